From an optimization exercise on the open Yosys and OpenROAD flow, aimed at small area; shortcuts taken in it are not production practice. The RTL was checked by simulation tests, not by an equivalence proof against the original design. The runs stand in the order in which they began. Some may have run side by side, so a run need not build on the results above it, and the first need not be the original design. The series may have gaps, and a smaller design here may also do less where the tests do not look. Power is estimated from default activity; no workload was simulated.

File: flow/design.v
`default_nettype none
`timescale 1ns/1ps
package msg_char_streamer_pkg;
  localparam int MESSAGE_LENGTH = 160;   
  localparam int CHAR_LENGTH    = 8;     
  localparam int LEN_WIDTH      = 8;     
  localparam int MSG_WIDTH      = MESSAGE_LENGTH * CHAR_LENGTH;
  localparam logic [1:0] LABEL_HAM  = 2'b00;
  localparam logic [1:0] LABEL_SPAM = 2'b01;
  localparam logic [LEN_WIDTH-1:0] c_MAX_LEN = LEN_WIDTH'(MESSAGE_LENGTH);
  function automatic logic [LEN_WIDTH-1:0] clamp_len(input logic [LEN_WIDTH-1:0] len);
    clamp_len = (len > c_MAX_LEN) ? c_MAX_LEN : len;
  endfunction
endpackage
`default_nettype wire
`default_nettype none
`timescale 1ns/1ps
module msg_shift_buffer #(
  parameter int NCHAR = 160,
  parameter int CHAR  = 8
) (
  input  wire logic                  clk,
  input  wire logic                  i_load,
  input  wire logic [NCHAR*CHAR-1:0] i_data,
  input  wire logic [7:0]            i_index,
  output logic      [CHAR-1:0]       o_char
);
  localparam int NGRP = (NCHAR + 15) / 16;
  logic [CHAR-1:0] r_mem [NCHAR];
  always_ff @(posedge clk) begin
    if (i_load) begin
      for (int i = 0; i < NCHAR; i++) begin
        r_mem[i] <= i_data[CHAR*(NCHAR-i)-1 -: CHAR];
      end
    end
  end
  logic [15:0]     w_lo;
  logic [NGRP-1:0] w_hi;
  logic [CHAR-1:0] w_grp [NGRP];
  always_comb begin
    for (int l = 0; l < 16; l++) w_lo[l] = (i_index[3:0] == 4'(l));
    for (int g = 0; g < NGRP; g++) w_hi[g] = (i_index[7:4] == 4'(g));
    for (int g = 0; g < NGRP; g++) begin
      w_grp[g] = '0;
      for (int l = 0; l < 16; l++) begin
        if (16*g + l < NCHAR) w_grp[g] = w_grp[g] | ({CHAR{w_lo[l]}} & r_mem[16*g + l]);
      end
    end
    o_char = '0;
    for (int g = 0; g < NGRP; g++) o_char = o_char | ({CHAR{w_hi[g]}} & w_grp[g]);
  end
endmodule
`default_nettype wire
`default_nettype none
`timescale 1ns/1ps
module msg_char_streamer (
  input  wire logic                   clk,
  input  wire logic                   reset,
  input  wire logic                   load_valid,
  output      logic                   load_ready,
  input  wire logic [msg_char_streamer_pkg::MSG_WIDTH-1:0]   load_msg,
  input  wire logic [msg_char_streamer_pkg::LEN_WIDTH-1:0]   load_length,
  input  wire logic [1:0]             load_label,
  output      logic                   char_valid,
  input  wire logic                   char_ready,
  output      logic [msg_char_streamer_pkg::CHAR_LENGTH-1:0] char_data,
  output      logic [msg_char_streamer_pkg::LEN_WIDTH-1:0]   char_index,
  output      logic                   char_first,
  output      logic                   char_last,
  output      logic [1:0]             char_label,
  output      logic                   done,
  output      logic [msg_char_streamer_pkg::LEN_WIDTH-1:0]   done_count,
  output      logic                   busy
);
  logic                   r_ready;
  logic                   r_valid;
  logic                   r_done;
  logic [msg_char_streamer_pkg::LEN_WIDTH-1:0]   r_index;
  logic [msg_char_streamer_pkg::LEN_WIDTH-1:0]   r_len;
  logic [1:0]             r_label;
  logic                   w_load_fire;
  logic                   w_char_fire;
  logic                   w_last;
  logic                   w_len_zero;
  logic [msg_char_streamer_pkg::LEN_WIDTH-1:0]   w_index_inc;
  assign w_load_fire = r_ready && load_valid;
  assign w_char_fire = r_valid && char_ready;
  assign w_len_zero  = (load_length == '0);
  assign w_index_inc = r_index + msg_char_streamer_pkg::LEN_WIDTH'(1);
  assign w_last      = (w_index_inc == r_len);
  always_ff @(posedge clk or negedge reset) begin
    if (!reset) begin
      r_ready <= 1'b0;
      r_valid <= 1'b0;
      r_done  <= 1'b0;
    end else begin
      r_ready <= r_done || (!r_valid && !r_done && !w_load_fire);
      r_valid <= (w_load_fire && !w_len_zero) || (r_valid && !(char_ready && w_last));
      r_done  <= (w_load_fire && w_len_zero) || (w_char_fire && w_last);
    end
  end
  always_ff @(posedge clk) begin
    if (r_ready) begin
      r_len   <= msg_char_streamer_pkg::clamp_len(load_length);
      r_label <= load_label;
      r_index <= '0;
    end else if (w_char_fire) begin
      r_index <= w_index_inc;
    end
  end
  msg_shift_buffer #(
    .NCHAR (msg_char_streamer_pkg::MESSAGE_LENGTH),
    .CHAR  (msg_char_streamer_pkg::CHAR_LENGTH)
  ) u_shift_buffer (
    .clk     (clk),
    .i_load  (r_ready),
    .i_data  (load_msg),
    .i_index (r_index),
    .o_char  (char_data)
  );
  assign load_ready = r_ready;
  assign char_valid = r_valid;
  assign char_index = r_index;
  assign char_first = (r_index == '0);
  assign char_last  = w_last;
  assign char_label = r_label;
  assign done       = r_done;
  assign done_count = r_len;
  assign busy       = r_valid || r_done;
endmodule
`default_nettype wire
File: flow/run.sh
#!/bin/bash
# synth_recipe.tcl (not shown) runs the flow's synth.tcl, then flattens the netlist and writes it again
# the make line also repeats each setting of config.mk as NAME=value (left out here)
make -C /OpenROAD-flow-scripts/flow DESIGN_CONFIG=/design/flow/config.mk WORK_HOME=/design/flow/orfs CLKGATE_MAP_FILE= SYNTH_SCRIPT=/design/flow/synth_recipe.tcl finish
File: flow/config.mk
export PLATFORM = sky130hd
export DESIGN_NAME = msg_char_streamer
export DESIGN_NICKNAME = msg_char_streamer
export VERILOG_FILES = /design/flow/design.v
export SDC_FILE = /design/flow/constraint.sdc
export NUM_CORES = 4
export LEC_CHECK = 0
export CAP_MARGIN = 20
export CORE_MARGIN = 2
export CORE_UTILIZATION = 40
export SLEW_MARGIN = 20
File: flow/constraint.sdc
create_clock -name core_clock -period 4.0 [get_ports {clk}]
set_input_delay 0.8000 -clock core_clock [delete_from_list [all_inputs] [get_ports {clk}]]
set_output_delay 0.8000 -clock core_clock [all_outputs]
set_load 0.01 [all_outputs]
==> notes.md, run 1 <==
Avg Cell Area, Syn 17.61 sq um; area leader, netlist edfxtp_1; number of flops mapped to enable cells by yosys 1290; die height roughly 360 microns; status aborted with a tool error; Seq/Total Area, Yosys 0.7905; Unique masters post-synth 79; most frequent cell after synthesis edfxtp_1; Die Span X 355.1 microns; Post-synth top cells 1290 x edfxtp_1, 189 x a22oi_1, 130 x a21oi_1, 97 x nand2_1, 95 x a221oi_1; Initial Util 0.4040; stage reached I/O pin placement (3_2_place_iop); ys flop type edfxtp_1; First Error [ERROR PPL-0024] Number of IO pins (1326) exceeds maximum number of available positions (1282). Increase the die perimeter from 1420.26um to 1803.36um.; area share of the leading cell type in the synthesized netlist 0.7858; Mapped Area 49300 sq um; Rows between 100 and 150; Area contributors post-synth edfxtp_1 79%, a22oi_1 2.9%, a222oi_1 1.8%; Synth Instances 2800; Synth Register Bits 1301; yosys warns 4; Post-Syn Nets 4098; FFs w/ async S/R, synth 0.002306
[kinds of logic after synthesis]
group,count (synthesis),share of synthesized area
AOI/OAI and AO/OA,868,0.1351
xor gates and xnor gates,15,0.002665
adders and majority gates,4,0.001015
buffers and inverters,220,0.02239
DFF,1301,0.7905
muxes,67,0.01563
and+or+nand+nor,325,0.03269
==> run 2, diff against run 1 <==
--- a/flow/config.mk
+++ b/flow/config.mk
@@ -6,6 +6,6 @@
 export NUM_CORES = 4
 export LEC_CHECK = 0
 export CAP_MARGIN = 20
-export CORE_MARGIN = 2
-export CORE_UTILIZATION = 40
+export CORE_AREA = 2 2 458 458
+export DIE_AREA = 0 0 460 460
 export SLEW_MARGIN = 20
==> notes.md, run 2 <==
status complete, but fails checks (was aborted with a tool error); SO Viols setup timing; Comb pwr share 0.440; vias per cell 5.076; latest clock arrival within the worst-skew pair 800 ps; Regs by FF count u_shift_buffer.r_mem: 1280 flops, r_index: 8 flops, r_len: 8 flops; Die Span X 460 microns (was 355.1 microns); register area 38990 sq um; final setup vio count 8; Worst R2R Setup Slack 1390 ps; max reg flops 1280; worst-margin pin slew 1085 ps; final wirelength 295.7 mm; final instance area 75510 sq um; Layout Cells excl Fill around 7500; Crit path arrival time between 4000 and 5000 ps; core area 206900 sq um; number of flops mapped to enable cells by yosys 1290 (unchanged); Clock transition at path regs approximately 60 ps; fin crit share 1.244; initial antenna violation count 148; HPWL after DPL 231.7 mm; Static Leak 0.02491 uW; Post-CTS Hold Buffers 0; CP Max Fanout 13; Post-synth top cells 1290 x edfxtp_1, 189 x a22oi_1, 130 x a21oi_1, 97 x nand2_1, 95 x a221oi_1 (unchanged); sequential share of power 0.301; Area Overhead vs Synth 53.17%; Clk pwr share 0.259; area share of the leading cell type in the synthesized netlist 0.7858 (unchanged); Overflow after GRT 0; I/O Buffers 1325; Rows 167 (was 128); Unique masters post-synth 79 (unchanged); Synth Register Bits 1301 (unchanged); CP startpoint kind flip-flop; Setup Total Neg Slack -6143 ps; largest net degree at the start of global routing 180; global-route wire length before repair 368.7 mm; pre-CTS WS -856.8 ps; VDD IR max 587.0 uV; # IOs 1326; Seq/Total Area, Yosys 0.7905 (unchanged); Vias 37831; most common cell after layout, fill and taps aside clkdlybuf4s50_1; launch point of the worst reg-to-reg path r_ready$_DFF_PN0_; H-tree level count 4; Root Driver clkbuf_16; area leader, netlist edfxtp_1 (unchanged); Setup WS post-layout -974.6 ps; Longest Clk Path Bufs 3; DRC viols 0; Post-Syn Nets 4098 (unchanged); share of layout cells above drive strength 1 0.1887; Max Slew Vio Count 0; multi-input logic area 10040 sq um; Initial Util 0.2383 (was 0.4040); Final GP Congestion 0.9089; WP data required 3200 ps; Max Fclk 201.0 MHz; Area contributors post-synth edfxtp_1 79%, a22oi_1 2.9%, a222oi_1 1.8% (unchanged); most frequent cell after synthesis edfxtp_1 (unchanged); number of global-route vias before repair between 30000 and 40000; R2R cell count 2; yosys warns 4 (unchanged); WHS between 150 and 200 ps; ys flop type edfxtp_1 (unchanged); DR iter-0 viols roughly 5600; RSZ-0062 raised after global routing true; WL/cell between 30 and 40 microns; most frequent cells in the layout 1315 x clkdlybuf4s50_1, 1290 x edfxtp_1, 383 x buf_4; Synth Instances 2800 (unchanged); Worst Skew 22.84 ps; Setup CP Type reg2out; Hold Path Class in2async; FFs w/ async S/R, synth 0.002306 (unchanged); register with the most flip-flops u_shift_buffer.r_mem; Cell Area, Placed 69400 sq um; Critical Path End Type output port; Max-Cap Viols 0; final hold violation count 0; P_int ~32000 uW; pwr dens between 600 and 700 nW/um^2; CTS Buf Count ~150; Switch Pwr 20440 uW; die area 211600 sq um; CTS tree done; Nets 5849; Sink Count approximately 1300; CP startpoint r_index[0]$_SDFFE_PP0P_; Mapped Area 49300 sq um (unchanged); Placed Instances 7066; Avg Cell Area, Syn 17.61 sq um (unchanged); sw frac 0.3902; first-pass detailed-route iteration total 6; reg2reg end u_shift_buffer.r_mem[155][3]$_DFFE_PP_; min Tclk post-route 4975 ps; die height 460 microns (was 355.1 microns); fillers a little under 20000; Total GRT Usage 0.2676; Worst slew margin 0.2767; Detail Route Antenna Nets 0
run 2: cell counts after synthesis:
Identical to the previous run, type by type.
run 2: through the flow:
step	total power, uW	utilization
finish	52390	0.3650
global route	53780	0.3646
CTS	52390	0.3622
detailed placement	37860	0.3355
global placement	37840	0.3353
floorplan	23110	-
run 2: layer usage:
| metal | up-vias | GRT usage | share of wire |
|---|---|---|---|
| li1 | 15417 | - | - |
| met1 | 19167 | 0.3259 | 0.38 |
| met2 | 2739 | 0.4582 | 0.49 |
| met3 | 448 | 0.07419 | 0.097 |
| met4 | 60 | 0.08122 | 0.030 |
| met5 | - | 0 | 0.0013 |
run 2: critical path, cell delays in order (launching register included):
cell and delay (ps):
dfxtp_4 360, buf_6 120, ha_4 170, buf_12 150
buf_12 140, buf_4 180, a222oi_1 450, buf_4 200
nor2_1 40, a21oi_1 180, buf_4 180, a21oi_1 70
buf_4 130, nor4_2 260, buf_4 200, buf_4 110
nand4_1 170, buf_4 220
run 2: final cells by class:
cell class | instances | area share
multi-input cells | 1280 | 0.1330
clock buffers | 191 | 0.05231
well taps | 2704 | 0.04480
flip-flops and latches | 1301 | 0.5164
clock inverters | 81 | 0.01042
diodes | 79 | 0.002618
repair buffers | 1808 | 0.2399
inverters | 9 | 0.0006131
run 2: logic make-up after synthesis:
logic type	synth area share
buf+inv	0.02239
fa+ha+maj	0.001015
mux	0.01563
simple gates	0.03269
flops	0.7905
compound gates	0.1351
xor+xnor	0.002665
run 2: how the worst max path moves through the flow:
| stage | endpoint | slack (ps) | cells after the start |
|---|---|---|---|
| after floorplan | r_ready$_DFF_PN0_ | -5550 | 3 |
| after global placement | char_data[7] | -1410 | 12 |
| after detailed placement | char_data[0] | -860 | 12 |
| after CTS | char_data[4] | -980 | 11 |
| after global routing | char_data[4] | -1070 | 11 |
| final | char_data[4] | -970 | 17 |
run 2: power groups by stage:
stage | clock network, uW | registers [uW] | logic (uW)
4_1_cts | 13800 | 15800 | 22800
5_1_grt | 14300 | 15800 | 23700
3_5_place_dp | 0 | 16100 | 21800
6_report | 13600 | 15800 | 23000
2_1_floorplan | 0 | 16200 | 6860
3_3_place_gp | 0 | 16100 | 21800
run 2: repair_timing:
item,in CTS,in global routing
gates resized for setup,115,47
setup endpoints to repair,10,9
gates cloned,3,3
setup buffers,23,8
hold endpoints to repair,0,0
pin swaps,32,34
==> run 3, diff against run 2 <==
--- a/flow/design.v
+++ b/flow/design.v
@@ -25,30 +25,66 @@
   input  wire logic [7:0]            i_index,
   output logic      [CHAR-1:0]       o_char
 );
-  localparam int NGRP = (NCHAR + 15) / 16;
-  logic [CHAR-1:0] r_mem [NCHAR];
+  logic [NCHAR*CHAR-1:0] r_buf;
   always_ff @(posedge clk) begin
     if (i_load) begin
-      for (int i = 0; i < NCHAR; i++) begin
-        r_mem[i] <= i_data[CHAR*(NCHAR-i)-1 -: CHAR];
-      end
+      r_buf <= i_data;
     end
   end
-  logic [15:0]     w_lo;
-  logic [NGRP-1:0] w_hi;
-  logic [CHAR-1:0] w_grp [NGRP];
-  always_comb begin
-    for (int l = 0; l < 16; l++) w_lo[l] = (i_index[3:0] == 4'(l));
-    for (int g = 0; g < NGRP; g++) w_hi[g] = (i_index[7:4] == 4'(g));
-    for (int g = 0; g < NGRP; g++) begin
-      w_grp[g] = '0;
-      for (int l = 0; l < 16; l++) begin
-        if (16*g + l < NCHAR) w_grp[g] = w_grp[g] | ({CHAR{w_lo[l]}} & r_mem[16*g + l]);
-      end
+  logic [NCHAR-1:0] w_sel;
+  msg_rd_dec #(.NCHAR(NCHAR)) u_dec (
+    .i_index (i_index),
+    .o_sel   (w_sel)
+  );
+  for (genvar b = 0; b < CHAR; b++) begin : g_bit
+    logic [NCHAR-1:0] w_col;
+    for (genvar i = 0; i < NCHAR; i++) begin : g_col
+      assign w_col[i] = r_buf[CHAR*(NCHAR-1-i) + b];
     end
-    o_char = '0;
-    for (int g = 0; g < NGRP; g++) o_char = o_char | ({CHAR{w_hi[g]}} & w_grp[g]);
+    msg_rd_bit #(.NCHAR(NCHAR)) u_bit (
+      .i_sel  (w_sel),
+      .i_data (w_col),
+      .o_bit  (o_char[b])
+    );
   end
+endmodule
+module msg_rd_dec #(
+  parameter int NCHAR = 160
+) (
+  input  wire logic [7:0]       i_index,
+  output logic      [NCHAR-1:0] o_sel
+);
+  for (genvar i = 0; i < NCHAR; i++) begin : g_sel
+    assign o_sel[i] = (i_index == 8'(i));
+  end
+endmodule
+module msg_rd_bit #(
+  parameter int NCHAR = 160
+) (
+  input  wire logic [NCHAR-1:0] i_sel,
+  input  wire logic [NCHAR-1:0] i_data,
+  output logic                  o_bit
+);
+  localparam int NG = (NCHAR + 2) / 3;
+  logic [NG-1:0] w_grp_n;
+  for (genvar g = 0; g < NCHAR / 3; g++) begin : g_grp
+    msg_rd_aoi3 u_aoi (
+      .i_sel  (i_sel [3*g +: 3]),
+      .i_data (i_data[3*g +: 3]),
+      .o_n    (w_grp_n[g])
+    );
+  end
+  if (NCHAR % 3 != 0) begin : g_rest
+    assign w_grp_n[NG-1] = ~|(i_sel[NCHAR-1:3*(NCHAR/3)] & i_data[NCHAR-1:3*(NCHAR/3)]);
+  end
+  assign o_bit = ~&w_grp_n;
+endmodule
+module msg_rd_aoi3 (
+  input  wire logic [2:0] i_sel,
+  input  wire logic [2:0] i_data,
+  output logic            o_n
+);
+  assign o_n = ~|(i_sel & i_data);
 endmodule
 `default_nettype wire
 `default_nettype none
@@ -76,18 +112,19 @@
   logic                   r_valid;
   logic                   r_done;
   logic [msg_char_streamer_pkg::LEN_WIDTH-1:0]   r_index;
+  logic [msg_char_streamer_pkg::LEN_WIDTH-1:0]   r_nindex;    
+  logic [msg_char_streamer_pkg::CHAR_LENGTH-1:0] r_data;      
   logic [msg_char_streamer_pkg::LEN_WIDTH-1:0]   r_len;
   logic [1:0]             r_label;
   logic                   w_load_fire;
   logic                   w_char_fire;
   logic                   w_last;
   logic                   w_len_zero;
-  logic [msg_char_streamer_pkg::LEN_WIDTH-1:0]   w_index_inc;
+  logic [msg_char_streamer_pkg::CHAR_LENGTH-1:0] w_next_char;
   assign w_load_fire = r_ready && load_valid;
   assign w_char_fire = r_valid && char_ready;
   assign w_len_zero  = (load_length == '0);
-  assign w_index_inc = r_index + msg_char_streamer_pkg::LEN_WIDTH'(1);
-  assign w_last      = (w_index_inc == r_len);
+  assign w_last      = (r_nindex == r_len);
   always_ff @(posedge clk or negedge reset) begin
     if (!reset) begin
       r_ready <= 1'b0;
@@ -101,11 +138,15 @@
   end
   always_ff @(posedge clk) begin
     if (r_ready) begin
-      r_len   <= msg_char_streamer_pkg::clamp_len(load_length);
-      r_label <= load_label;
-      r_index <= '0;
+      r_len    <= msg_char_streamer_pkg::clamp_len(load_length);
+      r_label  <= load_label;
+      r_index  <= '0;
+      r_nindex <= msg_char_streamer_pkg::LEN_WIDTH'(1);
+      r_data   <= load_msg[msg_char_streamer_pkg::MSG_WIDTH-1 -: msg_char_streamer_pkg::CHAR_LENGTH];
     end else if (w_char_fire) begin
-      r_index <= w_index_inc;
+      r_index  <= r_nindex;
+      r_nindex <= r_nindex + msg_char_streamer_pkg::LEN_WIDTH'(1);
+      r_data   <= w_next_char;
     end
   end
   msg_shift_buffer #(
@@ -115,11 +156,12 @@
     .clk     (clk),
     .i_load  (r_ready),
     .i_data  (load_msg),
-    .i_index (r_index),
-    .o_char  (char_data)
+    .i_index (r_nindex),
+    .o_char  (w_next_char)
   );
   assign load_ready = r_ready;
   assign char_valid = r_valid;
+  assign char_data  = r_data;
   assign char_index = r_index;
   assign char_first = (r_index == '0);
   assign char_last  = w_last;
--- a/flow/config.mk
+++ b/flow/config.mk
@@ -6,6 +6,7 @@
 export NUM_CORES = 4
 export LEC_CHECK = 0
 export CAP_MARGIN = 20
-export CORE_AREA = 2 2 458 458
-export DIE_AREA = 0 0 460 460
+export CORE_AREA = 2 2 378 378
+export DIE_AREA = 0 0 380 380
 export SLEW_MARGIN = 20
+export SYNTH_HIERARCHICAL = 1
==> notes.md, run 3 <==
sequential share of power 0.495 (was 0.301); initial antenna violation count 82 (was 148); Nets 5071 (was 5849); Overflow after GRT 0 (unchanged); reg2reg end r_data[7]$_DFFE_PP_ (was u_shift_buffer.r_mem[155][3]$_DFFE_PP_); WHS 224.6 ps (was 180.6 ps); CTS tree done (unchanged); core area 139900 sq um (was 206900 sq um); Area Overhead vs Synth 46.38% (was 53.17%); Setup WS post-layout -51.03 ps (was -974.6 ps); pwr dens 524.0 nW/um^2 (was 693.8 nW/um^2); Vias 32639 (was 37831); Rows 137 (was 167); Unique masters post-synth 39 (was 79); multi-input logic area 6927 sq um (was 10040 sq um); WP data required 4510 ps (was 3200 ps); worst-margin pin slew 1199 ps (was 1085 ps); Sink Count 1317 (was 1301); CP Max Fanout 11 (was 13); Worst Skew 33.79 ps (was 22.84 ps); most common cell after layout, fill and taps aside clkdlybuf4s50_1 (unchanged); first-pass detailed-route iteration total 10 (was 6); Final GP Congestion 0.9937 (was 0.9089); Comb pwr share 0.135 (was 0.440); final wirelength 215.0 mm (was 295.7 mm); VDD IR max 495.5 uV (was 587.0 uV); Max Fclk 246.9 MHz (was 201.0 MHz); number of global-route vias before repair 32098 (was 37709); Worst R2R Setup Slack -50 ps (was 1390 ps); H-tree level count 4 (unchanged); Switch Pwr 9060 uW (was 20440 uW); most frequent cells in the layout 1325 x clkdlybuf4s50_1, 1298 x edfxtp_1, 424 x a222oi_1 (was 1315 x clkdlybuf4s50_1, 1290 x edfxtp_1, 383 x buf_4); max reg flops 1280 (unchanged); pre-CTS WS -565.4 ps (was -856.8 ps); Setup Total Neg Slack -51.03 ps (was -6143 ps); fin crit share 1.013 (was 1.244); P_int 26460 uW (was 31950 uW); Synth Instances 2219 (was 2800); Initial Util 0.3311 (was 0.2383); Static Leak 0.02180 uW (was 0.02491 uW); register area 39380 sq um (was 38990 sq um); HPWL after DPL 170.3 mm (was 231.7 mm); CP startpoint kind flip-flop (unchanged); Clk pwr share 0.370 (was 0.259); Setup CP Type reg2reg (was reg2out); Die Span X 380 microns (was 460 microns); Worst slew margin 0.1975 (was 0.2767); share of layout cells above drive strength 1 0.09900 (was 0.1887); area share of the leading cell type in the synthesized netlist 0.8417 (was 0.7858); latest clock arrival within the worst-skew pair 780 ps (was 800 ps); I/O Buffers 1325 (unchanged); Hold Path Class in2async (unchanged); die height 380 microns (was 460 microns); FFs w/ async S/R, synth 0.002278 (was 0.002306); number of flops mapped to enable cells by yosys 1298 (was 1290); Cell Area, Placed 62820 sq um (was 69400 sq um); most frequent cell after synthesis edfxtp_1 (unchanged); crit path to r_data[7]$_DFFE_PP_ (was char_data[4]); fillers 11739 (was 19516); # IOs 1326 (unchanged); register with the most flip-flops u_shift_buffer.r_buf (was u_shift_buffer.r_mem); Longest Clk Path Bufs 3 (unchanged); Crit path arrival time 4560 ps (was 4170 ps); Post-CTS Hold Buffers 0 (unchanged); Seq/Total Area, Yosys 0.8503 (was 0.7905); Synth Register Bits 1317 (was 1301); ys flop type edfxtp_1 (unchanged); Critical Path End Type flip-flop (was output port); R2R cell count 10 (was 2); Post-synth top cells 1298 x edfxtp_1, 424 x a222oi_1, 159 x nor2_1, 109 x nand4_1, 31 x nand2_1 (was 1290 x edfxtp_1, 189 x a22oi_1, 130 x a21oi_1, 97 x nand2_1, 95 x a221oi_1); DRC viols 0 (unchanged); SO Viols setup timing (unchanged); Post-Syn Nets 3514 (was 4098); final instance area 67780 sq um (was 75510 sq um); Max Slew Vio Count 0 (unchanged); global-route wire length before repair 281.0 mm (was 368.7 mm); status complete, but fails checks (unchanged); Root Driver clkbuf_16 (unchanged); yosys warns 8 (was 4); min Tclk post-route 4051 ps (was 4975 ps); Area contributors post-synth edfxtp_1 84%, a222oi_1 9.2%, nand4_1 1.5% (was edfxtp_1 79%, a22oi_1 2.9%, a222oi_1 1.8%); area leader, netlist edfxtp_1 (unchanged); WL/cell 36.93 microns (was 39.67 microns); Mapped Area 46310 sq um (was 49300 sq um); die area 144400 sq um (was 211600 sq um); launch point of the worst reg-to-reg path r_nindex[4]$_SDFFE_PP0P_ (was r_ready$_DFF_PN0_); CTS Buf Count 143 (was 151); Clock transition at path regs 70 ps (was 60 ps); Avg Cell Area, Syn 20.87 sq um (was 17.61 sq um); CP startpoint r_nindex[4]$_SDFFE_PP0P_ (was r_index[0]$_SDFFE_PP0P_); Max-Cap Viols 0 (unchanged); DR iter-0 viols 6668 (was 5557); final setup vio count 1 (was 8); sw frac 0.2551 (was 0.3902); Total GRT Usage 0.2883 (was 0.2676); largest net degree at the start of global routing 173 (was 180); vias per cell 5.606 (was 5.076); final hold violation count 0 (unchanged); Detail Route Antenna Nets 0 (unchanged)
run 3: changes by cell type after synthesis, sizes merged, moves of 32 or more:
cell    delta
nor2     +108
a21oi    -120
a222oi   +337
mux2i     -32
a22oi    -189
a22o      -74
buf      -133
clkbuf    -34
a221oi    -96
nand2     -67
a31oi     -55
o21ai     -44
nand4    +101
run 3: worst max-delay path, stage by stage, from the launching register on:
cell	delay [ps]
dfxtp_1	410
buf_4	220
or4b_4	350
buf_4	190
nor2_1	230
a222oi_1	1010
nand4_1	340
nor4_4	500
buf_4	190
nand4_1	90
mux2_2	270
run 3: how the worst min path moves through the flow:
stage	from	slack [ps]	end	depth (start not counted)
CTS	reset	190	r_ready$_DFF_PN0_	1
finish	reset	220	r_ready$_DFF_PN0_	1
detailed placement	r_index[0]$_SDFFE_PP0P_	570	r_index[0]$_SDFFE_PP0P_	2
global route	reset	210	r_ready$_DFF_PN0_	1
global placement	r_index[0]$_SDFFE_PP0P_	570	r_index[0]$_SDFFE_PP0P_	2
floorplan	r_nindex[6]$_SDFFE_PP0P_	480	r_index[6]$_SDFFE_PP0P_	2
run 3: final cells by class:
cell class	count	share of cell area
tap	1876	0.03463
sequential	1317	0.5810
clock inverter	80	0.01240
timing repair buffer	1456	0.2117
antenna	57	0.002104
clock buffer	178	0.05597
inverter	1	0.00005538
multi-input combinational	857	0.1022
run 3: power groups by stage:
stage	Combinational (uW)	Sequential [uW]	Clock, uW
finish	4790	17600	13100
global route	5090	17600	13800
CTS	4860	17500	13300
detailed placement	4750	17800	0
global placement	4720	17800	0
floorplan	1070	20500	0
run 3: timing repair:
item / CTS / global route
pin swaps: 7 / 2
hold endpoints to repair: 0 / 0
setup endpoints to repair: 7 / 3
setup buffers: 2 / 0
resized for setup: 24 / 3
run 3: cells by family after synthesis:
kind of cell    synth area share
compound gates           0.09465
xor+xnor                0.002837
fa+ha+maj              0.0002702
buf+inv                 0.005809
flops                     0.8503
mux                     0.001946
simple gates             0.04421
run 3: metal layers:
layer,routed length (microns),GRT usage,vias up
met2,105200,0.4764,2454
met1,77390,0.3566,16388
li1,-,-,13361
met4,8609,0.1183,26
met3,23640,0.07985,410
met5,169,0,-
run 3: Yosys stat by module (local to each module, per instance), excerpt:
module,times used,flops+latches
msg_char_streamer,1,37
msg_rd_aoi3,424,0
run 3: through the flow:
stage	utilization	power, uW	cells
6_report	0.4846	35520	5822
5_1_grt	0.4842	36540	5801
4_1_cts	0.4834	35700	5765
3_5_place_dp	0.4491	22540	5505
3_3_place_gp	0.4491	22520	5505
2_1_floorplan	-	21530	2219
==> run 4, diff against run 3 <==
--- a/flow/design.v
+++ b/flow/design.v
@@ -17,31 +17,34 @@
 `timescale 1ns/1ps
 module msg_shift_buffer #(
   parameter int NCHAR = 160,
-  parameter int CHAR  = 8
+  parameter int CHAR  = 8,
+  parameter int NHI   = (NCHAR + 15) / 16
 ) (
   input  wire logic                  clk,
   input  wire logic                  i_load,
   input  wire logic [NCHAR*CHAR-1:0] i_data,
-  input  wire logic [7:0]            i_index,
+  input  wire logic [15:0]           i_lo_n,
+  input  wire logic [NHI-1:0]        i_hi_n,
   output logic      [CHAR-1:0]       o_char
 );
-  logic [NCHAR*CHAR-1:0] r_buf;
+  logic [(NCHAR-1)*CHAR-1:0] r_buf;
   always_ff @(posedge clk) begin
     if (i_load) begin
-      r_buf <= i_data;
+      r_buf <= i_data[(NCHAR-1)*CHAR-1:0];
     end
   end
-  logic [NCHAR-1:0] w_sel;
-  msg_rd_dec #(.NCHAR(NCHAR)) u_dec (
-    .i_index (i_index),
-    .o_sel   (w_sel)
+  logic [NCHAR-2:0] w_sel;
+  msg_rd_dec #(.NCHAR(NCHAR), .NHI(NHI)) u_dec (
+    .i_lo_n (i_lo_n),
+    .i_hi_n (i_hi_n),
+    .o_sel  (w_sel)
   );
   for (genvar b = 0; b < CHAR; b++) begin : g_bit
-    logic [NCHAR-1:0] w_col;
-    for (genvar i = 0; i < NCHAR; i++) begin : g_col
-      assign w_col[i] = r_buf[CHAR*(NCHAR-1-i) + b];
+    logic [NCHAR-2:0] w_col;
+    for (genvar k = 0; k < NCHAR - 1; k++) begin : g_col
+      assign w_col[k] = r_buf[CHAR*(NCHAR-2-k) + b];
     end
-    msg_rd_bit #(.NCHAR(NCHAR)) u_bit (
+    msg_rd_bit #(.N(NCHAR-1)) u_bit (
       .i_sel  (w_sel),
       .i_data (w_col),
       .o_bit  (o_char[b])
@@ -49,33 +52,39 @@
   end
 endmodule
 module msg_rd_dec #(
-  parameter int NCHAR = 160
+  parameter int NCHAR = 160,
+  parameter int NHI   = 10
 ) (
-  input  wire logic [7:0]       i_index,
-  output logic      [NCHAR-1:0] o_sel
+  input  wire logic [15:0]      i_lo_n,
+  input  wire logic [NHI-1:0]   i_hi_n,
+  output logic      [NCHAR-2:0] o_sel
 );
-  for (genvar i = 0; i < NCHAR; i++) begin : g_sel
-    assign o_sel[i] = (i_index == 8'(i));
+  for (genvar i = 1; i < NCHAR; i++) begin : g_sel
+    if (i % 16 == 0) begin : g_wrap
+      assign o_sel[i-1] = ~(i_lo_n[15] | i_hi_n[i/16 - 1]);
+    end else begin : g_in
+      assign o_sel[i-1] = ~(i_lo_n[i%16 - 1] | i_hi_n[i/16]);
+    end
   end
 endmodule
 module msg_rd_bit #(
-  parameter int NCHAR = 160
+  parameter int N = 159
 ) (
-  input  wire logic [NCHAR-1:0] i_sel,
-  input  wire logic [NCHAR-1:0] i_data,
-  output logic                  o_bit
+  input  wire logic [N-1:0] i_sel,
+  input  wire logic [N-1:0] i_data,
+  output logic              o_bit
 );
-  localparam int NG = (NCHAR + 2) / 3;
+  localparam int NG = (N + 2) / 3;
   logic [NG-1:0] w_grp_n;
-  for (genvar g = 0; g < NCHAR / 3; g++) begin : g_grp
+  for (genvar g = 0; g < N / 3; g++) begin : g_grp
     msg_rd_aoi3 u_aoi (
       .i_sel  (i_sel [3*g +: 3]),
       .i_data (i_data[3*g +: 3]),
       .o_n    (w_grp_n[g])
     );
   end
-  if (NCHAR % 3 != 0) begin : g_rest
-    assign w_grp_n[NG-1] = ~|(i_sel[NCHAR-1:3*(NCHAR/3)] & i_data[NCHAR-1:3*(NCHAR/3)]);
+  if (N % 3 != 0) begin : g_rest
+    assign w_grp_n[NG-1] = ~|(i_sel[N-1:3*(N/3)] & i_data[N-1:3*(N/3)]);
   end
   assign o_bit = ~&w_grp_n;
 endmodule
@@ -112,7 +121,8 @@
   logic                   r_valid;
   logic                   r_done;
   logic [msg_char_streamer_pkg::LEN_WIDTH-1:0]   r_index;
-  logic [msg_char_streamer_pkg::LEN_WIDTH-1:0]   r_nindex;    
+  logic [15:0]            r_lo_n;      
+  logic [9:0]             r_hi_n;      
   logic [msg_char_streamer_pkg::CHAR_LENGTH-1:0] r_data;      
   logic [msg_char_streamer_pkg::LEN_WIDTH-1:0]   r_len;
   logic [1:0]             r_label;
@@ -121,10 +131,12 @@
   logic                   w_last;
   logic                   w_len_zero;
   logic [msg_char_streamer_pkg::CHAR_LENGTH-1:0] w_next_char;
+  logic [msg_char_streamer_pkg::LEN_WIDTH-1:0]   w_index_inc;
   assign w_load_fire = r_ready && load_valid;
   assign w_char_fire = r_valid && char_ready;
   assign w_len_zero  = (load_length == '0);
-  assign w_last      = (r_nindex == r_len);
+  assign w_index_inc = r_index + msg_char_streamer_pkg::LEN_WIDTH'(1);
+  assign w_last      = (w_index_inc == r_len);
   always_ff @(posedge clk or negedge reset) begin
     if (!reset) begin
       r_ready <= 1'b0;
@@ -141,11 +153,13 @@
       r_len    <= msg_char_streamer_pkg::clamp_len(load_length);
       r_label  <= load_label;
       r_index  <= '0;
-      r_nindex <= msg_char_streamer_pkg::LEN_WIDTH'(1);
+      r_lo_n   <= ~16'd1;
+      r_hi_n   <= ~10'd1;
       r_data   <= load_msg[msg_char_streamer_pkg::MSG_WIDTH-1 -: msg_char_streamer_pkg::CHAR_LENGTH];
     end else if (w_char_fire) begin
-      r_index  <= r_nindex;
-      r_nindex <= r_nindex + msg_char_streamer_pkg::LEN_WIDTH'(1);
+      r_index  <= w_index_inc;
+      r_lo_n   <= {r_lo_n[14:0], r_lo_n[15]};
+      if (!r_lo_n[15]) r_hi_n <= {r_hi_n[8:0], r_hi_n[9]};
       r_data   <= w_next_char;
     end
   end
@@ -156,14 +170,15 @@
     .clk     (clk),
     .i_load  (r_ready),
     .i_data  (load_msg),
-    .i_index (r_nindex),
+    .i_lo_n  (r_lo_n),
+    .i_hi_n  (r_hi_n),
     .o_char  (w_next_char)
   );
   assign load_ready = r_ready;
   assign char_valid = r_valid;
   assign char_data  = r_data;
   assign char_index = r_index;
-  assign char_first = (r_index == '0);
+  assign char_first = !(r_lo_n[0] || r_hi_n[0]);
   assign char_last  = w_last;
   assign char_label = r_label;
   assign done       = r_done;
==> flow/flow/run.sh (new file) <==
#!/bin/bash
# Standard ORFS layout with two changes:
#  - the port buffers use the smallest buffer (buf_1) instead of the
#    resizer's default choice;
#  - clock tree synthesis clusters up to 30 sinks per leaf buffer and adds
#    no dummy loads.
set -euo pipefail
bash standard.sh \
  'BUFFER_PORTS_ARGS=-buffer_cell sky130_fd_sc_hd__buf_1' \
  'CTS_ARGS=-sink_clustering_enable -repair_clock_nets -dont_use_dummy_load -sink_clustering_size 30 -sink_clustering_max_diameter 100' \
  finish > standard_flow.log 2>&1
==> flow/standard.sh (new file) <==
#!/bin/bash
# synth_recipe.tcl (not shown) runs the flow's synth.tcl, then flattens the netlist and writes it again
# the make line also repeats each setting of config.mk as NAME=value (left out here)
make -C /OpenROAD-flow-scripts/flow DESIGN_CONFIG=/design/flow/config.mk WORK_HOME=/design/flow/orfs CLKGATE_MAP_FILE= SYNTH_SCRIPT=/design/flow/synth_recipe.tcl "${@:-finish}"
--- a/flow/config.mk
+++ b/flow/config.mk
@@ -8,5 +8,6 @@
 export CAP_MARGIN = 20
 export CORE_AREA = 2 2 378 378
 export DIE_AREA = 0 0 380 380
+export SETUP_SLACK_MARGIN = 0.1
 export SLEW_MARGIN = 20
 export SYNTH_HIERARCHICAL = 1
removed: flow/run.sh
==> notes.md, run 4 <==
max reg flops 1272 (was 1280); status complete, no violations (was complete, but fails checks); Synth Instances 2255 (was 2219); Final GP Congestion 0.9899 (was 0.9937); Detail Route Antenna Nets 0 (unchanged); area share of the leading cell type in the synthesized netlist 0.8305 (was 0.8417); global-route wire length before repair 277.0 mm (was 281.0 mm); Die Span X 380 microns (unchanged); Root Driver clkbuf_16 (unchanged); Crit path arrival time 4250 ps (was 4560 ps); Post-synth top cells 1290 x edfxtp_1, 424 x a222oi_1, 166 x nor2_1, 105 x nand4_1, 34 x dfxtp_1 (was 1298 x edfxtp_1, 424 x a222oi_1, 159 x nor2_1, 109 x nand4_1, 31 x nand2_1); yosys warns 8 (unchanged); FFs w/ async S/R, synth 0.002261 (was 0.002278); HPWL after DPL 170.4 mm (was 170.3 mm); pwr dens 586.7 nW/um^2 (was 524.0 nW/um^2); I/O Buffers 1325 (unchanged); Initial Util 0.3335 (was 0.3311); worst-margin pin slew 1205 ps (was 1199 ps); initial antenna violation count 74 (was 82); latest clock arrival within the worst-skew pair 710 ps (was 780 ps); final hold violation count 0 (unchanged); Clock transition at path regs 110 ps (was 70 ps); final wirelength 214.2 mm (was 215.0 mm); Synth Register Bits 1327 (was 1317); Vias 32626 (was 32639); fin crit share 0.9596 (was 1.013); ys flop type edfxtp_1 (unchanged); CTS Buf Count 56 (was 143); area leader, netlist edfxtp_1 (unchanged); Nets 5034 (was 5071); CP startpoint kind flip-flop (unchanged); number of global-route vias before repair 31748 (was 32098); die area 144400 sq um (unchanged); Worst Skew 85.19 ps (was 33.79 ps); Cell Area, Placed 54970 sq um (was 62820 sq um); Rows 137 (unchanged); H-tree level count 2 (was 4); Mapped Area 46640 sq um (was 46310 sq um); most frequent cells in the layout 1325 x buf_1, 1290 x edfxtp_1, 424 x a222oi_1 (was 1325 x clkdlybuf4s50_1, 1298 x edfxtp_1, 424 x a222oi_1); Overflow after GRT 0 (unchanged); Area contributors post-synth edfxtp_1 83%, a222oi_1 9.1%, dfxtp_1 1.5% (was edfxtp_1 84%, a222oi_1 9.2%, nand4_1 1.5%); number of flops mapped to enable cells by yosys 1290 (was 1298); Worst slew margin 0.1940 (was 0.1975); Max Slew Vio Count 0 (unchanged); share of layout cells above drive strength 1 0.07225 (was 0.09900); most common cell after layout, fill and taps aside buf_1 (was clkdlybuf4s50_1); fillers 13003 (was 11739); Unique masters post-synth 46 (was 39); VDD IR max 474.1 uV (was 495.5 uV); # IOs 1326 (unchanged); Sink Count 1327 (was 1317); core area 139900 sq um (unchanged); Layout Cells excl Fill 5648 (was 5822); register with the most flip-flops u_shift_buffer.r_buf (unchanged); final instance area 56560 sq um (was 67780 sq um); Hold Path Class in2reg (was in2async); Max-Cap Viols 0 (unchanged); min Tclk post-route 3838 ps (was 4051 ps); R2R cell count 8 (was 10); most frequent cell after synthesis edfxtp_1 (unchanged); Avg Cell Area, Syn 20.69 sq um (was 20.87 sq um); Post-Syn Nets 3550 (was 3514); Hold Path Depth 1; Max Fclk 260.5 MHz (was 246.9 MHz); die height 380 microns (unchanged); largest net degree at the start of global routing 136 (was 173); final setup vio count 0 (was 1); vias per cell 5.777 (was 5.606); Regs by FF count u_shift_buffer.r_buf: 1272 flops, r_lo_n: 16 flops, r_hi_n: 10 flops; WP data required 4420 ps (was 4510 ps); Area Overhead vs Synth 21.25% (was 46.38%); Seq/Total Area, Yosys 0.8467 (was 0.8503); Critical Path End Type flip-flop (unchanged); DR iter-0 viols 6667 (was 6668); RSZ-0062 raised after global routing false; final core area utilization 0.4043 (was 0.4846); CP Max Fanout 8 (was 11); Placed Instances 5555 (was 5505); WL/cell 37.93 microns (was 36.93 microns); Setup CP Type reg2reg (unchanged); DRC viols 0 (unchanged); Total GRT Usage 0.2854 (was 0.2883); Static Leak 0.01685 uW (was 0.02180 uW); CTS tree done (unchanged); Longest Clk Path Bufs 3 (unchanged); first-pass detailed-route iteration total 12 (was 10)
## run 4: cell count changes after synthesis, sizes merged, moves of 6 or more
cell	delta
or4b	-7
nor2b	+14
dfxtp	+18
a211oi	-8
a211o	+24
and2	-6
buf	+7
nor2	+13
xor2	-10
xnor2	+10
edfxtp	-8
nand4bb	-9
nand2	-13
and3	+14
## run 4: per-stage QoR
step                 TNS, ps  power (uW)  setup slack [ps]  hold slack, ps
global route               0       34090             140.3           188.0
CTS                        0       33070             136.5           179.4
floorplan           -7228090       21340             -5890           444.2
finish                     0       33180             161.6           245.0
detailed placement     -1370       26570            -438.3           512.5
global placement       -1563       26480            -405.9           501.3
## run 4: path summary, 6_finish.rpt
check,slack (ps),from,endpoint
setup / recovery,160,r_lo_n[5]$_SDFFE_PP1P_,r_data[3]$_DFFE_PP_
max in group asynchronous,3340,reset,r_ready$_DFF_PN0_
hold / removal,250,load_msg[825],u_shift_buffer.r_buf[825]$_DFFE_PP_
hold reg to reg,540,r_done$_DFF_PN0_,r_ready$_DFF_PN0_
min in group asynchronous,490,reset,r_ready$_DFF_PN0_
setup reg to reg,160,r_lo_n[5]$_SDFFE_PP1P_,r_data[3]$_DFFE_PP_
## run 4: power by group
group	switching, uW	internal [uW]	total (uW)
Combinational	6940	2540	9490
Sequential	1010	16000	17100
Clock	4140	2510	6640
Total	12100	21100	33200
## run 4: layout make-up
class / count / area (sq um) / share of cell area
well taps: 1876 / 2347 / 0.04150
clock buffers: 56 / 1401 / 0.02478
diodes: 35 / 87.58 / 0.001549
inverters: 4 / 15.01 / 0.0002655
repair buffers: 1475 / 6285 / 0.1111
multi-input cells: 875 / 6897 / 0.1219
flip-flops and latches: 1327 / 39520 / 0.6988
## run 4: kinds of logic after synthesis
family / Yosys count / synth area share
multiplexers: 8 / 0.001931
AND/OR/NAND/NOR: 385 / 0.04190
buffers and inverters: 53 / 0.007886
adder cells (fa/ha/maj): 1 / 0.0002682
flip-flops: 1327 / 0.8467
XOR/XNOR: 15 / 0.002816
AO/OA/AOI/OAI: 466 / 0.09852
## run 4: modules after synthesis (local to each module, per instance), a selection
module,cells inside,flops+latches
msg_char_streamer,213,55
msg_rd_aoi3,1,0
## run 4: worst max-delay path: stages (launching register included)
cell	delay, ps
dfxtp_2	680
buf_4	310
nor2_1	190
a222oi_1	740
nand4_1	240
nor4_1	780
buf_4	270
nand4_1	90
mux2_2	280
## run 4: layer usage
metal | vias up | GRT usage | routed length, microns | part of all wire
met5 | - | 0 | 282 | 0.0013
met2 | 2677 | 0.4806 | 104600 | 0.49
met4 | 48 | 0.1168 | 9823 | 0.046
met1 | 16375 | 0.3525 | 76290 | 0.36
li1 | 13135 | - | - | -
met3 | 391 | 0.06848 | 23190 | 0.11
## run 4: what timing repair did
item	4_1_cts	5_1_grt
pin swaps	3	1
setup endpoints to repair	7	2
hold buffers	1	0
resized for setup	12	2
hold endpoints to repair	3	0
setup buffers	0	0
==> run 5, diff against run 4 <==
--- a/flow/design.v
+++ b/flow/design.v
@@ -17,14 +17,12 @@
 `timescale 1ns/1ps
 module msg_shift_buffer #(
   parameter int NCHAR = 160,
-  parameter int CHAR  = 8,
-  parameter int NHI   = (NCHAR + 15) / 16
+  parameter int CHAR  = 8
 ) (
   input  wire logic                  clk,
   input  wire logic                  i_load,
   input  wire logic [NCHAR*CHAR-1:0] i_data,
-  input  wire logic [15:0]           i_lo_n,
-  input  wire logic [NHI-1:0]        i_hi_n,
+  input  wire logic [7:0]            i_index,
   output logic      [CHAR-1:0]       o_char
 );
   logic [(NCHAR-1)*CHAR-1:0] r_buf;
@@ -34,17 +32,16 @@
     end
   end
   logic [NCHAR-2:0] w_sel;
-  msg_rd_dec #(.NCHAR(NCHAR), .NHI(NHI)) u_dec (
-    .i_lo_n (i_lo_n),
-    .i_hi_n (i_hi_n),
-    .o_sel  (w_sel)
+  msg_rd_dec #(.NCHAR(NCHAR)) u_dec (
+    .i_index (i_index),
+    .o_sel   (w_sel)
   );
   for (genvar b = 0; b < CHAR; b++) begin : g_bit
     logic [NCHAR-2:0] w_col;
     for (genvar k = 0; k < NCHAR - 1; k++) begin : g_col
       assign w_col[k] = r_buf[CHAR*(NCHAR-2-k) + b];
     end
-    msg_rd_bit #(.N(NCHAR-1)) u_bit (
+    msg_rd_bit #(.NCHAR(NCHAR-1)) u_bit (
       .i_sel  (w_sel),
       .i_data (w_col),
       .o_bit  (o_char[b])
@@ -52,39 +49,33 @@
   end
 endmodule
 module msg_rd_dec #(
-  parameter int NCHAR = 160,
-  parameter int NHI   = 10
+  parameter int NCHAR = 160
 ) (
-  input  wire logic [15:0]      i_lo_n,
-  input  wire logic [NHI-1:0]   i_hi_n,
+  input  wire logic [7:0]       i_index,
   output logic      [NCHAR-2:0] o_sel
 );
   for (genvar i = 1; i < NCHAR; i++) begin : g_sel
-    if (i % 16 == 0) begin : g_wrap
-      assign o_sel[i-1] = ~(i_lo_n[15] | i_hi_n[i/16 - 1]);
-    end else begin : g_in
-      assign o_sel[i-1] = ~(i_lo_n[i%16 - 1] | i_hi_n[i/16]);
-    end
+    assign o_sel[i-1] = (i_index == 8'(i));
   end
 endmodule
 module msg_rd_bit #(
-  parameter int N = 159
+  parameter int NCHAR = 160
 ) (
-  input  wire logic [N-1:0] i_sel,
-  input  wire logic [N-1:0] i_data,
-  output logic              o_bit
+  input  wire logic [NCHAR-1:0] i_sel,
+  input  wire logic [NCHAR-1:0] i_data,
+  output logic                  o_bit
 );
-  localparam int NG = (N + 2) / 3;
+  localparam int NG = (NCHAR + 2) / 3;
   logic [NG-1:0] w_grp_n;
-  for (genvar g = 0; g < N / 3; g++) begin : g_grp
+  for (genvar g = 0; g < NCHAR / 3; g++) begin : g_grp
     msg_rd_aoi3 u_aoi (
       .i_sel  (i_sel [3*g +: 3]),
       .i_data (i_data[3*g +: 3]),
       .o_n    (w_grp_n[g])
     );
   end
-  if (N % 3 != 0) begin : g_rest
-    assign w_grp_n[NG-1] = ~|(i_sel[N-1:3*(N/3)] & i_data[N-1:3*(N/3)]);
+  if (NCHAR % 3 != 0) begin : g_rest
+    assign w_grp_n[NG-1] = ~|(i_sel[NCHAR-1:3*(NCHAR/3)] & i_data[NCHAR-1:3*(NCHAR/3)]);
   end
   assign o_bit = ~&w_grp_n;
 endmodule
@@ -121,8 +112,7 @@
   logic                   r_valid;
   logic                   r_done;
   logic [msg_char_streamer_pkg::LEN_WIDTH-1:0]   r_index;
-  logic [15:0]            r_lo_n;      
-  logic [9:0]             r_hi_n;      
+  logic [msg_char_streamer_pkg::LEN_WIDTH-1:0]   r_nindex;    
   logic [msg_char_streamer_pkg::CHAR_LENGTH-1:0] r_data;      
   logic [msg_char_streamer_pkg::LEN_WIDTH-1:0]   r_len;
   logic [1:0]             r_label;
@@ -131,12 +121,10 @@
   logic                   w_last;
   logic                   w_len_zero;
   logic [msg_char_streamer_pkg::CHAR_LENGTH-1:0] w_next_char;
-  logic [msg_char_streamer_pkg::LEN_WIDTH-1:0]   w_index_inc;
   assign w_load_fire = r_ready && load_valid;
   assign w_char_fire = r_valid && char_ready;
   assign w_len_zero  = (load_length == '0);
-  assign w_index_inc = r_index + msg_char_streamer_pkg::LEN_WIDTH'(1);
-  assign w_last      = (w_index_inc == r_len);
+  assign w_last      = (r_nindex == r_len);
   always_ff @(posedge clk or negedge reset) begin
     if (!reset) begin
       r_ready <= 1'b0;
@@ -153,13 +141,11 @@
       r_len    <= msg_char_streamer_pkg::clamp_len(load_length);
       r_label  <= load_label;
       r_index  <= '0;
-      r_lo_n   <= ~16'd1;
-      r_hi_n   <= ~10'd1;
+      r_nindex <= msg_char_streamer_pkg::LEN_WIDTH'(1);
       r_data   <= load_msg[msg_char_streamer_pkg::MSG_WIDTH-1 -: msg_char_streamer_pkg::CHAR_LENGTH];
     end else if (w_char_fire) begin
-      r_index  <= w_index_inc;
-      r_lo_n   <= {r_lo_n[14:0], r_lo_n[15]};
-      if (!r_lo_n[15]) r_hi_n <= {r_hi_n[8:0], r_hi_n[9]};
+      r_index  <= r_nindex;
+      r_nindex <= r_nindex + msg_char_streamer_pkg::LEN_WIDTH'(1);
       r_data   <= w_next_char;
     end
   end
@@ -170,15 +156,14 @@
     .clk     (clk),
     .i_load  (r_ready),
     .i_data  (load_msg),
-    .i_lo_n  (r_lo_n),
-    .i_hi_n  (r_hi_n),
+    .i_index (r_nindex),
     .o_char  (w_next_char)
   );
   assign load_ready = r_ready;
   assign char_valid = r_valid;
   assign char_data  = r_data;
   assign char_index = r_index;
-  assign char_first = !(r_lo_n[0] || r_hi_n[0]);
+  assign char_first = (r_index == '0);
   assign char_last  = w_last;
   assign char_label = r_label;
   assign done       = r_done;
==> notes.md, run 5 <==
most common cell after layout, fill and taps aside buf_1 (unchanged); DRC viols 0 (unchanged); Worst slew margin 0.1285 (was 0.1940); Max-Cap Viols 0 (unchanged); VDD IR max 369.8 uV (was 474.1 uV); H-tree level count 2 (unchanged); Seq/Total Area, Yosys 0.8486 (was 0.8467); status complete, no violations (unchanged); HPWL after DPL 167.9 mm (was 170.4 mm); DR iter-0 viols 7795 (was 6667); yosys warns 8 (unchanged); met2 wire len 100.1 mm (was 104.6 mm); register with the most flip-flops u_shift_buffer.r_buf (unchanged); Hold Path Class in2reg (unchanged); WP data required 4410 ps (was 4420 ps); Overflow after GRT 0 (unchanged); ys flop type edfxtp_1 (unchanged); CTS Buf Count 55 (was 56); final hold violation count 0 (unchanged); area leader, netlist edfxtp_1 (unchanged); Crit path arrival time 4260 ps (was 4250 ps); WL met1 79.44 mm (was 76.29 mm); met3 routed WL 24.82 mm (was 23.19 mm); pwr dens 497.7 nW/um^2 (was 586.7 nW/um^2); largest net degree at the start of global routing 173 (was 136); area share of the leading cell type in the synthesized netlist 0.8400 (was 0.8305); final setup vio count 0 (unchanged); most frequent cells in the layout 1325 x buf_1, 1290 x edfxtp_1, 424 x a222oi_1 (unchanged); CP Max Fanout 18 (was 8); core area 139900 sq um (unchanged); I/O Buffers 1325 (unchanged); Vias 32309 (was 32626); Unique masters post-synth 40 (was 46); # IOs 1326 (unchanged); Worst Skew 85.56 ps (was 85.19 ps); Synth Register Bits 1309 (was 1327); die area 144400 sq um (unchanged); Mapped Area 46110 sq um (was 46640 sq um); latest clock arrival within the worst-skew pair 700 ps (was 710 ps); share of layout cells above drive strength 1 0.07763 (was 0.07225); Sink Count 1309 (was 1327); fin crit share 0.9618 (was 0.9596); Root Driver clkbuf_16 (unchanged); initial antenna violation count 71 (was 74); crit-path most repeated cell buf_4; Final GP Congestion 0.9814 (was 0.9899); Placed Instances 5511 (was 5555); most frequent cell after synthesis edfxtp_1 (unchanged); global-route wire length before repair 274.1 mm (was 277.0 mm); WL/cell 37.51 microns (was 37.93 microns); cell family with the largest share of critical-path delay compound AO/OA/AOI/OAI gates (was simple AND/OR/NAND/NOR gates); die height 380 microns (unchanged); Static Leak 0.01664 uW (was 0.01685 uW); Layout Cells excl Fill 5614 (was 5648); Post-synth top cells 1290 x edfxtp_1, 424 x a222oi_1, 143 x nor2_1, 109 x nand4_1 (was 1290 x edfxtp_1, 424 x a222oi_1, 166 x nor2_1, 105 x nand4_1, 34 x dfxtp_1); CTS tree done (unchanged); first-pass detailed-route iteration total 11 (was 12); RSZ-0062 raised after global routing true (was false); Nets 4994 (was 5034); Rows 137 (unchanged); CP startpoint kind flip-flop (unchanged); top sig layer met5 (unchanged); Slowest cell on crit path a222oi_1 (was nor4_1); worst-margin pin slew 1307 ps (was 1205 ps); number of global-route vias before repair 31178 (was 31748); max reg flops 1272 (unchanged); Area contributors post-synth edfxtp_1 84%, a222oi_1 9.2%, nand4_1 1.5% (was edfxtp_1 83%, a222oi_1 9.1%, dfxtp_1 1.5%); Clock transition at path regs 120 ps (was 110 ps); Total GRT Usage 0.2800 (was 0.2854); Area Overhead vs Synth 21.75% (was 21.25%); CP cell instances nand4bb_2 > buf_4 > buf_4 > nor2_1 > a222oi_1 > nand2_1 > nor2_1 > buf_4 > nand4_1 > mux2_2 (was buf_4 > nor2_1 > a222oi_1 > nand4_1 > nor4_1 > buf_4 > nand4_1 > mux2_2); Synth Instances 2210 (was 2255); Initial Util 0.3297 (was 0.3335); Die Span X 380 microns (unchanged); FFs w/ async S/R, synth 0.002292 (was 0.002261); Setup WS post-layout 152.8 ps (was 161.6 ps); Critical Path End Type flip-flop (unchanged); pre-CTS WS -716.6 ps (was -438.3 ps); slowest stage delay, CP 1150 ps (was 780 ps); Max Slew Vio Count 0 (unchanged); buffers and inverters on the worst path 3 (was 2); Avg Cell Area, Syn 20.87 sq um (was 20.69 sq um); Post-Syn Nets 3505 (was 3550); Max Fclk 259.9 MHz (was 260.5 MHz); Setup CP Type reg2reg (unchanged); final wirelength 210.6 mm (was 214.2 mm); min Tclk post-route 3847 ps (was 3838 ps); vias per cell 5.755 (was 5.777); Cell Area, Placed 54460 sq um (was 54970 sq um); final instance area 56140 sq um (was 56560 sq um); Detail Route Antenna Nets 0 (unchanged); Longest Clk Path Bufs 3 (unchanged); number of flops mapped to enable cells by yosys 1290 (unchanged)
run 5: changes by cell type after synthesis, sizes merged, moves of 10 or more:
cell,change
a211o,-24
nor2b,-14
dfxtp,-18
xnor2,-10
xor2,+10
and3,-14
nand2,+13
run 5: cell families after synthesis:
| kind of cell | after synthesis | synth area share |
|---|---|---|
| flops | 1309 | 0.8486 |
| compound gates | 438 | 0.09375 |
| simple gates | 394 | 0.04640 |
| buf+inv | 45 | 0.006159 |
| xor+xnor | 15 | 0.002849 |
| mux | 8 | 0.001954 |
| fa+ha+maj | 1 | 0.0002713 |
run 5: cell type report:
cell class	count	area, sq um
Multi-Input combinational cell	856	6928
Fill cell	13066	83730
Inverter	1	3.754
Antenna cell	41	102.6
Clock buffer	55	1376
Timing Repair Buffer	1476	6235
Sequential cell	1309	39150
Tap cell	1876	2347
run 5: final timing paths:
kind / from / endpoint / slack, ps / cells after the start
worst min-delay path: load_msg[514] / u_shift_buffer.r_buf[514]$_DFFE_PP_ / 240 / 1
max in group asynchronous: reset / r_ready$_DFF_PN0_ / 3290 / 2
min in group asynchronous: reset / r_ready$_DFF_PN0_ / 520 / 2
worst min register to register: r_index[4]$_SDFFE_PP0P_ / r_index[4]$_SDFFE_PP0P_ / 480 / 2
worst max-delay path: r_nindex[2]$_SDFFE_PP0P_ / r_data[3]$_DFFE_PP_ / 150 / 10
worst max register to register: r_nindex[2]$_SDFFE_PP0P_ / r_data[3]$_DFFE_PP_ / 150 / 10
run 5: power by group:
| group | leakage, uW | switching [uW] | internal, uW |
|---|---|---|---|
| sequential | 0.0119 | 765 | 16700 |
| clock | 0.000678 | 4090 | 2460 |
| combinational | 0.00406 | 2650 | 1250 |
run 5: per-stage QoR:
stage                     power [uW]    util  hold slack [ps]   TNS, ps
after floorplan                21420       -            484.5  -7135960
after global placement         21540  0.3891            460.2     -3125
after detailed placement       21540  0.3893            460.1     -2899
after CTS                      28050  0.4005            204.6         0
after global routing           28730  0.4013            226.3         0
final                          27940  0.4014            242.0         0
run 5: per-layer routing:
| layer | GRT usage | vias to the layer above |
|---|---|---|
| li1 | - | 12999 |
| met1 | 0.3756 | 16293 |
| met2 | 0.4502 | 2670 |
| met3 | 0.06812 | 317 |
| met4 | 0.08466 | 30 |
| met5 | 0 | - |
run 5: modules after synthesis (local to each module, per instance), a selection:
module / cells inside / copies in the design / cell area (sq um) / flops+latches
msg_char_streamer: 140 / 1 / 1597 / 37
msg_rd_aoi3: 1 / 424 / 10.01 / 0
run 5: timing repair:
action / CTS / global route
hold endpoints to repair: 3 / 0
pin swaps: 16 / 6
hold buffers: 1 / 0
gates resized for setup: 24 / 3
setup buffers: 6 / 0
setup endpoints to repair: 8 / 6
==> run 6, diff against run 5 <==
--- a/flow/design.v
+++ b/flow/design.v
@@ -54,9 +54,31 @@
   input  wire logic [7:0]       i_index,
   output logic      [NCHAR-2:0] o_sel
 );
-  for (genvar i = 1; i < NCHAR; i++) begin : g_sel
-    assign o_sel[i-1] = (i_index == 8'(i));
+  localparam int NHI = (NCHAR - 2) / 16 + 1;
+  logic [15:0]    w_lo_n;
+  logic [NHI-1:0] w_hi_n;
+  msg_rd_predec #(.N(16))  u_lo (.i_val(i_index[3:0]), .o_hot_n(w_lo_n));
+  msg_rd_predec #(.N(NHI)) u_hi (.i_val(i_index[7:4]), .o_hot_n(w_hi_n));
+  for (genvar k = 0; k < NCHAR - 1; k++) begin : g_sel
+    msg_rd_nor2 u_sel (.i_a(w_lo_n[k % 16]), .i_b(w_hi_n[k / 16]), .o_y(o_sel[k]));
   end
+endmodule
+module msg_rd_predec #(
+  parameter int N = 16
+) (
+  input  wire logic [3:0]   i_val,
+  output logic      [N-1:0] o_hot_n
+);
+  for (genvar j = 0; j < N; j++) begin : g_hot
+    assign o_hot_n[j] = (i_val != 4'(j));
+  end
+endmodule
+module msg_rd_nor2 (
+  input  wire logic i_a,
+  input  wire logic i_b,
+  output logic      o_y
+);
+  assign o_y = ~(i_a | i_b);
 endmodule
 module msg_rd_bit #(
   parameter int NCHAR = 160
@@ -112,7 +134,6 @@
   logic                   r_valid;
   logic                   r_done;
   logic [msg_char_streamer_pkg::LEN_WIDTH-1:0]   r_index;
-  logic [msg_char_streamer_pkg::LEN_WIDTH-1:0]   r_nindex;    
   logic [msg_char_streamer_pkg::CHAR_LENGTH-1:0] r_data;      
   logic [msg_char_streamer_pkg::LEN_WIDTH-1:0]   r_len;
   logic [1:0]             r_label;
@@ -121,10 +142,12 @@
   logic                   w_last;
   logic                   w_len_zero;
   logic [msg_char_streamer_pkg::CHAR_LENGTH-1:0] w_next_char;
+  logic [msg_char_streamer_pkg::LEN_WIDTH-1:0]   w_index_inc;
   assign w_load_fire = r_ready && load_valid;
   assign w_char_fire = r_valid && char_ready;
   assign w_len_zero  = (load_length == '0);
-  assign w_last      = (r_nindex == r_len);
+  assign w_index_inc = r_index + msg_char_streamer_pkg::LEN_WIDTH'(1);
+  assign w_last      = (w_index_inc == r_len);
   always_ff @(posedge clk or negedge reset) begin
     if (!reset) begin
       r_ready <= 1'b0;
@@ -141,11 +164,9 @@
       r_len    <= msg_char_streamer_pkg::clamp_len(load_length);
       r_label  <= load_label;
       r_index  <= '0;
-      r_nindex <= msg_char_streamer_pkg::LEN_WIDTH'(1);
       r_data   <= load_msg[msg_char_streamer_pkg::MSG_WIDTH-1 -: msg_char_streamer_pkg::CHAR_LENGTH];
     end else if (w_char_fire) begin
-      r_index  <= r_nindex;
-      r_nindex <= r_nindex + msg_char_streamer_pkg::LEN_WIDTH'(1);
+      r_index  <= w_index_inc;
       r_data   <= w_next_char;
     end
   end
@@ -156,7 +177,7 @@
     .clk     (clk),
     .i_load  (r_ready),
     .i_data  (load_msg),
-    .i_index (r_nindex),
+    .i_index (r_index),
     .o_char  (w_next_char)
   );
   assign load_ready = r_ready;
==> notes.md, run 6 <==
Post-Syn Nets 3461 (was 3505); first-pass detailed-route iteration total 15 (was 11); Worst slew margin 0.1808 (was 0.1285); Placed Instances 5572 (was 5511); sequential share of power 0.598 (was 0.626); reg2reg end r_data[4]$_DFFE_PP_ (was r_data[3]$_DFFE_PP_); Crit path arrival time 4280 ps (was 4260 ps); latest clock arrival within the worst-skew pair 710 ps (was 700 ps); Area contributors post-synth edfxtp_1 85%, a222oi_1 9.3%, nor2_1 1.5% (was edfxtp_1 84%, a222oi_1 9.2%, nand4_1 1.5%); die area 144400 sq um (unchanged); Post-synth top cells 1290 x edfxtp_1, 424 x a222oi_1, 178 x nor2_1, 106 x nand4_1, 26 x nor4_1 (was 1290 x edfxtp_1, 424 x a222oi_1, 143 x nor2_1, 109 x nand4_1); Initial Util 0.3267 (was 0.3297); Clock transition at path regs 120 ps (about the same); largest net degree at the start of global routing 147 (was 173); final hold violation count 0 (unchanged); final core area utilization 0.4069 (was 0.4014); I/O Buffers 1325 (unchanged); R2R cell count 11 (was 10); RSZ-0062 raised after global routing true (unchanged); final instance area 56910 sq um (was 56140 sq um); Critical Path End Type flip-flop (unchanged); CP startpoint r_index[2]$_SDFFE_PP0P_ (was r_nindex[2]$_SDFFE_PP0P_); Hold Path Class in2reg (unchanged); pwr dens 475.6 nW/um^2 (was 497.7 nW/um^2); Detail Route Antenna Nets 0 (unchanged); yosys warns 8 (unchanged); max reg flops 1272 (unchanged); DR iter-0 viols 7575 (was 7795); worst hold path startpoint load_msg[30] (was load_msg[514]); Root Driver clkbuf_16 (unchanged); Power Total 27070 uW (was 27940 uW); Synth Instances 2165 (was 2210); Cell Area, Placed 55010 sq um (was 54460 sq um); most common cell after layout, fill and taps aside buf_1 (unchanged); DRC viols 0 (unchanged); VDD IR max 417.4 uV (was 369.8 uV); Die Span X 380 microns (unchanged); Seq/Total Area, Yosys 0.8528 (was 0.8486); launch point of the worst reg-to-reg path r_index[2]$_SDFFE_PP0P_ (was r_nindex[2]$_SDFFE_PP0P_); Switch Pwr 7220 uW (was 7513 uW); Sink Count 1301 (was 1309); Clk pwr share 0.241 (was 0.235); fin crit share 0.9724 (was 0.9618); Longest Clk Path Bufs 3 (unchanged); sw frac 0.2667 (was 0.2689); initial antenna violation count 68 (was 71); area leader, netlist edfxtp_1 (unchanged); core area 139900 sq um (unchanged); register with the most flip-flops u_shift_buffer.r_buf (unchanged); Layout Cells excl Fill 5683 (was 5614); WL/cell 36.93 microns (was 37.51 microns); Mapped Area 45700 sq um (was 46110 sq um); P_int 19850 uW (was 20430 uW); WHS 247.1 ps (was 242.0 ps); CTS Buf Count 56 (was 55); Nets 5069 (was 4994); Setup CP Type reg2reg (unchanged); Total GRT Usage 0.2802 (was 0.2800); most frequent cell after synthesis edfxtp_1 (unchanged); Static Leak 0.01693 uW (was 0.01664 uW); Max Slew Vio Count 0 (unchanged); Max-Cap Viols 0 (unchanged); vias per cell 5.696 (was 5.755); CP Max Fanout 13 (was 18); Area Overhead vs Synth 24.53% (was 21.75%); area share of the leading cell type in the synthesized netlist 0.8477 (was 0.8400); Vias 32372 (was 32309); Comb pwr share 0.160 (was 0.140); CP startpoint kind flip-flop (unchanged); HPWL after DPL 169.4 mm (was 167.9 mm); Final GP Congestion 1.028 (was 0.9814); min Tclk post-route 3890 ps (was 3847 ps); Worst Skew 82.25 ps (was 85.56 ps); global-route wire length before repair 273.5 mm (was 274.1 mm); Max Fclk 257.1 MHz (was 259.9 MHz); crit path to r_data[4]$_DFFE_PP_ (was r_data[3]$_DFFE_PP_); final wirelength 209.8 mm (was 210.6 mm); WP data required 4390 ps (was 4410 ps); Synth Register Bits 1301 (was 1309); final setup vio count 0 (unchanged); most frequent cells in the layout 1324 x buf_1, 1290 x edfxtp_1, 424 x a222oi_1 (was 1325 x buf_1, 1290 x edfxtp_1, 424 x a222oi_1); status complete, no violations (unchanged); number of flops mapped to enable cells by yosys 1290 (unchanged); H-tree level count 2 (unchanged); die height 380 microns (unchanged); share of layout cells above drive strength 1 0.09679 (was 0.07763); Avg Cell Area, Syn 21.11 sq um (was 20.87 sq um); worst-margin pin slew 1229 ps (was 1307 ps); ys flop type edfxtp_1 (unchanged); # IOs 1326 (unchanged); Unique masters post-synth 42 (was 40); Worst R2R Setup Slack 110 ps (was 150 ps); CTS tree done (unchanged); number of global-route vias before repair 31628 (was 31178); Overflow after GRT 0 (unchanged); FFs w/ async S/R, synth 0.002306 (was 0.002292); Rows 137 (unchanged)
[run 6: cell families (layout without fill, tap and decap cells)]
logic type,after synthesis,after routing,synth area share
compound gates,441,441,0.09594
flops,1301,1301,0.8528
buf+inv,15,1621,0.001889
other cells,0,36,0
xor+xnor,14,14,0.002683
simple gates,384,384,0.04416
fa+ha+maj,2,2,0.0005475
mux,8,8,0.001971
[run 6: worst max-delay path: stages (launching register included)]
cell	delay [ps]
dfxtp_2	390
buf_4	210
nand4bb_2	350
buf_4	210
nor2_2	90
a222oi_1	930
nand4_1	280
buf_4	250
nor4_4	360
buf_4	240
nand4_1	80
mux2_2	270
[run 6: metal layers]
metal / share of wire / track usage / up-vias
met3: 0.11 / 0.06701 / 353
met1: 0.37 / 0.3581 / 16222
li1: - / - / 13141
met2: 0.48 / 0.4599 / 2628
met4: 0.043 / 0.1108 / 28
met5: 0.00085 / 0 / -
[run 6: worst min path at each step]
stage | end | slack, ps | cells past startpoint
5_1_grt | u_shift_buffer.r_buf[240]$_DFFE_PP_ | 210 | 1
3_3_place_gp | r_valid$_DFF_PN0_ | 630 | 1
2_1_floorplan | r_done$_DFF_PN0_ | 500 | 0
3_5_place_dp | r_valid$_DFF_PN0_ | 630 | 1
4_1_cts | u_shift_buffer.r_buf[485]$_DFFE_PP_ | 180 | 1
6_report | u_shift_buffer.r_buf[30]$_DFFE_PP_ | 250 | 1
[run 6: per-stage QoR]
step	setup TNS (ps)	setup slack, ps
3_5_place_dp	-3314	-605.6
5_1_grt	0	96.69
2_1_floorplan	-7087950	-5930
6_report	0	110.5
4_1_cts	0	91.70
3_3_place_gp	-3751	-833.0
[run 6: Yosys stat by module (local to each module, per instance), excerpt]
module | flops+latches | cell area (sq um) | cells inside | copies in the design
msg_rd_nor2 | 0 | 3.754 | 1 | 159
msg_rd_aoi3 | 0 | 10.01 | 1 | 424
msg_char_streamer | 29 | 1473 | 128 | 1
[run 6: power groups by stage]
| stage | registers, uW | logic (uW) | clock network (uW) |
|---|---|---|---|
| 5_1_grt | 16200 | 4630 | 7070 |
| 6_report | 16200 | 4340 | 6530 |
| 3_5_place_dp | 16500 | 4240 | 0 |
| 2_1_floorplan | 16700 | 1120 | 0 |
| 4_1_cts | 16200 | 4420 | 6630 |
| 3_3_place_gp | 16500 | 4210 | 0 |
[run 6: what timing repair did]
item | 4_1_cts | 5_1_grt
hold endpoints to repair | 3 | 0
gates resized for setup | 36 | 22
pin swaps | 29 | 19
gates cloned | 0 | 1
endpoints found under the setup margin | 9 | 8
hold buffers | 1 | 0
setup buffers | 6 | 11
[run 6: final cells by class]
type / instances / area (sq um)
Fill cell: 12904 / 82960
Antenna cell: 36 / 90.09
Clock buffer: 56 / 1401
Tap cell: 1876 / 2347
Sequential cell: 1301 / 38990
Inverter: 6 / 22.52
Multi-Input combinational cell: 849 / 6999
Timing Repair Buffer: 1559 / 7061
==> run 7, diff against run 6 <==
--- a/flow/config.mk
+++ b/flow/config.mk
@@ -6,8 +6,8 @@
 export NUM_CORES = 4
 export LEC_CHECK = 0
 export CAP_MARGIN = 20
-export CORE_AREA = 2 2 378 378
-export DIE_AREA = 0 0 380 380
+export CORE_AREA = 2 2 366 366
+export DIE_AREA = 0 0 368 368
 export SETUP_SLACK_MARGIN = 0.1
 export SLEW_MARGIN = 20
 export SYNTH_HIERARCHICAL = 1
==> notes.md, run 7 <==
Mapped Area 45700 sq um (unchanged); largest net degree at the start of global routing 162 (was 147); DR iter-0 viols 6899 (was 7575); met2 usage 0.4839 (was 0.4599); Max Slew Vio Count 0 (unchanged); Synth Register Bits 1301 (unchanged); Root Driver clkbuf_16 (unchanged); CP startpoint kind flip-flop (unchanged); CP Max Fanout 18 (was 13); I/O Buffers 1325 (unchanged); R2R cell count 9 (was 11); fin crit share 0.9492 (was 0.9724); Area contributors post-synth edfxtp_1 85%, a222oi_1 9.3%, nor2_1 1.5% (unchanged); Critical Path End Type flip-flop (unchanged); number of global-route vias before repair 30827 (was 31628); most common cell after layout, fill and taps aside buf_1 (unchanged); Rows 133 (was 137); register with the most flip-flops u_shift_buffer.r_buf (unchanged); reg2reg end r_data[3]$_DFFE_PP_ (was r_data[4]$_DFFE_PP_); Hold Path Class in2reg (unchanged); Crit path depth 9 (was 11); CP cell instances nand4bb_2 > buf_4 > nor2_1 > a222oi_1 > nand4_1 > nor4_4 > buf_4 > nand4_1 > mux2_2 (was buf_4 > nand4bb_2 > buf_4 > nor2_2 > a222oi_1 > nand4_1 > buf_4 > nor4_4 > buf_4 > nand4_1 > mux2_2); yosys warns 8 (unchanged); final wirelength 208.7 mm (was 209.8 mm); WP data required 4380 ps (was 4390 ps); ys flop type edfxtp_1 (unchanged); first-pass detailed-route iteration total 13 (was 15); Static Leak 0.01643 uW (was 0.01693 uW); Cell Area, Placed 54200 sq um (was 55010 sq um); worst-margin pin slew 1152 ps (was 1229 ps); Sink Count 1301 (unchanged); CP startpoint r_index[3]$_SDFFE_PP0P_ (was r_index[2]$_SDFFE_PP0P_); GRT Max-Usage Layer met2 (unchanged); buffers and inverters on the worst path 2 (was 4); Final GP Congestion 0.9772 (was 1.028); share of layout cells above drive strength 1 0.06957 (was 0.09679); CTS Buf Count 53 (was 56); pwr dens 476.3 nW/um^2 (was 475.6 nW/um^2); Nets 4978 (was 5069); Total GRT Usage 0.2961 (was 0.2802); most frequent cells in the layout 1325 x buf_1, 1290 x edfxtp_1, 424 x a222oi_1 (was 1324 x buf_1, 1290 x edfxtp_1, 424 x a222oi_1); Synth Instances 2165 (unchanged); DRC viols 0 (unchanged); Overflow after GRT 0 (unchanged); Slowest cell on crit path a222oi_1 (unchanged); number of flops mapped to enable cells by yosys 1290 (unchanged); register area 39000 sq um (was 38990 sq um); min Tclk post-route 3797 ps (was 3890 ps); GR Util met1 0.3745 (was 0.3581); Setup CP Type reg2reg (unchanged); Seq/Total Area, Yosys 0.8528 (unchanged); CTS tree done (unchanged); multi-input logic area 6945 sq um (was 6999 sq um); launch point of the worst reg-to-reg path r_index[3]$_SDFFE_PP0P_ (was r_index[2]$_SDFFE_PP0P_); status complete, no violations (unchanged); Post-synth top cells 1290 x edfxtp_1, 424 x a222oi_1, 178 x nor2_1, 106 x nand4_1, 26 x nor4_1 (unchanged); Longest Clk Path Bufs 3 (unchanged); global-route wire length before repair 267.7 mm (was 273.5 mm); HPWL after DPL 167.3 mm (was 169.4 mm); # IOs 1326 (unchanged); fillers 11947 (was 12904); Die Span X 368 microns (was 380 microns); Post-Syn Nets 3461 (unchanged); Detail Route Antenna Nets 0 (unchanged); area share of the leading cell type in the synthesized netlist 0.8477 (unchanged); Area Overhead vs Synth 22.39% (was 24.53%); H-tree level count 2 (unchanged); most frequent cell after synthesis edfxtp_1 (unchanged); VDD IR max 395.2 uV (was 417.4 uV); area leader, netlist edfxtp_1 (unchanged); final hold violation count 0 (unchanged); Vias 32532 (was 32372); Avg Cell Area, Syn 21.11 sq um (unchanged); Unique masters post-synth 42 (unchanged); initial antenna violation count 97 (was 68); FFs w/ async S/R, synth 0.002306 (unchanged); cell family with the largest share of critical-path delay simple AND/OR/NAND/NOR gates (unchanged); Worst R2R Setup Slack 200 ps (was 110 ps); Worst Skew 79.61 ps (was 82.25 ps); final setup vio count 0 (unchanged); slowest stage delay, CP 600 ps (was 930 ps); vias per cell 5.932 (was 5.696); crit path to r_data[3]$_DFFE_PP_ (was r_data[4]$_DFFE_PP_); Initial Util 0.3476 (was 0.3267); Crit path arrival time 4170 ps (was 4280 ps); met3 Resource Use GR 0.07159 (was 0.06701); final instance area 55930 sq um (was 56910 sq um); Max-Cap Viols 0 (unchanged); WHS 260.6 ps (was 247.1 ps); latest clock arrival within the worst-skew pair 700 ps (was 710 ps); core area 131500 sq um (was 139900 sq um); Clock transition at path regs 120 ps (about the same); die area 135400 sq um (was 144400 sq um); Worst slew margin 0.2292 (was 0.1808); max reg flops 1272 (unchanged); RSZ-0062 raised after global routing true (unchanged); Max Fclk 263.4 MHz (was 257.1 MHz); WL/cell 38.05 microns (was 36.93 microns); die height 368 microns (was 380 microns)
## run 7: layer usage
| layer | vias up | part of all wire |
|---|---|---|
| li1 | 12988 | - |
| met1 | 16371 | 0.36 |
| met2 | 2759 | 0.48 |
| met3 | 390 | 0.11 |
| met4 | 24 | 0.046 |
| met5 | - | 0.00067 |
## run 7: Yosys stat by module, one instance, submodules excluded, a selection
module	cells	cell area [sq um]	flops+latches	times used
msg_char_streamer	128	1473	29	1
msg_rd_aoi3	1	10.01	0	424
msg_rd_nor2	1	3.754	0	159
## run 7: cell type report
class,count,share of cell area
multi-input cells,849,0.1242
inverters,6,0.0004027
clock buffers,53,0.02371
diodes,49,0.002192
flip-flops and latches,1301,0.6973
well taps,1755,0.03926
repair buffers,1471,0.1130
## run 7: report_power, final
group | internal (uW) | switching [uW] | leakage, uW
registers | 15800 | 487 | 0.0117
logic | 1390 | 2610 | 0.00406
clock network | 2380 | 4010 | 0.000653
## run 7: repair_timing
action                                 4_1_cts  5_1_grt
setup endpoints to repair                    9        8
pin swaps                                   15       13
resized for setup                           26       10
hold buffers                                 1        0
endpoints found under the hold margin        3        0
setup buffers                                6        3
## run 7: logic make-up (layout without fill, tap and decap cells)
group                      count (synthesis)  after routing  synth area share
muxes                                      8              8          0.001971
adders and majority gates                  2              2         0.0005475
and+or+nand+nor                          384            384           0.04416
DFF                                     1301           1301            0.8528
xor gates and xnor gates                  14             14          0.002683
AOI/OAI and AO/OA                        441            441           0.09594
other                                      0             49                 0
buffers and inverters                     15           1530          0.001889
## run 7: worst min path at each step
stage	slack, ps	cells past startpoint	from	endpoint
after global placement	610	1	reset	r_valid$_DFF_PN0_
final	260	1	load_msg[129]	u_shift_buffer.r_buf[129]$_DFFE_PP_
after detailed placement	620	1	reset	r_valid$_DFF_PN0_
after global routing	210	1	load_msg[98]	u_shift_buffer.r_buf[98]$_DFFE_PP_
after CTS	200	1	load_msg[917]	u_shift_buffer.r_buf[917]$_DFFE_PP_
after floorplan	500	0	reset	r_done$_DFF_PN0_
## run 7: metrics by stage
stage / power, uW / TNS (ps) / std cells / worst slack (ps) / util
3_5_place_dp: 20450 / -2238 / 5372 / -514.7 / 0.4123
6_report: 26640 / 0 / 5484 / 203.4 / 0.4254
4_1_cts: 26760 / 0 / 5432 / 85.42 / 0.4240
3_3_place_gp: 20440 / -2278 / 5372 / -815.3 / 0.4122
2_1_floorplan: 17810 / -7087950 / 2165 / -5930 / -
5_1_grt: 27430 / 0 / 5466 / 25.20 / 0.4251
==> run 8, diff against run 7 <==
==> flow/design.v: back to that of run 5 <==
==> notes.md, run 8 <==
vias per cell 5.956 (was 5.932); CP startpoint kind flip-flop (unchanged); Slowest cell on crit path a222oi_1 (unchanged); H-tree level count 2 (unchanged); slowest stage delay, CP 960 ps (was 600 ps); CP cell instances or4b_1 > buf_4 > nor2_2 > a222oi_1 > buf_4 > nand4_1 > nor4_2 > nand4_1 > mux2_2 (was nand4bb_2 > buf_4 > nor2_1 > a222oi_1 > nand4_1 > nor4_4 > buf_4 > nand4_1 > mux2_2); core area 131500 sq um (unchanged); Root Driver clkbuf_16 (unchanged); Die Span X 368 microns (unchanged); Vias 32862 (was 32532); Static Leak 0.01672 uW (was 0.01643 uW); Critical Path End Type flip-flop (unchanged); Worst slew margin 0.1643 (was 0.2292); Detail Route Antenna Nets 0 (unchanged); WP data required 4440 ps (was 4380 ps); number of global-route vias before repair 30909 (was 30827); most frequent cells in the layout 1325 x buf_1, 1290 x edfxtp_1, 424 x a222oi_1 (unchanged); max reg flops 1272 (unchanged); initial antenna violation count 98 (was 97); ys flop type edfxtp_1 (unchanged); CTS Buf Count 54 (was 53); cell family with the largest share of critical-path delay simple AND/OR/NAND/NOR gates (unchanged); Initial Util 0.3508 (was 0.3476); Synth Register Bits 1309 (was 1301); fin crit share 0.9664 (was 0.9492); register with the most flip-flops u_shift_buffer.r_buf (unchanged); number of flops mapped to enable cells by yosys 1290 (unchanged); Longest Clk Path Bufs 3 (unchanged); buffers and inverters on the worst path 2 (unchanged); Sink Count 1309 (was 1301); Area contributors post-synth edfxtp_1 84%, a222oi_1 9.2%, nand4_1 1.5% (was edfxtp_1 85%, a222oi_1 9.3%, nor2_1 1.5%); Crit path arrival time 4310 ps (was 4170 ps); area leader, netlist edfxtp_1 (unchanged); yosys warns 8 (unchanged); status complete, no violations (unchanged); Layout Cells excl Fill 5517 (was 5484); largest net degree at the start of global routing 149 (was 162); Worst Skew 66.79 ps (was 79.61 ps); Max-Cap Viols 0 (unchanged); final hold violation count 0 (unchanged); HPWL after DPL 172.5 mm (was 167.3 mm); first-pass detailed-route iteration total 15 (was 13); DR iter-0 viols 7820 (was 6899); global-route wire length before repair 275.5 mm (was 267.7 mm); Post-Syn Nets 3505 (was 3461); Post-synth top cells 1290 x edfxtp_1, 424 x a222oi_1, 143 x nor2_1, 109 x nand4_1 (was 1290 x edfxtp_1, 424 x a222oi_1, 178 x nor2_1, 106 x nand4_1, 26 x nor4_1); min Tclk post-route 3865 ps (was 3797 ps); Clock transition at path regs 120 ps (about the same); DRC viols 0 (unchanged); worst-margin pin slew 1253 ps (was 1152 ps); # IOs 1326 (unchanged); CTS tree done (unchanged); Nets 5005 (was 4978); final wirelength 214.6 mm (was 208.7 mm); die height 368 microns (unchanged); Seq/Total Area, Yosys 0.8486 (was 0.8528); Unique masters post-synth 40 (was 42); most common cell after layout, fill and taps aside buf_1 (unchanged); WL/cell 38.89 microns (was 38.05 microns); Avg Cell Area, Syn 20.87 sq um (was 21.11 sq um); CP Max Fanout 11 (was 18); pwr dens 496.1 nW/um^2 (was 476.3 nW/um^2); Final GP Congestion 0.9960 (was 0.9772); final core area utilization 0.4280 (was 0.4254); Setup CP Type reg2reg (unchanged); RSZ-0062 raised after global routing true (unchanged); Overflow after GRT 0 (unchanged); Max Slew Vio Count 0 (unchanged); die area 135400 sq um (unchanged); Total GRT Usage 0.3041 (was 0.2961); Area Overhead vs Synth 22.02% (was 22.39%); FFs w/ async S/R, synth 0.002292 (was 0.002306); area share of the leading cell type in the synthesized netlist 0.8400 (was 0.8477); Synth Instances 2210 (was 2165); latest clock arrival within the worst-skew pair 700 ps (about the same); Rows 133 (unchanged); share of layout cells above drive strength 1 0.08145 (was 0.06957); most frequent cell after synthesis edfxtp_1 (unchanged); I/O Buffers 1325 (unchanged); Mapped Area 46110 sq um (was 45700 sq um); Max Fclk 258.7 MHz (was 263.4 MHz); final setup vio count 0 (unchanged); Placed Instances 5392 (was 5372); VDD IR max 380.7 uV (was 395.2 uV); Hold Path Class in2reg (unchanged); WHS 252.2 ps (was 260.6 ps)
run 8: cell count changes after synthesis, sizes merged, moves of 6 or more:
cell / delta
dfxtp: +8
buf: +18
a21oi: +6
clkbuf: +17
nand2: +16
xor2: +11
xnor2: -10
and2: +6
run 8: timing repair:
| action | in CTS | in global routing |
|---|---|---|
| setup endpoints to repair | 8 | 7 |
| hold buffers | 1 | 0 |
| pin swaps | 12 | 12 |
| setup buffers | 11 | 5 |
| endpoints found under the hold margin | 3 | 0 |
| gates resized for setup | 30 | 10 |
run 8: cell type report:
class                           count  area, sq um
Fill cell                       11927        75200
Sequential cell                  1309        39160
Multi-Input combinational cell    856         6983
Timing Repair Buffer             1488         6444
Tap cell                         1755         2196
Clock buffer                       54         1351
Antenna cell                       54        135.1
Inverter                            1        3.754
run 8: final timing paths:
| check | to | start | slack, ps | cells after the start |
|---|---|---|---|---|
| worst max-delay path | r_data[1]$_DFFE_PP_ | r_nindex[6]$_SDFFE_PP0P_ | 130 | 9 |
| worst min-delay path | u_shift_buffer.r_buf[78]$_DFFE_PP_ | load_msg[78] | 250 | 1 |
| worst max register to register | r_data[1]$_DFFE_PP_ | r_nindex[6]$_SDFFE_PP0P_ | 130 | 9 |
| worst min register to register | r_index[2]$_SDFFE_PP0P_ | r_index[2]$_SDFFE_PP0P_ | 480 | 2 |
| max in group asynchronous | r_ready$_DFF_PN0_ | reset | 3100 | 2 |
| min in group asynchronous | r_ready$_DFF_PN0_ | reset | 680 | 2 |
run 8: per-module statistics from Yosys (local to each module, per instance), excerpt:
| module | cell area, sq um | cells inside | times used | flip-flops and latches |
|---|---|---|---|---|
| msg_char_streamer | 1597 | 140 | 1 | 37 |
| msg_rd_aoi3 | 10.01 | 1 | 424 | 0 |
run 8: power breakdown:
part / switching [uW] / total, uW / internal, uW
clock network: 4050 / 6480 / 2420
registers: 736 / 17400 / 16700
logic: 2660 / 3990 / 1330
run 8: cells by family (layout without fill, tap and decap cells):
| group | count (synthesis) | count (layout) | synth area share |
|---|---|---|---|
| AOI/OAI and AO/OA | 438 | 438 | 0.09375 |
| xor gates and xnor gates | 15 | 15 | 0.002849 |
| adders and majority gates | 1 | 1 | 0.0002713 |
| buffers and inverters | 45 | 1543 | 0.006159 |
| DFF | 1309 | 1309 | 0.8486 |
| muxes | 8 | 8 | 0.001954 |
| other | 0 | 54 | 0 |
| and+or+nand+nor | 394 | 394 | 0.04640 |
run 8: layer usage:
metal  GRT usage  share of wire
met1      0.4035           0.37
met2      0.4922           0.48
met4      0.1064          0.037
met5           0        0.00053
met3     0.06882           0.12
run 8: metrics by stage:
stage	setup WS, ps	total power, uW	setup TNS (ps)	area, sq um
3_3_place_gp	-597.2	21540	-3456	54370
3_5_place_dp	-700.2	21540	-3534	54410
2_1_floorplan	-5926	21420	-7135960	46120
6_report	134.5	27910	0	56270
4_1_cts	28.86	27980	0	56030
5_1_grt	73.17	28730	0	56240
==> run 9, diff against run 8 <==
==> flow/design.v: back to that of run 6 <==
==> flow/flow/run.sh (replaced) <==
#!/bin/bash
# Standard ORFS layout with three changes:
#  - the pins may sit on adjacent routing tracks (min distance 1 track), so
#    the 1326 ports fit on a smaller die;
#  - the port buffers use the smallest buffer (buf_1) instead of the
#    resizer's default choice;
#  - clock tree synthesis clusters up to 30 sinks per leaf buffer and adds
#    no dummy loads.
set -euo pipefail
bash standard.sh \
  'PLACE_PINS_ARGS=-min_distance 1 -min_distance_in_tracks' \
  'BUFFER_PORTS_ARGS=-buffer_cell sky130_fd_sc_hd__buf_1' \
  'CTS_ARGS=-sink_clustering_enable -repair_clock_nets -dont_use_dummy_load -sink_clustering_size 30 -sink_clustering_max_diameter 100' \
  finish > standard_flow.log 2>&1
--- a/flow/config.mk
+++ b/flow/config.mk
@@ -6,8 +6,9 @@
 export NUM_CORES = 4
 export LEC_CHECK = 0
 export CAP_MARGIN = 20
-export CORE_AREA = 2 2 366 366
-export DIE_AREA = 0 0 368 368
+export CORE_AREA = 2 2 318 318
+export DIE_AREA = 0 0 320 320
+export PLACE_DENSITY = 0.7
 export SETUP_SLACK_MARGIN = 0.1
 export SLEW_MARGIN = 20
 export SYNTH_HIERARCHICAL = 1
==> notes.md, run 9 <==
stage reached global routing (5_1_grt); Rows 115 (was 133); yosys warns 8 (unchanged); First Error [ERROR GRT-0116] Global routing finished with congestion. Check the congestion regions in the DRC Viewer.; H-tree level count 2 (unchanged); Initial Util 0.4630 (was 0.3508); largest net degree at the start of global routing 178; die height 320 microns (was 368 microns); Unique masters post-synth 42 (was 40); Root Driver clkbuf_16 (unchanged); Post-Syn Nets 3461 (was 3505); ys flop type edfxtp_1 (unchanged); Cell Area, Placed 53020 sq um (was 54410 sq um); FFs w/ async S/R, synth 0.002306 (was 0.002292); HPWL after DPL 136.9 mm (was 172.5 mm); Final GP Congestion 1.020 (was 0.9960); Seq/Total Area, Yosys 0.8528 (was 0.8486); Area contributors post-synth edfxtp_1 85%, a222oi_1 9.3%, nor2_1 1.5% (was edfxtp_1 84%, a222oi_1 9.2%, nand4_1 1.5%); Sink Count 1301 (was 1309); Die Span X 320 microns (was 368 microns); area leader, netlist edfxtp_1 (unchanged); number of flops mapped to enable cells by yosys 1290 (unchanged); global-route wire length before repair 242.3 mm; # IOs 1326 (unchanged); CTS Buf Count 53 (was 54); Synth Instances 2165 (was 2210); area share of the leading cell type in the synthesized netlist 0.8477 (was 0.8400); Mapped Area 45700 sq um (was 46110 sq um); number of global-route vias before repair roughly 33000; Synth Register Bits 1301 (was 1309); most frequent cell after synthesis edfxtp_1 (unchanged); I/O Buffers 1325 (unchanged); Post-synth top cells 1290 x edfxtp_1, 424 x a222oi_1, 178 x nor2_1, 106 x nand4_1, 26 x nor4_1 (was 1290 x edfxtp_1, 424 x a222oi_1, 143 x nor2_1, 109 x nand4_1); Overflow after GRT 12; status aborted with a tool error (was complete, no violations); Avg Cell Area, Syn 21.11 sq um (was 20.87 sq um); Total GRT Usage 0.3484; Longest Clk Path Bufs 3 (unchanged)
-- run 9: changes by cell type after synthesis, moves of 11 or more --
| cell | previous run | this run |
|---|---|---|
| nor2_1 | 143 | 178 |
| nor2_2 | 31 | 0 |
| clkbuf_1 | 21 | 5 |
| nand2_1 | 31 | 15 |
| buf_2 | 11 | 0 |
| xor2_1 | 14 | 3 |
-- run 9: Yosys stat by module (local to each module, per instance), excerpt --
module             cell area (sq um)  flip-flops and latches  copies in the design
msg_char_streamer               1473                      29                     1
msg_rd_aoi3                    10.01                       0                   424
msg_rd_nor2                    3.754                       0                   159
-- run 9: power by group through the flow --
| stage | Clock [uW] | Sequential [uW] | Combinational [uW] |
|---|---|---|---|
| after floorplan | 0 | 16700 | 1120 |
| after global placement | 0 | 16400 | 3390 |
| after detailed placement | 0 | 16400 | 3430 |
| after CTS | 6360 | 16100 | 3490 |
-- run 9: routing by layer --
metal / overflow / global-route usage
met1: 0 / 0.3974
met2: 8 / 0.5213
met3: 0 / 0.1532
met4: 4 / 0.2528
met5: 0 / 0.01466
-- run 9: how the worst max path moves through the flow --
stage | start | to | depth (start not counted)
after CTS | r_index[1]$_SDFFE_PP0P_ | r_data[5]$_DFFE_PP_ | 10
after detailed placement | r_index[0]$_SDFFE_PP0P_ | r_data[5]$_DFFE_PP_ | 9
after global placement | r_index[1]$_SDFFE_PP0P_ | r_data[4]$_DFFE_PP_ | 9
after floorplan | r_ready$_DFF_PN0_ | r_data[0]$_DFFE_PP_ | 3
-- run 9: repair_timing --
item / in CTS
setup buffers: 2
hold buffers: 1
setup endpoints to repair: 9
endpoints found under the hold margin: 3
resized for setup: 15
cloned: 0
-- run 9: through the flow --
stage / utilization / power (uW) / hold slack (ps) / instances / worst slack (ps)
2_1_floorplan: - / 17810 / 504.0 / 2165 / -5930
3_3_place_gp: 0.5371 / 19740 / 616.9 / 4848 / -519.8
3_5_place_dp: 0.5371 / 19790 / 616.4 / 4848 / -402.1
4_1_cts: 0.5517 / 25920 / 201.4 / 4904 / 61.02
-- run 9: kinds of logic after synthesis --
logic type / Yosys count / share of synthesized area
DFF: 1301 / 0.8528
and+or+nand+nor: 384 / 0.04416
muxes: 8 / 0.001971
AOI/OAI and AO/OA: 441 / 0.09594
buffers and inverters: 15 / 0.001889
adders and majority gates: 2 / 0.0005475
xor gates and xnor gates: 14 / 0.002683

[port drivers added, routing unchanged]
Ports are ideal in the flow. The routed layouts listed here were re-timed in OpenROAD. Step 1 sets driving cells, clkbuf_16 on the clock port and buf_2 on the other inputs (assumed; they add their load-dependent delay and slew). Step 2, shift: input delay + t, output delay - t, t = (earliest + latest rising clock arrival at the registers) / 2. This alone moves slack from input paths to output paths. a / b / c = no drivers / after step 1 / after step 2; a / b = the first two.
run | shift t [ns] | slack for setup (ns) | worst hold slack (ns)
run 2 | 0.893 | -0.975 / -1.072 / -0.178 | 0.181 / 0.134 / 0.608
run 3 | 0.847 | -0.051 / -0.051 / -0.051 | 0.225 / 0.359 / 0.582
run 4 | 0.748 | 0.162 / 0.162 / 0.162 | 0.245 / 0.188 / 0.538
run 5 | 0.743 | 0.153 / 0.153 / 0.153 | 0.242 / 0.191 / 0.478
run 6 | 0.750 | 0.110 / 0.110 / 0.110 | 0.247 / 0.197 / 0.568
run 7 | 0.734 | 0.203 / 0.134 / 0.203 | 0.261 / 0.213 / 0.646
run 8 | 0.743 | 0.135 / 0.135 / 0.135 | 0.252 / 0.200 / 0.479
